What follows belongs to an exercise in optimizing a design on an open flow for small area and a short achievable clock period; a production flow would make more cautious choices.
RTL that was checked went through simulation tests only; none was proved equivalent to the original.
Order is by start time. A run may have started before the one above it ended, and the first run may already hold edits.
Not every run is shown, and edits may drop behaviour that the tests do not exercise.
For runs 3 and 5, only the layout was checked, not whether the RTL still works.
No activity file was given, so power comes from the tool's default toggle rates.

`flow/run.sh`:
```
#!/bin/bash
# synth_recipe.tcl (not shown) runs the flow's synth.tcl, then flattens the netlist and writes it again
# the make line also repeats each setting of config.mk as NAME=value (left out here)
make -C /OpenROAD-flow-scripts/flow DESIGN_CONFIG=/design/flow/config.mk WORK_HOME=/design/flow/orfs CLKGATE_MAP_FILE= SYNTH_SCRIPT=/design/flow/synth_recipe.tcl finish
```
`flow/config.mk`:
```
export PLATFORM = sky130hd
export DESIGN_NAME = spi_ram
export DESIGN_NICKNAME = spi_ram
export VERILOG_FILES = /design/flow/design.v
export SDC_FILE = /design/flow/constraint.sdc
export NUM_CORES = 4
export LEC_CHECK = 0
export CAP_MARGIN = 20
export CORE_MARGIN = 2
export CORE_UTILIZATION = 40
export SLEW_MARGIN = 20
```
`flow/constraint.sdc`:
```
create_clock -name core_clock -period 4.4 [get_ports {clk}]
set_input_delay 0.8800 -clock core_clock [delete_from_list [all_inputs] [get_ports {clk}]]
set_output_delay 0.8800 -clock core_clock [all_outputs]
set_load 0.01 [all_outputs]
```
`flow/design.v`:
```
module spi_ram #(
   parameter int MEM_DEPTH = 256,
   parameter int ADDR_SIZE = 8,
   parameter int AUTO_INC  = 1
) (
   input  logic       clk,
   input  logic       rst_n,
   input  logic [9:0] rx_data,
   input  logic       rx_valid,
   output logic [7:0] tx_data,
   output logic       tx_valid,
   output logic       err,
   output logic [7:0] err_count
);
   typedef enum logic {
      TX_IDLE = 1'b0,
      TX_HOLD = 1'b1
   } tx_state_t;
   localparam logic [1:0] CMD_WR_ADDR = 2'b00;
   localparam logic [1:0] CMD_WR_DATA = 2'b01;
   localparam logic [1:0] CMD_RD_ADDR = 2'b10;
   localparam logic [1:0] CMD_RD_DATA = 2'b11;
   localparam logic [8:0] DEPTH9 = 9'(MEM_DEPTH);
   logic [7:0]           mem [MEM_DEPTH];
   tx_state_t            state;
   logic                 rx_prev;
   logic [ADDR_SIZE-1:0] wr_addr;
   logic [ADDR_SIZE-1:0] rd_addr;
   logic                 wr_ok;
   logic                 rd_ok;
   logic                 accept;
   logic [1:0]           cmd;
   logic [ADDR_SIZE-1:0] addr_in;
   logic                 addr_ok;
   logic [8:0]           wr_inc;
   logic [8:0]           rd_inc;
   logic [ADDR_SIZE-1:0] wr_next;
   logic [ADDR_SIZE-1:0] rd_next;
   logic                 do_write;
   assign accept  = rx_valid & ~rx_prev;
   assign cmd     = rx_data[9:8];
   assign addr_in = rx_data[ADDR_SIZE-1:0];
   assign addr_ok = (9'(addr_in) < DEPTH9);
   assign wr_inc  = 9'(wr_addr) + 9'd1;
   assign rd_inc  = 9'(rd_addr) + 9'd1;
   assign wr_next = (AUTO_INC == 0) ? wr_addr :
                    (wr_inc == DEPTH9) ? '0 : wr_inc[ADDR_SIZE-1:0];
   assign rd_next = (AUTO_INC == 0) ? rd_addr :
                    (rd_inc == DEPTH9) ? '0 : rd_inc[ADDR_SIZE-1:0];
   assign do_write = rst_n & accept & (cmd == CMD_WR_DATA) & wr_ok;
   assign tx_valid = (state == TX_HOLD);
   always_ff @(posedge clk) begin
      if (do_write) begin
         mem[wr_addr] <= rx_data[7:0];
      end
   end
   always_ff @(posedge clk) begin
      if (!rst_n) begin
         state     <= TX_IDLE;
         rx_prev   <= 1'b0;
         tx_data   <= 8'h00;
         err       <= 1'b0;
         err_count <= 8'h00;
         wr_addr   <= '0;
         rd_addr   <= '0;
         wr_ok     <= 1'b0;
         rd_ok     <= 1'b0;
      end else begin
         rx_prev <= rx_valid;
         err     <= 1'b0;
         if (accept) begin
            state <= TX_IDLE;
            case (cmd)
               CMD_WR_ADDR: begin
                  if (addr_ok) begin
                     wr_addr <= addr_in;
                     wr_ok   <= 1'b1;
                  end else begin
                     err <= 1'b1;
                     if (err_count != 8'hFF) err_count <= err_count + 8'd1;
                  end
               end
               CMD_WR_DATA: begin
                  if (wr_ok) begin
                     wr_addr <= wr_next;
                  end else begin
                     err <= 1'b1;
                     if (err_count != 8'hFF) err_count <= err_count + 8'd1;
                  end
               end
               CMD_RD_ADDR: begin
                  if (addr_ok) begin
                     rd_addr <= addr_in;
                     rd_ok   <= 1'b1;
                  end else begin
                     err <= 1'b1;
                     if (err_count != 8'hFF) err_count <= err_count + 8'd1;
                  end
               end
               default: begin
                  if (rd_ok) begin
                     tx_data <= mem[rd_addr];
                     rd_addr <= rd_next;
                     case (state)
                        TX_IDLE: state <= TX_HOLD;
                        default: state <= TX_HOLD;
                     endcase
                  end else begin
                     err <= 1'b1;
                     if (err_count != 8'hFF) err_count <= err_count + 8'd1;
                  end
               end
            endcase
         end
      end
   end
endmodule
```
==> flow_summary.toml, run 1 <==
[setup_path]
critPathMaxFanout = 33
crit_required_ps = 5120
startpoint_type = "flop"
cp_common_cell = "buf_4"
crit_slowest_cell = "dfxtp_4"
crit_family = "compound AO/OA/AOI/OAI gates"
crit_buf_inv = 3
cp.depth = 9
worstSetupPathType = "flop to flop"
crit_arrival_ps = 4550
slowest_delay_ps = 860
worstPathCellList = "buf_12, buf_4, mux4_2, a221oi_1, o22ai_1, buf_4, a211oi_1, or4_1, o31ai_1"
worstRegToRegCells = 9
cp-end-kind = "flop"

[yosys]
synth_edf_count = 2048
synth.distinct_cells = 67
synth_top_area_cell = "edfxtp_1"
synth_comb_area_leader = "multiplexers"
synth.avg_cell_area_um2 = 19.97
ys_seq_elements = 2085
yosys.area.top_type_share_pct = 75.48
async_reset_ff_share_pct = 0
synth_mux_area_share_pct = 14.21
syn_nets = 4100
syn-cell-area_um2 = 81480
synth_xor_area_share_pct = 0.06450
yosys_warnings = 1
synth_flop_cell = "edfxtp_1"
syn-instance-count = 4080
synth-compound-area-share_pct = 4.257
seq_area_frac_synth_pct = 76.39
synth_fa_ha_area_share_pct = 0.1075
synthTopCellsByArea = "edfxtp_1 (75%), mux4_2 (11%), mux2i_1 (3.3%), nor2_1 (1.4%), a22oi_1 (1.1%)"
synth-simple-area-share_pct = 3.107

[sta]
setup_ws_ps = 566.8
drv_slew = 0
tightest_slew_ps = 1124
setup_tns_ps = 0
finalHoldViolations = 0
setup_viol_count_final = 0
fmax_mhz = 260.9
fin_skew_ps = 60.41
layout_min_cycle_time_ps = 3833
slew_headroom_pct = 25.04
rsz0062_at_grt = "false"
period_share_pct = 87.12

[floorplan]
die_w_um = 455.3
fp.dieH_um = 455.3
coreArea_um2 = 202300
row_count = 165
io_pins = 31
die_area_um2 = 207300
start_util_pct = 40.27

[clock_tree]
clk_pin_slew_ps = 60
cts_resized = 0
htree_num_levels = 4
cts-hold-fix-buffers = 0
cts-root-buf = "clkbuf_16"
clock_path_buffers = 3
cts_setup_buffers = 0
cts_made_buffers = 208
cts_tree = "done"
insertion_delay_ps = 880
cts.sinks = 2085

[hold_path]
whs_path_depth = 1
hold_class = "primary input to flop"

[detailed_routing]
viasPerCell = 5.765
wl_per_cell_um = 29.22
first_iter_violations = 5187
drt_wl_total_um = 216300
vias = 42660
drcViolationCount = 0
antenna_left = 0
first_pass_iters = 6

[finish]
area_growth_syn_to_layout_pct = 16.52
drive_gt1_share_pct = 26.36
fin_util_pct = 46.92
nets = 4572

[global_routing]
grt_usage_pct = 20.76
antenna_found_initial = 12
grt_pass1_vias = 42520
grt_max_degree = 142
grt_pass1_wl_um = 309200
grt-ovfl-total = 0

[placement]
dp_slack_ps = 127.0
dpl.hpwl_um = 135400
place_congestion = 0.8620
numPortBuffers = 30

[run_status]
status = "finished clean"

[pwr]
power_density_nw_per_um2 = 437.5
leakage_nw = 29.19
ir_worst_vdd_uv = 442.3
power_mw = 41.54

[flow_run]
cap_violations = 0
final timing paths:
path | start | to | slack [ps]
worst max-delay path | rd_addr[0] | tx_data[6] | 570
worst max register to register | rd_addr[0] | tx_data[6] | 570
worst min register to register | state | state | 470
worst min-delay path | rx_data[2] | mem[12][2] | 410
worst reg2reg max path: cells and delay by family, from the launching register on:
family,cells,cell delay [ps]
flops,1,860
simple gates,1,250
mux,1,530
compound gates,4,1100
buf+inv,3,960
logic make-up after synthesis:
logic type | after synthesis
adder cells (fa/ha/maj) | 7
AO/OA/AOI/OAI | 487
XOR/XNOR | 6
buffers and inverters | 269
AND/OR/NAND/NOR | 559
flip-flops | 2085
multiplexers | 667
power by group:
| group | internal (mW) | total, mW | switching [mW] |
|---|---|---|---|
| sequential | 21.8 | 21.8 | 0.0316 |
| combinational | 0.517 | 1.49 | 0.969 |
| clock | 10.6 | 18.2 | 7.61 |
| total | 32.9 | 41.5 | 8.61 |
layout make-up:
class,count,area [µm²]
Antenna cell,1,2.502
Clock buffer,250,5456
Clock inverter,135,1584
Fill cell,16750,107400
Inverter,9,33.78
Multi-Input combinational cell,1726,17840
Sequential cell,2085,62250
Tap cell,2672,3343
Timing Repair Buffer,522,4424
registers in the layout, indices dropped and copies added (netlist names):
name and flops:
err 1, rd_ok 1, state 1, mem 2048
wr_addr 8, wr_ok 1, err_count 8, tx_data 8
rx_prev 1, rd_addr 8
synthesized netlist by cell type, types with 17 or more instances:
cell type,n
edfxtp_1,2048
mux4_2,387
nor2_1,312
mux2i_1,269
a22oi_1,115
a21oi_1,110
clkbuf_1,105
a221oi_1,96
buf_2,69
nor3_1,58
nand2_1,49
buf_4,40
o21ai_0,38
dfxtp_1,37
nand2b_1,31
buf_6,26
nand3_1,25
nor2b_1,21
o22ai_1,19
a22o_1,17
through the flow:
stage / hold slack (ps) / std cells / instance area (µm²)
2_1_floorplan: 480.5 / 4080 / 81480
3_3_place_gp: 456.5 / 7013 / 87860
3_5_place_dp: 457.9 / 7013 / 87860
4_1_cts: 473.7 / 7398 / 94900
5_1_grt: 399.1 / 7399 / 94930
6_report: 411.0 / 7400 / 94930
layout by cell type (no fill, tap or decap), types with 8 or more instances in the layout:
cell | Yosys | layout
clkdlybuf4s50_1 | 0 | 22
nand2b_1 | 31 | 31
a221o_1 | 11 | 11
a31oi_1 | 11 | 10
o211ai_1 | 13 | 13
a22oi_1 | 115 | 115
o22ai_1 | 19 | 19
dfxtp_1 | 37 | 33
clkbuf_16 | 0 | 211
bufinv_16 | 0 | 30
clkbuf_1 | 105 | 36
o21ai_0 | 38 | 38
clkinv_2 | 0 | 42
mux2i_1 | 269 | 269
buf_4 | 40 | 461
mux2_2 | 8 | 8
nor4_1 | 12 | 11
a21oi_1 | 110 | 110
nand2_1 | 49 | 37
a221oi_1 | 96 | 96
nand2_2 | 0 | 12
edfxtp_1 | 2048 | 2048
o31ai_1 | 11 | 11
clkinv_1 | 1 | 43
inv_1 | 8 | 8
nand3_1 | 25 | 21
a22o_1 | 17 | 17
mux4_2 | 387 | 387
nor3_1 | 58 | 58
buf_12 | 0 | 30
nor2b_1 | 21 | 15
nor2_1 | 312 | 310
metal layers:
layer  GRT usage, %  share of wire [%]  wire length, µm
met3          3.450                7.9            17160
met2          32.78                 47           102500
met1          29.57                 42            90110
met5              0              0.018               39
met4          6.575                3.0             6434
==> inputs of run 2 (changes only) <==
==> flow/design.v (replaced) <==
module spi_ram #(
   parameter int MEM_DEPTH = 256,
   parameter int ADDR_SIZE = 8,
   parameter int AUTO_INC  = 1
) (
   input  logic       clk,
   input  logic       rst_n,
   input  logic [9:0] rx_data,
   input  logic       rx_valid,
   output logic [7:0] tx_data,
   output logic       tx_valid,
   output logic       err,
   output logic [7:0] err_count
);
   logic [7:0] mem [256];
   logic [7:0] rd_part [4];
   logic       rx_prev;
   logic [7:0] wr_addr;
   logic [7:0] rd_addr;
   logic       wr_ok;
   logic       rd_ok;
   logic       accept;
   logic [1:0] cmd;
   logic       do_write;
   logic       reject;
   assign accept   = rst_n & rx_valid & ~rx_prev;
   assign cmd      = rx_data[9:8];
   assign do_write = accept & (cmd == 2'b01) & wr_ok;
   assign reject   = accept & cmd[0] & ~(cmd[1] ? rd_ok : wr_ok);
   always_ff @(posedge clk) begin
      for (int i = 0; i < 256; i++)
         if (do_write && wr_addr == 8'(i)) mem[i] <= rx_data[7:0];
   end
   always_ff @(posedge clk) begin
      for (int q = 0; q < 4; q++) begin
         logic [7:0] acc;
         acc = 8'h00;
         for (int i = 0; i < 64; i++)
            acc = acc | (mem[q*64+i] & {8{rd_addr[5:0] == 6'(i)}});
         rd_part[q] <= acc;
      end
   end
   always_ff @(posedge clk) begin
      if (!rst_n) begin
         rx_prev   <= 1'b0;
         tx_data   <= 8'h00;
         tx_valid  <= 1'b0;
         err       <= 1'b0;
         err_count <= 8'h00;
         wr_addr   <= 8'h00;
         rd_addr   <= 8'h00;
         wr_ok     <= 1'b0;
         rd_ok     <= 1'b0;
      end else begin
         rx_prev <= rx_valid;
         err     <= reject;
         if (reject && err_count != 8'hFF) err_count <= err_count + 8'd1;
         if (accept) begin
            tx_valid <= 1'b0;
            case (cmd)
               2'b00: begin
                  wr_addr <= rx_data[7:0];
                  wr_ok   <= 1'b1;
               end
               2'b01: begin
                  if (wr_ok) wr_addr <= wr_addr + 8'd1;
               end
               2'b10: begin
                  rd_addr <= rx_data[7:0];
                  rd_ok   <= 1'b1;
               end
               default: begin
                  if (rd_ok) begin
                     tx_data  <= rd_part[rd_addr[7:6]];
                     tx_valid <= 1'b1;
                     rd_addr  <= rd_addr + 8'd1;
                  end
               end
            endcase
         end
      end
   end
endmodule
==> run 2 against run 1 <==
Net effect:
- the layout now fails its checks (negative setup slack)
- combinational power down 47%
- total power decreased by 0.63%
- sequential power increased by 2%
- wire length grew 57%
- register-to-register slack lost 750 ps
- first-iteration DRC count rose by 120%
- synthesized cell count rose by 9.9%
- critical path depth is 2 lower
- clock power is essentially flat
- largest cell class unchanged
- hold slack gained 45 ps
- final cell count increased by 4.2%
- utilization grew 0.81 points
==> flow_summary.toml, run 2 <==
[sta]
slew_headroom_pct = 11.37
finalHoldViolations = 0
tightest_slew_ps = 1329
layout_min_cycle_time_ps = 4581
setup_ws_ps = -180.6
rsz0062_at_grt = "false"
setup_tns_ps = -181.8
setup_viol_count_final = 2
timing.hold.ws_ps = 456.1
fmax_mhz = 218.3
period_share_pct = 104.1
fin_skew_ps = 59.72
drv_slew = 0

[finish]
drive_gt1_share_pct = 18.26
final_area_um2 = 92020
fin_util_pct = 47.73
nets = 5003
final_cell_mix = "edfxtp_1 (2048), a22oi_1 (701), buf_4 (482)"
area_growth_syn_to_layout_pct = 18.49
mostFrequentLayoutCell = "edfxtp_1"
largest_reg_flops = 2048
fillers = 16050
finalNonFillerCells = 7710
top_regs = "mem x2048, rd_part x32"
regMostFlops = "mem"

[yosys]
synthTopCellsByArea = "edfxtp_1 (79%), a22oi_1 (6.8%), nor2_1 (1.8%), dfxtp_1 (1.8%), a22o_1 (1.5%)"
synth.avg_cell_area_um2 = 17.32
synth_edf_count = 2048
synth_most_common_cell = "edfxtp_1"
async_reset_ff_share_pct = 0
yosys.area.top_type_share_pct = 79.19
ys_seq_elements = 2117
synth_common_cells = "edfxtp_1 (2048), a22oi_1 (701), nor2_1 (375)"
syn-instance-count = 4484
seq_area_frac_synth_pct = 80.96
synth.distinct_cells = 71
synth_top_area_cell = "edfxtp_1"
syn_nets = 4506
syn-cell-area_um2 = 77660
synth_flop_cell = "edfxtp_1"
yosys_warnings = 3

[floorplan]
start_util_pct = 40.29
fp.dieH_um = 444.6
die_area_um2 = 197700
io_pins = 31
coreArea_um2 = 192800
die_w_um = 444.6
row_count = 161

[placement]
numPortBuffers = 30
placedCellCount = 7295
place_area_um2 = 84920
dp_slack_ps = 82.74
dpl.hpwl_um = 220100
place_congestion = 1.007

[run_status]
status = "complete, but fails checks"
violations = "negative setup slack"

[clock_tree]
cts-root-buf = "clkbuf_16"
cts-hold-fix-buffers = 0
htree_num_levels = 4
insertion_delay_ps = 900
cts.sinks = 2117
cts_tree = "done"
clk_pin_slew_ps = 60
cts_resized = 0
cts_setup_buffers = 0
clock_path_buffers = 3
cts_made_buffers = 209

[setup_path]
cp_common_cell = "nand4_1"
crit_slowest_cell = "dfxtp_1"
critPathMaxFanout = 24
cp-end-kind = "flop"
crit_arrival_ps = 5260
slowest_delay_ps = 1020
worstSetupPathType = "flop to flop"
startpoint_type = "flop"
crit_family = "simple AND/OR/NAND/NOR gates"
crit_buf_inv = 1
crit_required_ps = 5080
worstPathCellList = "nand3b_1, nor2_4, buf_4, a22oi_1, nand4_1, a2111oi_0, nand4_1"

[global_routing]
antenna_found_initial = 32
grt_pass1_vias = 48360
grt_pass1_wl_um = 445600
grt_max_degree = 132
grt-ovfl-total = 0
grt_usage_pct = 33.74

[pwr]
clkPwrFrac_pct = 44.4
ir_worst_vdd_uv = 387.2
combPwrFrac_pct = 1.9
swShare_pct = 21.28
power_density_nw_per_um2 = 448.5
leakage_nw = 29.33
seqPwrFrac_pct = 53.7
power_mw = 41.27
intPower_mw = 32.49
power_switching_mw = 8.784

[hold_path]
hold_class = "flop to flop"

[detailed_routing]
wl_per_cell_um = 44.11
vias = 53070
viasPerCell = 6.883
drcViolationCount = 0
drt_wl_total_um = 340100
antenna_left = 0
first_iter_violations = 11420
first_pass_iters = 9

[flow_run]
cap_violations = 0
[run 2: changes by cell type after synthesis, sizes merged, moves of 61 or more]
cell	previous run	this run
a21oi	110	49
a22o	17	131
a22oi	115	701
mux2i	269	18
mux4	390	8
nand2	49	191
nand4	4	139
nor2	312	376
[run 2: worst reg2reg max path, stage by stage (launching register included)]
cell	delay, ps
dfxtp_1	1020
nand3b_1	480
nor2_4	340
buf_4	320
a22oi_1	450
nand4_1	400
a2111oi_0	1030
nand4_1	330
[run 2: cell families after synthesis]
| group | Yosys count | share of synthesized area (%) |
|---|---|---|
| DFF | 2117 | 80.96 |
| AOI/OAI and AO/OA | 1103 | 10.96 |
| and+or+nand+nor | 939 | 5.763 |
| buffers and inverters | 273 | 1.474 |
| muxes | 38 | 0.6380 |
| adders and majority gates | 9 | 0.1450 |
| xor gates and xnor gates | 5 | 0.05640 |
[run 2: worst paths after layout]
path,startpoint,end,slack [ps],cells after the start
max,rd_addr[4],rd_part[2][5],-180,7
min,tx_valid,tx_valid,460,2
max reg2reg,rd_addr[4],rd_part[2][5],-180,7
min reg2reg,tx_valid,tx_valid,460,2
[run 2: layer usage]
layer  routed length (µm)  GRT usage [%]
met5                  253         0.2198
met4                23690          19.34
met3                58350          13.06
met2               142200          47.91
met1               115600          44.08
[run 2: power groups by stage]
| stage | combinational (mW) | clock [mW] | sequential, mW |
|---|---|---|---|
| floorplan | 0.158 | 0 | 22.5 |
| global placement | 0.738 | 0 | 22.6 |
| detailed placement | 0.747 | 0 | 22.6 |
| CTS | 0.746 | 18.2 | 22.2 |
| global route | 0.782 | 19.0 | 22.2 |
| finish | 0.786 | 18.3 | 22.2 |
[run 2: area by class of cell]
cell class	instances	area, µm²	area share [%]
Antenna cell	19	47.55	0.05167
Clock buffer	283	5758	6.257
Clock inverter	112	1275	1.385
Inverter	11	41.29	0.04487
Multi-Input combinational cell	2094	14160	15.38
Sequential cell	2117	62880	68.33
Tap cell	2526	3161	3.434
Timing Repair Buffer	548	4702	5.110
==> inputs of run 3 (changes only) <==
==> flow/design.v (replaced) <==
module spi_ram_andor8 (
   input  logic [7:0] d,
   input  logic [7:0] s,
   output logic       y
);
   assign y = |(d & s);
endmodule
module spi_ram_or8 (
   input  logic [7:0] a,
   output logic       y
);
   assign y = |a;
endmodule
module spi_ram #(
   parameter int MEM_DEPTH = 256,
   parameter int ADDR_SIZE = 8,
   parameter int AUTO_INC  = 1
) (
   input  logic       clk,
   input  logic       rst_n,
   input  logic [9:0] rx_data,
   input  logic       rx_valid,
   output logic [7:0] tx_data,
   output logic       tx_valid,
   output logic       err,
   output logic [7:0] err_count
);
   logic [7:0] mem [256];
   logic [7:0] rd_part [4];
   logic       rx_prev;
   logic [7:0] wr_addr;
   logic [7:0] rd_addr;
   logic [7:0] rd_lo;       
   logic [7:0] rd_mid;      
   logic       wr_ok;
   logic       rd_ok;
   logic       wr_pend;
   logic [7:0] wr_data;
   logic       rd_byp;
   logic       accept;
   logic [1:0] cmd;
   logic       do_write;
   logic       do_read;
   logic       reject;
   logic       rd_load;
   logic [7:0] rd_next;
   logic [63:0] rsel;
   assign accept   = rst_n & rx_valid & ~rx_prev;
   assign cmd      = rx_data[9:8];
   assign do_write = accept & (cmd == 2'b01) & wr_ok;
   assign do_read  = accept & (cmd == 2'b11) & rd_ok;
   assign reject   = accept & cmd[0] & ~(cmd[1] ? rd_ok : wr_ok);
   assign rd_load  = accept & (cmd == 2'b10);
   assign rd_next  = rd_load ? rx_data[7:0] : rd_addr + 8'd1;
   always_ff @(posedge clk) begin
      for (int i = 0; i < 256; i++)
         if (wr_pend && wr_addr == 8'(i)) mem[i] <= wr_data;
   end
   always_comb begin
      for (int j = 0; j < 8; j++)
         for (int k = 0; k < 8; k++)
            rsel[j*8+k] = rd_mid[j] & rd_lo[k];
   end
   for (genvar q = 0; q < 4; q++) begin : g_q
      for (genvar b = 0; b < 8; b++) begin : g_b
         logic [7:0] part;
         for (genvar j = 0; j < 8; j++) begin : g_j
            logic [7:0] d;
            for (genvar k = 0; k < 8; k++) begin : g_k
               assign d[k] = mem[q*64 + j*8 + k][b];
            end
            spi_ram_andor8 u_ao (.d(d), .s(rsel[j*8 +: 8]), .y(part[j]));
         end
         logic y;
         spi_ram_or8 u_or (.a(part), .y(y));
         always_ff @(posedge clk) rd_part[q][b] <= y;
      end
   end
   always_ff @(posedge clk) begin
      if (accept && cmd == 2'b01) wr_data <= rx_data[7:0];
      rd_byp <= wr_pend && wr_addr == rd_addr;
   end
   always_ff @(posedge clk) begin
      if (!rst_n) begin
         wr_pend   <= 1'b0;
         rx_prev   <= 1'b0;
         tx_data   <= 8'h00;
         tx_valid  <= 1'b0;
         err       <= 1'b0;
         err_count <= 8'h00;
         wr_addr   <= 8'h00;
         rd_addr   <= 8'h00;
         rd_lo     <= 8'h01;
         rd_mid    <= 8'h01;
         wr_ok     <= 1'b0;
         rd_ok     <= 1'b0;
      end else begin
         rx_prev <= rx_valid;
         wr_pend <= do_write;
         err     <= reject;
         if (reject && err_count != 8'hFF) err_count <= err_count + 8'd1;
         if (rd_load || do_read) begin
            rd_addr <= rd_next;
            rd_lo   <= 8'd1 << rd_next[2:0];
            rd_mid  <= 8'd1 << rd_next[5:3];
         end
         if (rd_load) rd_ok <= 1'b1;
         if (do_read) tx_data <= rd_byp ? wr_data : rd_part[rd_addr[7:6]];
         if (accept) tx_valid <= do_read;
         if (accept && cmd == 2'b00) begin
            wr_addr <= rx_data[7:0];
            wr_ok   <= 1'b1;
         end
         if (wr_pend) wr_addr <= wr_addr + 8'd1;
      end
   end
endmodule
--- a/flow/config.mk
+++ b/flow/config.mk
@@ -8,4 +8,8 @@
 export CAP_MARGIN = 20
 export CORE_MARGIN = 2
 export CORE_UTILIZATION = 40
+export CTS_CLUSTER_DIAMETER = 100
+export CTS_CLUSTER_SIZE = 30
+export SETUP_SLACK_MARGIN = 2.0
 export SLEW_MARGIN = 20
+export SYNTH_HIERARCHICAL = 1
==> run 3 against run 2 <==
Net effect:
- now clean on timing, DRC and antenna
- first-iteration DRC count is 48% lower
- register-to-register slack gained 2100 ps
- non-clock buffer count decreased by 317
==> flow_summary.toml, run 3 <==
[yosys]
synth_edf_count = 2056
syn-instance-count = 4179
async_reset_ff_share_pct = 0
synth_flop_cell = "edfxtp_1"
seq_area_frac_synth_pct = 82.70
synth_top_area_cell = "edfxtp_1"
synth_most_common_cell = "edfxtp_1"
yosys.area.top_type_share_pct = 80.44
synth.avg_cell_area_um2 = 18.37
syn-cell-area_um2 = 76760
synth.distinct_cells = 53
synth_common_cells = "edfxtp_1 (2056), a22oi_1 (1024), nor2_1 (286)"
ys_seq_elements = 2143
synthTopCellsByArea = "edfxtp_1 (80%), a22oi_1 (10%), dfxtp_1 (2.3%), nand4_1 (2.2%), nor2_1 (1.4%)"
yosys_warnings = 9
syn_nets = 4198

[global_routing]
grt_pass1_wl_um = 296800
antenna_found_initial = 4
grt_pass1_vias = 40010
grt-ovfl-total = 0
grt_usage_pct = 20.85
grt_max_degree = 199

[sta]
slew_headroom_pct = 19.52
drv_slew = 0
period_share_pct = 57.44
fin_skew_ps = 48.30
finalHoldViolations = 0
tightest_slew_ps = 1207
setup_viol_count_final = 0
layout_min_cycle_time_ps = 2527
fmax_mhz = 395.7
rsz0062_at_grt = "true"
setup_tns_ps = 0

[flow_run]
cap_violations = 0

[clock_tree]
cts_tree = "done"
clock_path_buffers = 3
cts-hold-fix-buffers = 0
cts-root-buf = "clkbuf_16"
clk_pin_slew_ps = 110
cts.sinks = 2143
htree_num_levels = 3
cts_made_buffers = 82
insertion_delay_ps = 760

[finish]
regMostFlops = "mem"
drive_gt1_share_pct = 15.99
finalNonFillerCells = 6996
area_growth_syn_to_layout_pct = 12.58
mostFrequentLayoutCell = "edfxtp_1"
top_regs = "mem x2048, rd_part x32"
fin_util_pct = 45.39
largest_reg_flops = 2048
nets = 4461
final_cell_mix = "edfxtp_1 (2056), a22oi_1 (1005), nand4_1 (265)"

[setup_path]
crit_slowest_cell = "dfxtp_2"
startpoint_type = "flop"
slowest_delay_ps = 580
cp_common_cell = "buf_4"
worstPathCellList = "nor2b_1, nand3_1, buf_4, nor2_1, buf_4"
crit_required_ps = 4850
worstSetupPathType = "flop to flop"
crit_arrival_ps = 2980
cp-end-kind = "flop"
crit_buf_inv = 2
critPathMaxFanout = 17
crit_family = "simple AND/OR/NAND/NOR gates"

[run_status]
status = "finished clean"

[pwr]
power_density_nw_per_um2 = 370.3
intPower_mw = 25.80
clkPwrFrac_pct = 29.9
combPwrFrac_pct = 1.0
ir_worst_vdd_uv = 362.3
leakage_nw = 25.13
power_switching_mw = 6.197
seqPwrFrac_pct = 69.1
swShare_pct = 19.37

[floorplan]
die_area_um2 = 195400
die_w_um = 442.1
io_pins = 31
start_util_pct = 40.32
row_count = 160
coreArea_um2 = 190400
fp.dieH_um = 442.1

[hold_path]
hold_class = "flop to flop"

[placement]
numPortBuffers = 30
place_congestion = 0.8695
dpl.hpwl_um = 130500
placedCellCount = 6822

[detailed_routing]
drcViolationCount = 0
first_iter_violations = 5962
first_pass_iters = 6
drt_wl_total_um = 211800
antenna_left = 0
viasPerCell = 6.080
wl_per_cell_um = 30.28
vias = 42540
run 3: cell types whose count changed after synthesis, moves of 40 or more:
cell,previous run,this run
buf_1,41,1
nor4_1,19,68
and2_1,4,67
a221oi_1,100,1
a22oi_1,701,1024
clkbuf_1,145,49
nor2_1,375,286
nand4_1,139,265
a22o_1,131,0
nand2_1,190,67
buf_2,69,10
run 3: logic make-up after synthesis:
logic type	share of synthesized area, %
AND/OR/NAND/NOR	5.639
multiplexers	0.3847
AO/OA/AOI/OAI	10.65
flip-flops	82.70
buffers and inverters	0.3391
XOR/XNOR	0.1826
adder cells (fa/ha/maj)	0.09780
run 3: layer usage:
| layer | part of all wire, % | wire (µm) | track usage [%] | up-vias |
|---|---|---|---|---|
| met2 | 47 | 100100 | 33.15 | 1985 |
| met4 | 3.5 | 7490 | 6.295 | 0 |
| li1 | - | - | - | 18210 |
| met1 | 40 | 85650 | 29.75 | 22080 |
| met5 | 0 | 0 | 0 | - |
| met3 | 8.8 | 18550 | 3.149 | 264 |
run 3: area by class of cell:
cell class	instances	area, µm²
inverter	6	22.52
sequential	2143	63530
fill	16110	104000
clock inverter	8	80.08
timing repair buffer	231	2127
antenna	2	5.005
clock buffer	117	2247
multi-input combinational	1978	15260
tap	2511	3142
run 3: power groups by stage:
stage                     Sequential [mW]  Combinational (mW)  Clock, mW
after CTS                            22.1               0.308       9.70
after global routing                 22.1               0.332       10.3
after global placement               22.6               0.289          0
final                                22.1               0.316       9.58
after floorplan                      22.6              0.0989          0
after detailed placement             22.6               0.293          0
run 3: modules after synthesis, one instance, submodules excluded:
module / cell area (µm²) / cells inside / copies in the design / flip-flops and latches
spi_ram: 66950 / 2803 / 1 / 2143
spi_ram_andor8: 36.28 / 5 / 256 / 0
spi_ram_or8: 16.27 / 3 / 32 / 0
run 3: worst register-to-register path, delay by kind of cell (launching register included):
kind	cells	cell delay, ps
simple gates	3	1090
flops	1	580
buf+inv	2	570
run 3: timing repair:
action                     in CTS  in global routing
gates cloned                    1                  9
pin swaps                      52                 42
setup endpoints to repair    1965               1532
resized for setup             516                150
setup buffers                   5                 32
run 3: per-stage QoR:
step	area [µm²]	total power [mW]	hold slack, ps	setup WS [ps]
4_1_cts	85370	32.11	486.9	1748
6_report	86410	32.00	492.3	1873
5_1_grt	86410	32.76	514.8	1850
3_3_place_gp	81330	22.86	465.2	881.6
2_1_floorplan	76760	22.70	439.9	336.9
3_5_place_dp	81350	22.86	467.5	960.5
run 3: worst paths after layout:
check | startpoint | end | slack (ps) | depth (start not counted)
setup reg to reg | wr_addr[4] | mem[116][3] | 1870 | 5
hold reg to reg | tx_valid | tx_valid | 490 | 2
setup / recovery | wr_addr[4] | mem[116][3] | 1870 | 5
hold / removal | tx_valid | tx_valid | 490 | 2
==> inputs of run 4 (changes only) <==
--- a/flow/design.v
+++ b/flow/design.v
@@ -34,9 +34,6 @@
    logic [7:0] rd_mid;      
    logic       wr_ok;
    logic       rd_ok;
-   logic       wr_pend;
-   logic [7:0] wr_data;
-   logic       rd_byp;
    logic       accept;
    logic [1:0] cmd;
    logic       do_write;
@@ -54,7 +51,7 @@
    assign rd_next  = rd_load ? rx_data[7:0] : rd_addr + 8'd1;
    always_ff @(posedge clk) begin
       for (int i = 0; i < 256; i++)
-         if (wr_pend && wr_addr == 8'(i)) mem[i] <= wr_data;
+         if (do_write && wr_addr == 8'(i)) mem[i] <= rx_data[7:0];
    end
    always_comb begin
       for (int j = 0; j < 8; j++)
@@ -77,12 +74,7 @@
       end
    end
    always_ff @(posedge clk) begin
-      if (accept && cmd == 2'b01) wr_data <= rx_data[7:0];
-      rd_byp <= wr_pend && wr_addr == rd_addr;
-   end
-   always_ff @(posedge clk) begin
       if (!rst_n) begin
-         wr_pend   <= 1'b0;
          rx_prev   <= 1'b0;
          tx_data   <= 8'h00;
          tx_valid  <= 1'b0;
@@ -96,7 +88,6 @@
          rd_ok     <= 1'b0;
       end else begin
          rx_prev <= rx_valid;
-         wr_pend <= do_write;
          err     <= reject;
          if (reject && err_count != 8'hFF) err_count <= err_count + 8'd1;
          if (rd_load || do_read) begin
@@ -105,13 +96,13 @@
             rd_mid  <= 8'd1 << rd_next[5:3];
          end
          if (rd_load) rd_ok <= 1'b1;
-         if (do_read) tx_data <= rd_byp ? wr_data : rd_part[rd_addr[7:6]];
+         if (do_read) tx_data <= rd_part[rd_addr[7:6]];
          if (accept) tx_valid <= do_read;
          if (accept && cmd == 2'b00) begin
             wr_addr <= rx_data[7:0];
             wr_ok   <= 1'b1;
          end
-         if (wr_pend) wr_addr <= wr_addr + 8'd1;
+         if (do_write) wr_addr <= wr_addr + 8'd1;
       end
    end
 endmodule
--- a/flow/config.mk
+++ b/flow/config.mk
@@ -8,8 +8,5 @@
 export CAP_MARGIN = 20
 export CORE_MARGIN = 2
 export CORE_UTILIZATION = 40
-export CTS_CLUSTER_DIAMETER = 100
-export CTS_CLUSTER_SIZE = 30
-export SETUP_SLACK_MARGIN = 2.0
 export SLEW_MARGIN = 20
 export SYNTH_HIERARCHICAL = 1
==> run 4 against run 3 <==
Net effect:
- critical path depth increased by 2
- die area decreased by 0.57%
- non-clock buffer count decreased by 19
- synthesized cell count decreased by 0.98%
- clock power increased by 87%
- register-to-register slack got worse by 1000 ps
- worst setup slack got worse by 1000 ps
- critical endpoint is now rd_part[1][6]
==> flow_summary.toml, run 4 <==
[yosys]
syn-instance-count = 4138
synth_common_cells = "edfxtp_1 (2048), a22oi_1 (1026), nor2_1 (289)"
async_reset_ff_share_pct = 0
synth_fa_ha_area_share_pct = 0.09837
synth_comb_area_leader = "compound AO/OA/AOI/OAI gates"
synth_xor_area_share_pct = 0.08033
seq_area_frac_synth_pct = 82.81
synth-simple-area-share_pct = 5.628
synthTopCellsByArea = "edfxtp_1 (81%), a22oi_1 (10%), dfxtp_1 (2.2%), nand4_1 (2.1%), nor2_1 (1.4%)"
synth_top_area_cell = "edfxtp_1"
syn-cell-area_um2 = 76320
yosys_warnings = 9
synth_edf_count = 2048
synth_most_common_cell = "edfxtp_1"
synth.distinct_cells = 58
yosys.area.top_type_share_pct = 80.58
synth_mux_area_share_pct = 0.4082
syn_nets = 4157
synth.avg_cell_area_um2 = 18.44
ys_seq_elements = 2133
synth_flop_cell = "edfxtp_1"
synth-compound-area-share_pct = 10.65

[setup_path]
crit_family = "simple AND/OR/NAND/NOR gates"
startpoint_type = "flop"
crit_arrival_ps = 4230
cp-end-kind = "flop"
worstRegToRegCells = 7
cp_common_cell = "buf_4"
cp.depth = 7
worstPathCellList = "and2_1, buf_4, a22oi_1, nand4_1, nor4_1, buf_4, nand2_1"
crit-reg2reg-launch = "rd_lo[2]"
slowest_delay_ps = 900
crit_slowest_cell = "nor4_1"
crit_buf_inv = 2
worstSetupPathType = "flop to flop"
critPathMaxFanout = 18
crit_required_ps = 5090
crit_path_start = "rd_lo[2]"

[pwr]
leakage_nw = 26.58
power_density_nw_per_um2 = 463.7
ir_worst_vdd_uv = 337.3

[global_routing]
grt_usage_pct = 21.86
antenna_found_initial = 8
grt_max_degree = 123
grt_pass1_vias = 41290
grt_pass1_wl_um = 304700
grt-ovfl-total = 0

[hold_path]
whs_path_depth = 2
hold_class = "flop to flop"
min_from = "tx_valid"

[sta]
layout_min_cycle_time_ps = 3535
period_share_pct = 80.33
drv_slew = 0
setup_ws_ps = 865.4
slew_headroom_pct = 22.00
fmax_mhz = 282.9
setup_viol_count_final = 0
fin_skew_ps = 32.35
rsz0062_at_grt = "false"
finalHoldViolations = 0
tightest_slew_ps = 1167
setup_tns_ps = 0

[clock_tree]
insertion_delay_ps = 840
clock_path_buffers = 3
cts-root-buf = "clkbuf_16"
htree_num_levels = 4
cts.sinks = 2133
cts_tree = "done"
cts-hold-fix-buffers = 0
cts_resized = 0
cts_setup_buffers = 0
clk_pin_slew_ps = 60
cts_made_buffers = 200

[finish]
area_growth_syn_to_layout_pct = 15.22
top_regs = "mem x2048, rd_part x32"
fillers = 15810
drive_gt1_share_pct = 11.13
largest_reg_flops = 2048
final_cell_mix = "edfxtp_1 (2048), a22oi_1 (1026), nor2_1 (289)"
finalNonFillerCells = 7184
multi_input_area_um2 = 12880
regMostFlops = "mem"
nets = 4523
seqCellArea_um2 = 63200
fin_util_pct = 46.33
mostFrequentLayoutCell = "edfxtp_1"

[placement]
dp_slack_ps = 181.5
place_congestion = 0.9180
placedCellCount = 6813
dpl.hpwl_um = 136800
numPortBuffers = 30

[floorplan]
coreArea_um2 = 189800
io_pins = 31
die_area_um2 = 194300
fp.dieH_um = 440.8
row_count = 160
start_util_pct = 40.21
die_w_um = 440.8

[detailed_routing]
first_iter_violations = 5992
vias = 43090
viasPerCell = 5.998
drcViolationCount = 0
wl_per_cell_um = 30.11
drt_wl_total_um = 216300
first_pass_iters = 5
antenna_left = 0

[run_status]
status = "finished clean"

[flow_run]
cap_violations = 0
==> run 4: cell types whose count changed after synthesis, sizes merged, moves of 8 or more <==
cell and change:
clkbuf -25, buf +13, a211oi -8, edfxtp -8
nor3 -8, o21ai +8
==> run 4: kinds of logic (layout without fill, tap and decap cells) <==
| family | Yosys count | in the layout |
|---|---|---|
| simple gates | 821 | 821 |
| buf+inv | 56 | 589 |
| other cells | 0 | 2 |
| fa+ha+maj | 6 | 6 |
| flops | 2133 | 2133 |
| xor+xnor | 7 | 7 |
| mux | 21 | 21 |
| compound gates | 1094 | 1094 |
==> run 4: area by class of cell <==
cell class	count	share of cell area, %
multi-input cells	1949	14.64
clock buffers	245	6.049
inverters	8	0.03415
diodes	2	0.005692
clock inverters	124	1.716
repair buffers	212	2.106
flip-flops and latches	2133	71.87
well taps	2511	3.573
==> run 4: modules after synthesis (local to each module, per instance) <==
module          cells inside  copies in the design
spi_ram_or8                3                    32
spi_ram_andor8             5                   256
spi_ram                 2762                     1
==> run 4: through the flow <==
step,power (mW),cell area [µm²],hold WS (ps)
floorplan,22.78,76320,458.7
global placement,23.31,81090,470.7
detailed placement,23.31,81100,482.3
CTS,40.96,87930,491.5
global route,41.78,87930,526.0
finish,40.77,87930,483.0
==> run 4: tightest hold or removal path, delay by kind of cell (launching register included) <==
family,cells,cell delay (ps)
compound gates,2,120
flops,1,310
==> run 4: where the power goes <==
part	total, mW	switching, mW	internal, mW
clock network	17.9	7.52	10.4
logic	0.606	0.513	0.0933
registers	22.3	0.0182	22.2
==> run 4: final timing paths <==
kind | to | slack, ps
max reg2reg | rd_part[1][6] | 870
max | rd_part[1][6] | 870
min | tx_valid | 480
min reg2reg | tx_valid | 480
==> run 4: per-layer routing <==
metal  track usage, %  wire [µm]  up-vias
li1                 -          -    18370
met1            30.62      86610    22020
met2            33.65      99390     2343
met3            3.829      20320      347
met4            9.490       9977        6
met5                0         45        -
==> inputs of run 5 (changes only) <==
--- a/flow/design.v
+++ b/flow/design.v
@@ -5,11 +5,33 @@
 );
    assign y = |(d & s);
 endmodule
+module spi_ram_nor2 (
+   input  logic [1:0] a,
+   output logic       y
+);
+   assign y = ~|a;
+endmodule
+module spi_ram_nand4 (
+   input  logic [3:0] a,
+   output logic       y
+);
+   assign y = ~&a;
+endmodule
 module spi_ram_or8 (
    input  logic [7:0] a,
    output logic       y
 );
-   assign y = |a;
+   logic [3:0] n;
+   for (genvar i = 0; i < 4; i++) begin : g_n
+      spi_ram_nor2 u_n (.a(a[2*i +: 2]), .y(n[i]));
+   end
+   spi_ram_nand4 u_y (.a(n), .y(y));
+endmodule
+module spi_ram_dec4n (
+   input  logic [3:0]  a,
+   output logic [15:0] y
+);
+   assign y = ~(16'd1 << a);
 endmodule
 module spi_ram #(
    parameter int MEM_DEPTH = 256,
@@ -27,20 +49,25 @@
 );
    logic [7:0] mem [256];
    logic [7:0] rd_part [4];
-   logic       rx_prev;
-   logic [7:0] wr_addr;
-   logic [7:0] rd_addr;
-   logic [7:0] rd_lo;       
-   logic [7:0] rd_mid;      
-   logic       wr_ok;
-   logic       rd_ok;
-   logic       accept;
-   logic [1:0] cmd;
-   logic       do_write;
-   logic       do_read;
-   logic       reject;
-   logic       rd_load;
-   logic [7:0] rd_next;
+   logic        rx_prev;
+   logic [7:0]  wr_addr;
+   logic [7:0]  rd_addr;
+   logic [7:0]  rd_lo;       
+   logic [7:0]  rd_mid;      
+   logic        wr_ok;
+   logic        rd_ok;
+   logic [15:0] wr_row_n;
+   logic [7:0]  wr_data;
+   logic        rd_byp;
+   logic        accept;
+   logic [1:0]  cmd;
+   logic        do_write;
+   logic        do_read;
+   logic        reject;
+   logic        rd_load;
+   logic        wr_pend;
+   logic [15:0] wr_col_n;
+   logic [255:0] wr_en;
    logic [63:0] rsel;
    assign accept   = rst_n & rx_valid & ~rx_prev;
    assign cmd      = rx_data[9:8];
@@ -48,10 +75,14 @@
    assign do_read  = accept & (cmd == 2'b11) & rd_ok;
    assign reject   = accept & cmd[0] & ~(cmd[1] ? rd_ok : wr_ok);
    assign rd_load  = accept & (cmd == 2'b10);
-   assign rd_next  = rd_load ? rx_data[7:0] : rd_addr + 8'd1;
+   assign wr_pend  = ~&wr_row_n;
+   spi_ram_dec4n u_col (.a(wr_addr[3:0]), .y(wr_col_n));
+   for (genvar i = 0; i < 256; i++) begin : g_we
+      spi_ram_nor2 u_we (.a({wr_row_n[i/16], wr_col_n[i%16]}), .y(wr_en[i]));
+   end
    always_ff @(posedge clk) begin
       for (int i = 0; i < 256; i++)
-         if (do_write && wr_addr == 8'(i)) mem[i] <= rx_data[7:0];
+         if (wr_en[i]) mem[i] <= wr_data;
    end
    always_comb begin
       for (int j = 0; j < 8; j++)
@@ -74,7 +105,12 @@
       end
    end
    always_ff @(posedge clk) begin
+      if (accept && cmd == 2'b01) wr_data <= rx_data[7:0];
+      rd_byp <= wr_pend && wr_addr == rd_addr;
+   end
+   always_ff @(posedge clk) begin
       if (!rst_n) begin
+         wr_row_n  <= 16'hFFFF;
          rx_prev   <= 1'b0;
          tx_data   <= 8'h00;
          tx_valid  <= 1'b0;
@@ -88,21 +124,27 @@
          rd_ok     <= 1'b0;
       end else begin
          rx_prev <= rx_valid;
+         wr_row_n <= do_write ? ~(16'd1 << wr_addr[7:4]) : 16'hFFFF;
          err     <= reject;
          if (reject && err_count != 8'hFF) err_count <= err_count + 8'd1;
-         if (rd_load || do_read) begin
-            rd_addr <= rd_next;
-            rd_lo   <= 8'd1 << rd_next[2:0];
-            rd_mid  <= 8'd1 << rd_next[5:3];
+         if (rd_load) begin
+            rd_addr <= rx_data[7:0];
+            rd_lo   <= 8'd1 << rx_data[2:0];
+            rd_mid  <= 8'd1 << rx_data[5:3];
+            rd_ok   <= 1'b1;
          end
-         if (rd_load) rd_ok <= 1'b1;
-         if (do_read) tx_data <= rd_part[rd_addr[7:6]];
+         if (do_read) begin
+            rd_addr <= rd_addr + 8'd1;
+            rd_lo   <= {rd_lo[6:0], rd_lo[7]};
+            if (rd_lo[7]) rd_mid <= {rd_mid[6:0], rd_mid[7]};
+            tx_data <= rd_byp ? wr_data : rd_part[rd_addr[7:6]];
+         end
          if (accept) tx_valid <= do_read;
          if (accept && cmd == 2'b00) begin
             wr_addr <= rx_data[7:0];
             wr_ok   <= 1'b1;
          end
-         if (do_write) wr_addr <= wr_addr + 8'd1;
+         if (wr_pend) wr_addr <= wr_addr + 8'd1;
       end
    end
 endmodule
--- a/flow/config.mk
+++ b/flow/config.mk
@@ -8,5 +8,8 @@
 export CAP_MARGIN = 20
 export CORE_MARGIN = 2
 export CORE_UTILIZATION = 40
+export CTS_CLUSTER_DIAMETER = 100
+export CTS_CLUSTER_SIZE = 30
+export SETUP_SLACK_MARGIN = 2.2
 export SLEW_MARGIN = 20
 export SYNTH_HIERARCHICAL = 1
==> run 5 against run 4 <==
Net effect:
- still clean
- synthesized area increased by 1.3%
- critical path depth shrank 4
- sequential power about the same
- synthesized cell count grew 2.6%
- register-to-register slack improved by 1300 ps
- flip-flop and latch count up 25
- utilization down 1.5 points
- largest cell class unchanged
- largest power group unchanged
- highest routed layer is now met4
==> flow_summary.toml, run 5 <==
[finish]
final_cell_mix = "edfxtp_1 (2056), a22oi_1 (1008), nand4_1 (304)"
drive_gt1_share_pct = 14.92
largest_reg_flops = 2048
finalNonFillerCells = 7041
regMostFlops = "mem"
fin_util_pct = 44.83
top_regs = "mem x2048, rd_part x32, wr_row_n x16"
nets = 4488
mostFrequentLayoutCell = "edfxtp_1"
area_growth_syn_to_layout_pct = 11.56

[yosys]
synth.distinct_cells = 63
yosys_warnings = 9
synth_edf_count = 2056
seq_area_frac_synth_pct = 82.51
synth_most_common_cell = "edfxtp_1"
synth_flop_cell = "edfxtp_1"
synth_top_area_cell = "edfxtp_1"
ys_seq_elements = 2158
yosys.area.top_type_share_pct = 79.87
async_reset_ff_share_pct = 0
syn-instance-count = 4247
syn-cell-area_um2 = 77300
synth_common_cells = "edfxtp_1 (2056), a22oi_1 (1030), nor2_1 (403)"
synth.avg_cell_area_um2 = 18.20
syn_nets = 4263
synthTopCellsByArea = "edfxtp_1 (80%), a22oi_1 (10%), dfxtp_1 (2.6%), nand4_1 (2.5%), nor2_1 (2.0%)"

[pwr]
leakage_nw = 24.87
ir_worst_vdd_uv = 296.5
swShare_pct = 19.31
seqPwrFrac_pct = 69.0
power_switching_mw = 6.224
intPower_mw = 26.01
clkPwrFrac_pct = 30.0
combPwrFrac_pct = 1.0
power_density_nw_per_um2 = 373.7

[clock_tree]
insertion_delay_ps = 740
cts_made_buffers = 83
cts_tree = "done"
htree_num_levels = 3
clk_pin_slew_ps = 110
cts-hold-fix-buffers = 0
cts-root-buf = "clkbuf_16"
cts.sinks = 2158
clock_path_buffers = 3

[placement]
place_congestion = 0.8700
placedCellCount = 6886
numPortBuffers = 30
dpl.hpwl_um = 128900

[hold_path]
hold_class = "flop to flop"
min_from = "tx_valid"

[sta]
setup_tns_ps = 0
setup_viol_count_final = 0
finalHoldViolations = 0
period_share_pct = 51.89
rsz0062_at_grt = "true"
slew_headroom_pct = 15.51
fmax_mhz = 438.0
tightest_slew_ps = 1267
drv_slew = 0
layout_min_cycle_time_ps = 2283
fin_skew_ps = 35.96

[detailed_routing]
first_iter_violations = 5453
first_pass_iters = 7
antenna_left = 0
viasPerCell = 6.131
vias = 43170
drt_wl_total_um = 210500
drcViolationCount = 0
wl_per_cell_um = 29.90

[floorplan]
die_w_um = 443.6
fp.dieH_um = 443.6
io_pins = 31
coreArea_um2 = 192400
start_util_pct = 40.18
row_count = 161
die_area_um2 = 196800

[setup_path]
crit_required_ps = 4770
startpoint_type = "flop"
critPathMaxFanout = 22
crit-reg2reg-launch = "wr_addr[2]"
cp-end-kind = "flop"
crit_path_start = "wr_addr[2]"
worstSetupPathType = "flop to flop"
crit_arrival_ps = 2660

[global_routing]
grt_usage_pct = 20.87
grt_pass1_wl_um = 298900
grt-ovfl-total = 0
grt_pass1_vias = 40710
grt_max_degree = 174
antenna_found_initial = 4

[flow_run]
cap_violations = 0

[run_status]
status = "finished clean"
-- run 5: cell types whose count changed after synthesis, sizes merged, moves of 5 or more --
cell,previous run,this run
or4,0,5
nor2,291,403
nand3,34,20
o21a,5,0
nand4b,1,9
nand2,74,42
dfxtp,85,102
nand4,259,304
nor4,66,5
edfxtp,2048,2056
buf,24,9
or4b,0,7
a311oi,0,8
-- run 5: metal layers --
layer	routed length, µm	vias to the layer above	GRT usage (%)	share of wire [%]
li1	-	18360	-	-
met1	87030	22610	30.26	41
met2	97520	1951	32.47	46
met3	19000	251	3.455	9.0
met4	6981	0	6.160	3.3
met5	0	-	0	0
-- run 5: cell families after synthesis --
family | synth area share, %
xor gates and xnor gates | 0.1020
buffers and inverters | 0.2379
and+or+nand+nor | 6.015
adders and majority gates | 0.04856
muxes | 0.4597
AOI/OAI and AO/OA | 10.63
DFF | 82.51
-- run 5: worst max-delay path, stage by stage, from the launching register on --
cell       delay (ps)
dfxtp_2           610
nand4bb_4         380
buf_4             460
nor2_2            460
-- run 5: final timing paths --
check,endpoint,slack (ps),depth (start not counted)
worst max-delay path,mem[236][3],2120,3
worst min-delay path,tx_valid,510,2
worst max register to register,mem[236][3],2120,3
worst min register to register,tx_valid,510,2
-- run 5: modules after synthesis (local to each module, per instance), a selection --
module          copies in the design  cells inside
spi_ram_andor8                   256             5
spi_ram                            1          2531
spi_ram_nor2                     384             1
spi_ram_nand4                     32             1
spi_ram_dec4n                      1            20
-- run 5: layout make-up --
cell class,count,area [µm²]
antenna,3,7.507
clock buffer,119,2301
clock inverter,6,78.83
fill,16350,106100
inverter,5,18.77
multi-input combinational,2047,15070
sequential,2158,63910
tap,2526,3161
timing repair buffer,177,1695
-- run 5: power by group through the flow --
stage          clock network, mW  logic (mW)  registers (mW)
2_1_floorplan                  0       0.111            22.7
3_3_place_gp                   0       0.300            22.7
3_5_place_dp                   0       0.306            22.7
4_1_cts                     9.82       0.321            22.2
5_1_grt                     10.5       0.343            22.2
6_report                    9.67       0.329            22.2
-- run 5: stage by stage --
stage          instance area, µm²  total power [mW]  worst slack [ps]  hold slack (ps)
2_1_floorplan               77330             22.86             336.9            432.3
3_3_place_gp                81720             23.01              1137            490.2
3_5_place_dp                81730             23.02              1133            486.6
4_1_cts                     85330             32.38              1990            504.4
5_1_grt                     86230             33.03              2098            516.9
6_report                    86240             32.23              2117            505.9
-- run 5: what timing repair did --
item / 4_1_cts / 5_1_grt
gates resized for setup: 504 / 196
gates cloned: 0 / 1
pin swaps: 18 / 42
setup buffers: 13 / 13
endpoints found under the setup margin: 2073 / 979
==> inputs of run 6 (changes only) <==
--- a/flow/design.v
+++ b/flow/design.v
@@ -67,6 +67,7 @@
    logic        rd_load;
    logic        wr_pend;
    logic [15:0] wr_col_n;
+   logic [15:0] wr_col_d;
    logic [255:0] wr_en;
    logic [63:0] rsel;
    assign accept   = rst_n & rx_valid & ~rx_prev;
@@ -76,7 +77,7 @@
    assign reject   = accept & cmd[0] & ~(cmd[1] ? rd_ok : wr_ok);
    assign rd_load  = accept & (cmd == 2'b10);
    assign wr_pend  = ~&wr_row_n;
-   spi_ram_dec4n u_col (.a(wr_addr[3:0]), .y(wr_col_n));
+   spi_ram_dec4n u_col (.a(wr_addr[3:0]), .y(wr_col_d));
    for (genvar i = 0; i < 256; i++) begin : g_we
       spi_ram_nor2 u_we (.a({wr_row_n[i/16], wr_col_n[i%16]}), .y(wr_en[i]));
    end
@@ -106,6 +107,7 @@
    end
    always_ff @(posedge clk) begin
       if (accept && cmd == 2'b01) wr_data <= rx_data[7:0];
+      wr_col_n <= wr_col_d;
       rd_byp <= wr_pend && wr_addr == rd_addr;
    end
    always_ff @(posedge clk) begin
--- a/flow/config.mk
+++ b/flow/config.mk
@@ -7,7 +7,7 @@
 export LEC_CHECK = 0
 export CAP_MARGIN = 20
 export CORE_MARGIN = 2
-export CORE_UTILIZATION = 40
+export CORE_UTILIZATION = 60
 export CTS_CLUSTER_DIAMETER = 100
 export CTS_CLUSTER_SIZE = 30
 export SETUP_SLACK_MARGIN = 2.2
==> run 6 against run 5 <==
Net effect:
- clock-buffer cell count up 28
- wire length rose by 2.9%
- synthesized cell count up 0.21%
- register-to-register slack lost 30 ps
- global-route usage up 12 points
- worst setup slack lost 29 ps
- critical endpoint is now rd_part[3][1]
- critical path type unchanged
- clock skew increased by 3.0 ps
- synthesized area is 0.26% higher
- still clean on timing, DRC and antenna
- utilization up 21 points
- maximum frequency decreased by 1.3%
==> flow_summary.toml, run 6 <==
[flow_run]
cap_violations = 0

[detailed_routing]
drcViolationCount = 0
first_iter_violations = 6288
first_pass_iters = 6
wl_per_cell_um = 35.06
drt_wl_total_um = 216600
antenna_left = 0
viasPerCell = 7.049
vias = 43550

[yosys]
synth_edf_count = 2056
syn-instance-count = 4256
synth.avg_cell_area_um2 = 18.21
syn_nets = 4272
synthTopCellsByArea = "edfxtp_1 (80%), a22oi_1 (10%), dfxtp_1 (3.0%), nand4_1 (2.4%), nor2_1 (2.0%)"
synth_common_cells = "edfxtp_1 (2056), a22oi_1 (1029), nor2_1 (417)"
ys_seq_elements = 2174
synth_flop_cell = "edfxtp_1"
syn-cell-area_um2 = 77500
synth_top_area_cell = "edfxtp_1"
seq_area_frac_synth_pct = 82.71
yosys_warnings = 9
synth_most_common_cell = "edfxtp_1"
synth.distinct_cells = 55
async_reset_ff_share_pct = 0
yosys.area.top_type_share_pct = 79.66

[pwr]
ir_worst_vdd_uv = 328.9
power_density_nw_per_um2 = 386.1
leakage_nw = 24.64

[sta]
slew_headroom_pct = 22.97
timing.hold.ws_ps = 483.5
finalHoldViolations = 0
layout_min_cycle_time_ps = 2312
drv_slew = 0
period_share_pct = 52.55
setup_viol_count_final = 0
rsz0062_at_grt = "true"
tightest_slew_ps = 1156
fmax_mhz = 432.5
fin_skew_ps = 39.00
setup_tns_ps = 0

[finish]
regMostFlops = "mem"
drive_gt1_share_pct = 9.519
top_regs = "mem x2048, rd_part x32"
area_growth_syn_to_layout_pct = 8.128
finalNonFillerCells = 6178
final_cell_mix = "edfxtp_1 (2056), a22oi_1 (1012), nor2_1 (329)"
largest_reg_flops = 2048
fillers = 8792
mostFrequentLayoutCell = "edfxtp_1"
nets = 4456

[setup_path]
worstSetupPathType = "flop to flop"
crit_slowest_cell = "dfxtp_1"
cp_common_cell = "nand4_1"
crit_buf_inv = 1
startpoint_type = "flop"
worstPathCellList = "and2_1, buf_4, a22oi_1, nand4_1, nor2_2, nand4_1"
crit-reg2reg-launch = "rd_mid[2]"
crit_family = "simple AND/OR/NAND/NOR gates"
r2r_slack_ps = 2090
critPathMaxFanout = 32
cp-end-kind = "flop"
crit_arrival_ps = 2900
worstRegToRegCells = 6
timing.rr.end = "rd_part[3][1]"
crit_required_ps = 4990
slowest_delay_ps = 470

[floorplan]
coreArea_um2 = 127800
start_util_pct = 60.62
row_count = 131
die_area_um2 = 132100
fp.dieH_um = 363.4
io_pins = 31
die_w_um = 363.4

[global_routing]
grt_pass1_wl_um = 301500
antenna_found_initial = 19
grt_max_degree = 177
grt_usage_pct = 32.53
grt-ovfl-total = 0
grt_pass1_vias = 40150

[clock_tree]
insertion_delay_ps = 740
cts_tree = "done"
cts_made_buffers = 82
cts-hold-fix-buffers = 0
clk_pin_slew_ps = 110
htree_num_levels = 3
clock_path_buffers = 3
cts-root-buf = "clkbuf_16"
cts.sinks = 2174

[hold_path]
whs_path_depth = 1
hold_path_end = "err_count[2]"
hold_class = "flop to flop"
min_from = "err_count[2]"

[run_status]
status = "finished clean"

[placement]
numPortBuffers = 30
place_congestion = 0.9094
placedCellCount = 6005
dpl.hpwl_um = 133000
[run 6: kinds of logic after synthesis]
family          Yosys count  synth area share (%)
compound gates         1109                 10.60
xor+xnor                 14                0.1582
fa+ha+maj                 3               0.04844
buf+inv                  36                0.2034
flops                  2174                 82.71
mux                      18                0.3616
simple gates            902                 5.918
[run 6: report_power, final]
group / switching [mW] / internal, mW
clock: 5.94 / 3.73
sequential: 0.0486 / 22.4
combinational: 0.216 / 0.0756
total: 6.20 / 26.2
[run 6: how the worst max path moves through the flow]
stage | from | endpoint | cells after the start
after floorplan | wr_data[0] | mem[0][0] | 0
after global placement | rx_data[9] | rd_mid[4] | 6
after detailed placement | rx_data[9] | rd_mid[7] | 5
after CTS | rd_lo[7] | rd_part[3][7] | 7
after global routing | rx_data[9] | rd_mid[6] | 5
final | rd_mid[2] | rd_part[3][1] | 6
[run 6: area by class of cell]
cell class	count	area, µm²	share of cell area, %
inverters	6	22.52	0.02687
well taps	1662	2079	2.481
multi-input cells	2050	13960	16.65
flip-flops and latches	2174	64210	76.62
repair buffers	126	1119	1.335
clock inverters	4	37.54	0.04479
diodes	9	22.52	0.02687
clock buffers	147	2360	2.816
[run 6: timing repair]
action | in CTS | in global routing
cloned | 1 | 3
resized for setup | 306 | 59
endpoints found under the setup margin | 66 | 55
pin swaps | 19 | 32
setup buffers | 5 | 4
[run 6: routing by layer]
metal,part of all wire (%),track usage (%)
met1,40,48.33
met5,0.017,0
met4,3.6,10.40
met3,10,5.254
met2,47,50.16
[run 6: modules after synthesis (local to each module, per instance), excerpt]
module          cells inside  area, µm²  flip-flops and latches  times used
spi_ram                 2540      66390                    2174           1
spi_ram_andor8             5      36.28                       0         256
spi_ram_dec4n             20      186.4                       0           1
spi_ram_nand4              1      6.256                       0          32
spi_ram_nor2               1      3.754                       0         384
[run 6: through the flow]
step | util [%] | total power, mW | setup WS, ps | instance area, µm²
after CTS | 65.34 | 32.43 | 2192 | 83540
after global placement | 63.02 | 23.15 | 1213 | 80570
after floorplan | - | 23.00 | 336.9 | 77510
after detailed placement | 63.03 | 23.16 | 1220 | 80580
final | 65.55 | 32.36 | 2088 | 83800
after global routing | 65.54 | 33.09 | 2099 | 83790
[run 6: worst reg2reg max path, stage by stage, from the launching register on]
cell and delay, ps:
dfxtp_1 470, and2_1 270, buf_4 270, a22oi_1 370, nand4_1 320, nor2_2 340
nand4_1 130
==> inputs of run 7 (changes only) <==
--- a/flow/design.v
+++ b/flow/design.v
@@ -32,6 +32,17 @@
    output logic [15:0] y
 );
    assign y = ~(16'd1 << a);
+endmodule
+module spi_ram_rsel (
+   input  logic [7:0]  lo,
+   input  logic [7:0]  mid,
+   output logic [63:0] s
+);
+   always_comb begin
+      for (int j = 0; j < 8; j++)
+         for (int k = 0; k < 8; k++)
+            s[j*8+k] = mid[j] & lo[k];
+   end
 endmodule
 module spi_ram #(
    parameter int MEM_DEPTH = 256,
@@ -69,7 +80,7 @@
    logic [15:0] wr_col_n;
    logic [15:0] wr_col_d;
    logic [255:0] wr_en;
-   logic [63:0] rsel;
+   logic [63:0] rsel [2];
    assign accept   = rst_n & rx_valid & ~rx_prev;
    assign cmd      = rx_data[9:8];
    assign do_write = accept & (cmd == 2'b01) & wr_ok;
@@ -85,10 +96,8 @@
       for (int i = 0; i < 256; i++)
          if (wr_en[i]) mem[i] <= wr_data;
    end
-   always_comb begin
-      for (int j = 0; j < 8; j++)
-         for (int k = 0; k < 8; k++)
-            rsel[j*8+k] = rd_mid[j] & rd_lo[k];
+   for (genvar h = 0; h < 2; h++) begin : g_sel
+      spi_ram_rsel u_sel (.lo(rd_lo), .mid(rd_mid), .s(rsel[h]));
    end
    for (genvar q = 0; q < 4; q++) begin : g_q
       for (genvar b = 0; b < 8; b++) begin : g_b
@@ -98,7 +107,7 @@
             for (genvar k = 0; k < 8; k++) begin : g_k
                assign d[k] = mem[q*64 + j*8 + k][b];
             end
-            spi_ram_andor8 u_ao (.d(d), .s(rsel[j*8 +: 8]), .y(part[j]));
+            spi_ram_andor8 u_ao (.d(d), .s(rsel[q/2][j*8 +: 8]), .y(part[j]));
          end
          logic y;
          spi_ram_or8 u_or (.a(part), .y(y));
--- a/flow/config.mk
+++ b/flow/config.mk
@@ -7,7 +7,7 @@
 export LEC_CHECK = 0
 export CAP_MARGIN = 20
 export CORE_MARGIN = 2
-export CORE_UTILIZATION = 60
+export CORE_UTILIZATION = 65
 export CTS_CLUSTER_DIAMETER = 100
 export CTS_CLUSTER_SIZE = 30
 export SETUP_SLACK_MARGIN = 2.2
==> run 7 against run 6 <==
Net effect:
- global-route usage down 0.16 points
- sequential share of layout area up 0.25 points
- final area down 0.31%
- clock power down 0.9%
- maximum frequency up 2.5%
- highest routed layer unchanged
- register-to-register slack better by 60 ps
- critical endpoint is now rd_part[3][7]
==> flow_summary.toml, run 7 <==
[run_status]
status = "finished clean"

[clock_tree]
cts.sinks = 2174
cts_made_buffers = 82
clock_path_buffers = 3
insertion_delay_ps = 720
clk_pin_slew_ps = 120
cts_tree = "done"
htree_num_levels = 3
cts-hold-fix-buffers = 0
cts-root-buf = "clkbuf_16"

[yosys]
async_reset_ff_share_pct = 0
synth.avg_cell_area_um2 = 18.00
synth_edf_count = 2056
synth_common_cells = "edfxtp_1 (2056), a22oi_1 (1027), nor2_1 (406)"
synthTopCellsByArea = "edfxtp_1 (79%), a22oi_1 (9.9%), dfxtp_1 (3.0%), nand4_1 (2.4%), nor2_1 (2.0%)"
synth_flop_cell = "edfxtp_1"
synth.distinct_cells = 58
synth_most_common_cell = "edfxtp_1"
synth_top_area_cell = "edfxtp_1"
yosys.area.top_type_share_pct = 79.12
ys_seq_elements = 2174
syn-cell-area_um2 = 78030
syn-instance-count = 4336
seq_area_frac_synth_pct = 82.14
yosys_warnings = 13
syn_nets = 4352

[hold_path]
whs_path_depth = 1
hold_path_end = "err_count[7]"
min_from = "err_count[7]"
hold_class = "flop to flop"

[global_routing]
grt_pass1_wl_um = 283500
antenna_found_initial = 18
grt_usage_pct = 32.37
grt_pass1_vias = 40640
grt-ovfl-total = 0
grt_max_degree = 194

[pwr]
power_mw = 32.27
leakage_nw = 24.47
ir_worst_vdd_uv = 438.4
power_density_nw_per_um2 = 386.2

[setup_path]
worstPathCellList = "buf_4, and2_4, a22oi_1, nand4_1, nor2_1, nand4_1"
cp-end-kind = "flop"
crit_required_ps = 4990
crit_family = "simple AND/OR/NAND/NOR gates"
worstRegToRegCells = 6
crit-reg2reg-launch = "rd_lo[7]"
worstSetupPathType = "flop to flop"
cp_common_cell = "nand4_1"
startpoint_type = "flop"
critPathMaxFanout = 16
crit_buf_inv = 1
timing.rr.end = "rd_part[3][7]"
crit_arrival_ps = 2840
slowest_delay_ps = 500
crit_slowest_cell = "dfxtp_2"
r2r_slack_ps = 2140

[finish]
area_growth_syn_to_layout_pct = 7.061
top_regs = "mem x2048, rd_part x32"
regMostFlops = "mem"
finalNonFillerCells = 6117
largest_reg_flops = 2048
final_cell_mix = "edfxtp_1 (2056), a22oi_1 (1025), nor2_1 (356)"
fillers = 7717
final_area_um2 = 83550
drive_gt1_share_pct = 8.467
nets = 4478
mostFrequentLayoutCell = "edfxtp_1"

[placement]
numPortBuffers = 30
place_area_um2 = 80630
place_congestion = 0.9076
dpl.hpwl_um = 121900
placedCellCount = 5981

[sta]
drv_slew = 0
fmax_mhz = 443.3
rsz0062_at_grt = "true"
layout_min_cycle_time_ps = 2256
setup_viol_count_final = 0
slew_headroom_pct = 18.85
finalHoldViolations = 0
setup_tns_ps = 0
period_share_pct = 51.27
fin_skew_ps = 28.97
timing.hold.ws_ps = 496.6
tightest_slew_ps = 1217

[floorplan]
row_count = 127
coreArea_um2 = 119500
io_pins = 31
start_util_pct = 65.30
fp.dieH_um = 350.5
die_area_um2 = 122800
die_w_um = 350.5

[detailed_routing]
drcViolationCount = 0
viasPerCell = 7.050
drt_wl_total_um = 198900
antenna_left = 0
first_iter_violations = 5776
first_pass_iters = 6
wl_per_cell_um = 32.51
vias = 43120

[flow_run]
cap_violations = 0
## run 7: changes by cell type after synthesis, sizes merged, moves of 4 or more
| cell | previous run | this run |
|---|---|---|
| nand2 | 34 | 41 |
| a41oi | 0 | 4 |
| nor2 | 417 | 406 |
| nand3 | 19 | 38 |
| a21oi | 35 | 22 |
| clkbuf | 20 | 30 |
| xnor2 | 12 | 8 |
| nor3 | 12 | 7 |
| and2 | 71 | 130 |
| a311oi | 5 | 11 |
| a31oi | 1 | 7 |
## run 7: routing by layer
layer	share of wire (%)	GRT usage, %
met3	9.7	5.620
met1	38	46.30
met2	48	50.74
met4	4.0	12.40
met5	0.059	0
## run 7: stage by stage
| stage | worst slack [ps] | util [%] |
|---|---|---|
| after floorplan | 336.9 | - |
| after global placement | 1192 | 67.46 |
| after detailed placement | 1152 | 67.47 |
| after CTS | 2145 | 69.78 |
| after global routing | 2141 | 69.90 |
| final | 2144 | 69.92 |
## run 7: what timing repair did
action	in CTS	in global routing
resized for setup	289	50
endpoints found under the setup margin	99	59
setup buffers	5	3
pin swaps	12	6
## run 7: worst max path at each step
stage	from	endpoint	slack (ps)	cells past startpoint
after floorplan	wr_data[0]	mem[0][0]	340	0
after global placement	rst_n	err_count[5]	1190	5
after detailed placement	rst_n	tx_data[4]	1150	6
after CTS	rd_lo[7]	rd_part[3][7]	2140	6
after global routing	wr_row_n[2]	wr_addr[0]	2140	4
final	rd_lo[7]	rd_part[3][7]	2140	6
## run 7: final cells by class
type	count	area, µm²	area share, %
flip-flops and latches	2174	64220	76.87
multi-input cells	2117	14140	16.93
clock buffers	120	2344	2.805
well taps	1612	2017	2.414
repair buffers	82	772.0	0.9240
clock inverters	2	20.02	0.02396
inverters	5	18.77	0.02246
diodes	5	12.51	0.01498
## run 7: cells by family after synthesis
group	Yosys count	share of synthesized area, %
flip-flops	2174	82.14
AO/OA/AOI/OAI	1104	10.53
AND/OR/NAND/NOR	981	6.531
buffers and inverters	45	0.2597
multiplexers	20	0.3864
XOR/XNOR	9	0.1010
adder cells (fa/ha/maj)	3	0.04811
## run 7: where the power goes
group	leakage, nW	switching (mW)	internal (mW)
Sequential	19.4	0.0547	22.3
Clock	1.14	5.82	3.76
Combinational	3.88	0.214	0.0730
## run 7: modules after synthesis (local to each module, per instance), excerpt
module          cells inside  area, µm²
spi_ram_rsel              64      400.4
spi_ram_dec4n             20      186.4
spi_ram_nor2               1      3.754
spi_ram                 2492      66120
spi_ram_andor8             5      36.28
spi_ram_nand4              1      6.256
==> inputs of run 8 (changes only) <==
--- a/flow/design.v
+++ b/flow/design.v
@@ -62,7 +62,7 @@
    logic [7:0] rd_part [4];
    logic        rx_prev;
    logic [7:0]  wr_addr;
-   logic [7:0]  rd_addr;
+   logic [1:0]  rd_hi;       
    logic [7:0]  rd_lo;       
    logic [7:0]  rd_mid;      
    logic        wr_ok;
@@ -117,7 +117,7 @@
    always_ff @(posedge clk) begin
       if (accept && cmd == 2'b01) wr_data <= rx_data[7:0];
       wr_col_n <= wr_col_d;
-      rd_byp <= wr_pend && wr_addr == rd_addr;
+      rd_byp <= wr_pend && wr_addr[7:6] == rd_hi && rd_mid[wr_addr[5:3]] && rd_lo[wr_addr[2:0]];
    end
    always_ff @(posedge clk) begin
       if (!rst_n) begin
@@ -128,7 +128,7 @@
          err       <= 1'b0;
          err_count <= 8'h00;
          wr_addr   <= 8'h00;
-         rd_addr   <= 8'h00;
+         rd_hi     <= 2'd0;
          rd_lo     <= 8'h01;
          rd_mid    <= 8'h01;
          wr_ok     <= 1'b0;
@@ -139,16 +139,16 @@
          err     <= reject;
          if (reject && err_count != 8'hFF) err_count <= err_count + 8'd1;
          if (rd_load) begin
-            rd_addr <= rx_data[7:0];
+            rd_hi   <= rx_data[7:6];
             rd_lo   <= 8'd1 << rx_data[2:0];
             rd_mid  <= 8'd1 << rx_data[5:3];
             rd_ok   <= 1'b1;
          end
          if (do_read) begin
-            rd_addr <= rd_addr + 8'd1;
+            if (rd_mid[7] && rd_lo[7]) rd_hi <= rd_hi + 2'd1;
             rd_lo   <= {rd_lo[6:0], rd_lo[7]};
             if (rd_lo[7]) rd_mid <= {rd_mid[6:0], rd_mid[7]};
-            tx_data <= rd_byp ? wr_data : rd_part[rd_addr[7:6]];
+            tx_data <= rd_byp ? wr_data : rd_part[rd_hi];
          end
          if (accept) tx_valid <= do_read;
          if (accept && cmd == 2'b00) begin
--- a/flow/config.mk
+++ b/flow/config.mk
@@ -10,6 +10,6 @@
 export CORE_UTILIZATION = 65
 export CTS_CLUSTER_DIAMETER = 100
 export CTS_CLUSTER_SIZE = 30
-export SETUP_SLACK_MARGIN = 2.2
+export SETUP_SLACK_MARGIN = 2.3
 export SLEW_MARGIN = 20
 export SYNTH_HIERARCHICAL = 1
==> run 8 against run 7 <==
Net effect:
- still clean
- clock-buffer cell count down 3
- highest routed layer unchanged
- register-to-register slack better by 130 ps
- worst setup slack better by 100 ps
- utilization up 0.76 points
- critical path depth down 5
==> flow_summary.toml, run 8 <==
[clock_tree]
clock_path_buffers = 3
htree_num_levels = 3
cts_made_buffers = 82
clk_pin_slew_ps = 120
cts-hold-fix-buffers = 0
cts-root-buf = "clkbuf_16"
cts_tree = "done"
insertion_delay_ps = 720
cts.sinks = 2168

[detailed_routing]
wl_per_cell_um = 32.59
drt_wl_total_um = 198400
first_iter_violations = 5961
first_pass_iters = 6
antenna_left = 0
drcViolationCount = 0
viasPerCell = 7.077
vias = 43080

[floorplan]
start_util_pct = 65.66
row_count = 126
io_pins = 31
die_area_um2 = 122400
coreArea_um2 = 118400
fp.dieH_um = 349.8
die_w_um = 349.8

[yosys]
synth_common_cells = "edfxtp_1 (2056), a22oi_1 (1024), nor2_1 (408)"
synth_most_common_cell = "edfxtp_1"
async_reset_ff_share_pct = 0
ys_seq_elements = 2168
synth_flop_cell = "edfxtp_1"
seq_area_frac_synth_pct = 82.30
syn_nets = 4334
synth.distinct_cells = 57
synthTopCellsByArea = "edfxtp_1 (79%), a22oi_1 (9.9%), dfxtp_1 (2.9%), nand4_1 (2.4%), nor2_1 (2.0%)"
syn-instance-count = 4315
yosys.area.top_type_share_pct = 79.42
synth.avg_cell_area_um2 = 18.02
synth_edf_count = 2056
yosys_warnings = 13
syn-cell-area_um2 = 77740
synth_top_area_cell = "edfxtp_1"

[finish]
final_area_um2 = 83680
largest_reg_flops = 2048
final_cell_mix = "edfxtp_1 (2056), a22oi_1 (1001), nor2_1 (321)"
top_regs = "mem x2048, rd_part x32"
mostFrequentLayoutCell = "edfxtp_1"
regMostFlops = "mem"
area_growth_syn_to_layout_pct = 7.634
nets = 4463
drive_gt1_share_pct = 10.18

[placement]
dpl.hpwl_um = 120400
dp_slack_ps = 961.9
numPortBuffers = 30
place_area_um2 = 80280
place_congestion = 0.9030

[sta]
setup_viol_count_final = 0
tightest_slew_ps = 1175
setup_tns_ps = 0
setup_ws_ps = 2245
drv_slew = 0
slew_headroom_pct = 21.67
period_share_pct = 48.99
finalHoldViolations = 0
fmax_mhz = 464.0
layout_min_cycle_time_ps = 2155
rsz0062_at_grt = "true"
fin_skew_ps = 25.55

[setup_path]
startpoint_type = "flop"
crit_path_start = "tx_data[6]"
cp-end-kind = "output port"
crit_family = "flip-flops"
crit-reg2reg-launch = "rd_mid[1]"
crit_slowest_cell = "dfxtp_4"
crit_buf_inv = 1
slowest_delay_ps = 430
worstSetupPathType = "flop to output port"
worstPathCellList = "buf_6"
crit_required_ps = 3520
crit_arrival_ps = 1280
critPathMaxFanout = 2

[pwr]
power_density_nw_per_um2 = 383.7
leakage_nw = 24.53
power_mw = 32.11
ir_worst_vdd_uv = 372.6

[global_routing]
grt_pass1_wl_um = 282200
antenna_found_initial = 12
grt-ovfl-total = 0
grt_max_degree = 207
grt_usage_pct = 32.38
grt_pass1_vias = 39980

[hold_path]
hold_class = "flop to flop"
min_from = "wr_ok"

[run_status]
status = "finished clean"

[flow_run]
cap_violations = 0
run 8: cell types whose count changed in the layout (fill, tap and decap cells not counted), sizes merged, moves of 7 or more:
cell	before	now
a221o	0	7
o21ai	16	24
nand3	38	30
a222oi	0	8
run 8: final cells by class:
class / count / area [µm²]
clock inverter: 2 / 38.79
timing repair buffer: 78 / 812.0
antenna: 8 / 20.02
sequential: 2168 / 64130
tap: 1600 / 2002
clock buffer: 117 / 2290
fill: 7506 / 34720
multi-input combinational: 2106 / 14360
inverter: 8 / 30.03
run 8: logic make-up after synthesis:
family	count (synthesis)	synth area share [%]
muxes	15	0.2269
buffers and inverters	41	0.2189
adders and majority gates	6	0.09656
AOI/OAI and AO/OA	1109	10.66
xor gates and xnor gates	3	0.03380
DFF	2168	82.30
and+or+nand+nor	973	6.464
run 8: tightest hold or removal path: stages (launching register included):
cell and delay (ps):
dfxtp_1 340, nor2_1 100, nor2_1 40
run 8: final timing paths:
path                                       to  slack, ps  cells past startpoint
worst max-delay path               tx_data[6]       2240                      1
worst min-delay path                    wr_ok        520                      2
worst min register to register          wr_ok        520                      2
worst max register to register  rd_part[3][7]       2270                      5
run 8: power breakdown:
| group | leakage, nW | total (mW) | internal [mW] | switching (mW) |
|---|---|---|---|---|
| sequential | 19.4 | 22.3 | 22.3 | 0.0594 |
| clock | 1.12 | 9.47 | 3.68 | 5.79 |
| combinational | 4.01 | 0.284 | 0.0706 | 0.213 |
run 8: modules after synthesis, one instance, submodules excluded, excerpt:
module	cells inside	times used	cell area (µm²)	flops+latches
spi_ram_nand4	1	32	6.256	0
spi_ram_andor8	5	256	36.28	0
spi_ram	2471	1	65820	2168
spi_ram_dec4n	20	1	186.4	0
spi_ram_nor2	1	384	3.754	0
spi_ram_rsel	64	2	400.4	0
run 8: layer usage:
metal	up-vias	GRT usage [%]	routed length, µm
met1	22280	49.88	80720
met5	-	0	25
li1	18340	-	-
met2	2166	48.51	91030
met4	4	9.140	6043
met3	284	5.778	20560
run 8: metrics by stage:
stage / hold WS [ps] / utilization, % / cells
final: 521.8 / 70.67 / 6087
after global routing: 539.7 / 70.66 / 6081
after CTS: 516.8 / 70.39 / 6074
after detailed placement: 493.3 / 67.80 / 5947
after global placement: 473.2 / 67.80 / 5947
after floorplan: 450.1 / - / 4315
run 8: what timing repair did:
| action | 4_1_cts | 5_1_grt |
|---|---|---|
| setup buffers | 8 | 5 |
| pin swaps | 13 | 14 |
| gates resized for setup | 399 | 85 |
| endpoints found under the setup margin | 110 | 246 |
==> inputs of run 9 (changes only) <==
--- a/flow/config.mk
+++ b/flow/config.mk
@@ -10,6 +10,6 @@
 export CORE_UTILIZATION = 65
 export CTS_CLUSTER_DIAMETER = 100
 export CTS_CLUSTER_SIZE = 30
-export SETUP_SLACK_MARGIN = 2.3
+export SETUP_SLACK_MARGIN = 2.4
 export SLEW_MARGIN = 20
 export SYNTH_HIERARCHICAL = 1
==> run 9 against run 8 <==
Net effect:
- clock skew shrank 2.2 ps
- via count shrank 0.51%
- flip-flop and latch count is the same
- synthesized cell count is the same
- largest power group unchanged
- sequential share of layout area shrank 0.42 points
- synthesized area is the same
- sequential power is essentially flat
- final area grew 0.58%
- global-route usage shrank 0.18 points
- hold slack lost 33 ps
==> flow_summary.toml, run 9 <==
[global_routing]
grt_use_met3_pct = 6.006
grt_max_degree = 210
gr-max-usage-layer = "met1"
antenna_found_initial = 9
grt-ovfl-total = 0
grt_pass1_vias = 40280
grt.met2_usage_pct = 48.04
grt_usage_pct = 32.20
grt_pass1_wl_um = 282200
gr-usage-met1_pct = 49.20

[finish]
final_cell_mix = "edfxtp_1 (2056), a22oi_1 (978), nor2_1 (306)"
largest_reg_flops = 2048
nets = 4482
fillers = 7391
regMostFlops = "mem"
drive_gt1_share_pct = 11.51
mostFrequentLayoutCell = "edfxtp_1"
top_regs = "mem x2048, rd_part x32"
area_growth_syn_to_layout_pct = 8.257

[setup_path]
crit_slowest_cell = "dfxtp_4"
startpoint_type = "flop"
worstPathCellList = "buf_6"
slowest_delay_ps = 450
r2r_slack_ps = 2380
crit_path_end = "tx_data[6]"
cp-end-kind = "output port"
worstRegToRegCells = 6
timing.rr.end = "rd_part[3][0]"
crit_required_ps = 3520
critPathMaxFanout = 2
worstSetupPathType = "flop to output port"
crit_arrival_ps = 1280
crit_buf_inv = 1
crit-reg2reg-launch = "rd_lo[4]"
crit_family = "flip-flops"
crit_path_start = "tx_data[6]"
cp.depth = 1

[detailed_routing]
vias = 42860
first_iter_violations = 6032
antenna_left = 0
wl_per_cell_um = 32.14
first_pass_iters = 7
drcViolationCount = 0
drt_wl_total_um = 196300
viasPerCell = 7.019

[floorplan]
io_pins = 31
die_area_um2 = 122400
row_count = 126
coreArea_um2 = 118400
die_w_um = 349.8
fp.dieH_um = 349.8
start_util_pct = 65.66

[flow_run]
cap_violations = 0

[run_status]
status = "finished clean"

[yosys]
synthTopCellsByArea = "edfxtp_1 (79%), a22oi_1 (9.9%), dfxtp_1 (2.9%), nand4_1 (2.4%), nor2_1 (2.0%)"
yosys.area.top_type_share_pct = 79.42
seq_area_frac_synth_pct = 82.30
syn_nets = 4334
synth_top_area_cell = "edfxtp_1"
syn-cell-area_um2 = 77740
synth.avg_cell_area_um2 = 18.02
synth_common_cells = "edfxtp_1 (2056), a22oi_1 (1024), nor2_1 (408)"
synth_most_common_cell = "edfxtp_1"
syn-instance-count = 4315
synth_flop_cell = "edfxtp_1"
yosys_warnings = 13
synth.distinct_cells = 57
ys_seq_elements = 2168
synth_edf_count = 2056
async_reset_ff_share_pct = 0

[sta]
layout_min_cycle_time_ps = 2161
tightest_slew_ps = 1134
slew_headroom_pct = 24.37
period_share_pct = 49.12
setup_tns_ps = 0
fmax_mhz = 462.7
rsz0062_at_grt = "true"
drv_slew = 0
fin_skew_ps = 23.36
finalHoldViolations = 0
setup_viol_count_final = 0
timing.hold.ws_ps = 489.0

[clock_tree]
cts_made_buffers = 82
htree_num_levels = 3
cts-root-buf = "clkbuf_16"
cts_tree = "done"
cts.sinks = 2168
clk_pin_slew_ps = 120
insertion_delay_ps = 710
clock_path_buffers = 3

[placement]
dpl.hpwl_um = 121400
place_congestion = 0.9310
numPortBuffers = 30

[pwr]
swShare_pct = 18.82
ir_worst_vdd_uv = 457.5
power_density_nw_per_um2 = 381.3
leakage_nw = 24.74
power_switching_mw = 6.038
clkPwrFrac_pct = 29.5
intPower_mw = 26.05
seqPwrFrac_pct = 69.7
combPwrFrac_pct = 0.9

[hold_path]
hold_class = "primary input to flop"
==> run 9: cell type report <==
class | count | area [µm²] | area share (%)
Inverter | 8 | 30.03 | 0.03568
Timing Repair Buffer | 96 | 988.4 | 1.174
Tap cell | 1600 | 2002 | 2.379
Clock buffer | 118 | 2293 | 2.725
Sequential cell | 2168 | 64140 | 76.21
Multi-Input combinational cell | 2107 | 14650 | 17.41
Antenna cell | 7 | 17.52 | 0.02081
Clock inverter | 2 | 38.79 | 0.04609
==> run 9: repair_timing <==
item,4_1_cts,5_1_grt
setup buffers,14,8
cloned,0,1
resized for setup,456,118
endpoints found under the setup margin,153,130
hold buffers,0,0
pin swaps,32,49
==> run 9: modules after synthesis, one instance, submodules excluded, a selection <==
| module | flip-flops and latches | cells | copies in the design |
|---|---|---|---|
| spi_ram | 2168 | 2471 | 1 |
| spi_ram_rsel | 0 | 64 | 2 |
| spi_ram_dec4n | 0 | 20 | 1 |
| spi_ram_andor8 | 0 | 5 | 256 |
| spi_ram_nand4 | 0 | 1 | 32 |
| spi_ram_nor2 | 0 | 1 | 384 |
==> run 9: power by group through the flow <==
stage	clock, mW	combinational [mW]	sequential (mW)
detailed placement	0	0.259	22.8
global route	10.2	0.298	22.3
finish	9.46	0.280	22.3
global placement	0	0.252	22.8
floorplan	0	0.0925	22.8
CTS	9.56	0.271	22.3
==> run 9: worst reg2reg max path: stages, from the launching register on <==
cell	delay, ps
dfxtp_4	450
buf_4	260
and2_4	260
a22oi_1	230
nand4_1	270
nor2_2	300
nand4_1	130
==> run 9: cells by family after synthesis <==
| kind of cell | synth area share [%] |
|---|---|
| and+or+nand+nor | 6.464 |
| adders and majority gates | 0.09656 |
| xor gates and xnor gates | 0.03380 |
| muxes | 0.2269 |
| buffers and inverters | 0.2189 |
| AOI/OAI and AO/OA | 10.66 |
| DFF | 82.30 |
==> run 9: how the worst min path moves through the flow <==
stage / start / slack [ps] / endpoint / cells past startpoint
floorplan: rd_ok / 450 / rd_ok / 2
global placement: rd_ok / 470 / rd_ok / 2
detailed placement: wr_ok / 480 / wr_ok / 2
CTS: wr_ok / 500 / wr_ok / 2
global route: rx_valid / 470 / rx_prev / 3
finish: rx_valid / 490 / rx_prev / 3
==> run 9: metrics by stage <==
| stage | worst slack, ps | total power [mW] | utilization [%] | cell area (µm²) | std cells |
|---|---|---|---|---|---|
| after global placement | 971.5 | 23.09 | 67.88 | 80370 | 5955 |
| after CTS | 2222 | 32.18 | 70.72 | 83730 | 6090 |
| after floorplan | 336.5 | 22.94 | - | 77760 | 4315 |
| after detailed placement | 913.9 | 23.10 | 67.89 | 80380 | 5956 |
| final | 2239 | 32.09 | 71.08 | 84160 | 6106 |
| after global routing | 2192 | 32.82 | 71.07 | 84150 | 6101 |
==> run 9: metal layers <==
metal  part of all wire, %  vias up
li1                      -    18390
met1                    41    21950
met2                    46     2234
met3                    10      288
met4                   3.3        4
met5                 0.012        -
==> inputs of run 10 (changes only) <==
==> flow/flow/run.sh (new file) <==
#!/bin/bash
# The standard layout (standard.sh, synthesis through finish, final DEF in
# out/), changed in one way only: the buffer that buffer_ports puts on every
# input and output port is a plain sky130_fd_sc_hd__buf_4 instead of the delay
# cell it picks by default, which the footprint-matched repair cannot resize.
# make's full output goes to make_finish.log; ORFS keeps each step's log under
# orfs/logs/.
set -euo pipefail
bash standard.sh "BUFFER_PORTS_ARGS=-buffer_cell sky130_fd_sc_hd__buf_4" finish > make_finish.log 2>&1
==> flow/standard.sh (new file) <==
#!/bin/bash
# synth_recipe.tcl (not shown) runs the flow's synth.tcl, then flattens the netlist and writes it again
# the make line also repeats each setting of config.mk as NAME=value (left out here)
make -C /OpenROAD-flow-scripts/flow DESIGN_CONFIG=/design/flow/config.mk WORK_HOME=/design/flow/orfs CLKGATE_MAP_FILE= SYNTH_SCRIPT=/design/flow/synth_recipe.tcl "${@:-finish}"
--- a/flow/config.mk
+++ b/flow/config.mk
@@ -8,6 +8,7 @@
 export CAP_MARGIN = 20
 export CORE_MARGIN = 2
 export CORE_UTILIZATION = 65
+export CTS_BUF_LIST = sky130_fd_sc_hd__clkbuf_8 sky130_fd_sc_hd__clkbuf_16
 export CTS_CLUSTER_DIAMETER = 100
 export CTS_CLUSTER_SIZE = 30
 export SETUP_SLACK_MARGIN = 2.4
removed: flow/run.sh
==> run 10 against run 9 <==
Net effect:
- still clean
- sequential share of layout area grew 0.22 points
- register-to-register slack lost 20 ps
- total power is essentially flat
- clock power about the same
- critical path depth stayed put
- final area fell by 0.28%
- via count rose by 0.80%
- synthesized area stayed put
- global-route usage rose by 0.64 points
- die area did not move
- utilization fell by 0.20 points
- flip-flop and latch count did not move
- critical endpoint is now tx_data[5]
==> flow_summary.toml, run 10 <==
[setup_path]
startpoint_type = "flop"
crit_buf_inv = 1
worstSetupPathType = "flop to output port"
crit_family = "flip-flops"
crit_arrival_ps = 1280
timing.rr.end = "rd_part[1][0]"
worstRegToRegCells = 6
worstPathCellList = "buf_6"
cp-end-kind = "output port"
slowest_delay_ps = 440
r2r_slack_ps = 2360
crit_slowest_cell = "dfxtp_4"
critPathMaxFanout = 2
crit-reg2reg-launch = "rd_lo[3]"
crit_path_start = "tx_data[5]"
crit_required_ps = 3520

[pwr]
swShare_pct = 19.12
combPwrFrac_pct = 0.9
leakage_nw = 24.88
power_density_nw_per_um2 = 382.2
intPower_mw = 25.94
clkPwrFrac_pct = 29.4
seqPwrFrac_pct = 69.7
ir_worst_vdd_uv = 430.4
power_switching_mw = 6.133

[clock_tree]
clock_path_buffers = 3
insertion_delay_ps = 730
cts.sinks = 2168
htree_num_levels = 3
cts_tree = "done"
cts-root-buf = "clkbuf_16"
cts_made_buffers = 82
clk_pin_slew_ps = 110
cts-hold-fix-buffers = 0

[detailed_routing]
antenna_left = 0
drcViolationCount = 0
vias = 43200
wl_per_cell_um = 32.91
drt_wl_total_um = 201200
viasPerCell = 7.066
first_pass_iters = 8
first_iter_violations = 6144

[floorplan]
row_count = 126
coreArea_um2 = 118400
start_util_pct = 65.66
fp.dieH_um = 349.8
die_w_um = 349.8
io_pins = 31
die_area_um2 = 122400

[finish]
final_area_um2 = 83920
final_cell_mix = "edfxtp_1 (2056), a22oi_1 (1006), nor2_1 (311)"
area_growth_syn_to_layout_pct = 7.954
regMostFlops = "mem"
top_regs = "mem x2048, rd_part x32"
mostFrequentLayoutCell = "edfxtp_1"
nets = 4465
largest_reg_flops = 2048
drive_gt1_share_pct = 10.82
finalNonFillerCells = 6114

[yosys]
seq_area_frac_synth_pct = 82.30
synth.distinct_cells = 57
synth_common_cells = "edfxtp_1 (2056), a22oi_1 (1024), nor2_1 (408)"
ys_seq_elements = 2168
async_reset_ff_share_pct = 0
synth.avg_cell_area_um2 = 18.02
synth_top_area_cell = "edfxtp_1"
yosys.area.top_type_share_pct = 79.42
synth_most_common_cell = "edfxtp_1"
syn_nets = 4334
synth_flop_cell = "edfxtp_1"
yosys_warnings = 13
syn-instance-count = 4315
synth_edf_count = 2056
synthTopCellsByArea = "edfxtp_1 (79%), a22oi_1 (9.9%), dfxtp_1 (2.9%), nand4_1 (2.4%), nor2_1 (2.0%)"
syn-cell-area_um2 = 77740

[run_status]
status = "finished clean"

[global_routing]
antenna_found_initial = 11
grt-ovfl-total = 0
grt_use_met3_pct = 6.703
grt_max_degree = 206
grt_pass1_vias = 40030
grt_pass1_wl_um = 285100
grt.met2_usage_pct = 49.18
gr-usage-met1_pct = 49.82
grt_usage_pct = 32.84
gr-max-usage-layer = "met1"

[sta]
drv_slew = 0
setup_viol_count_final = 0
layout_min_cycle_time_ps = 2163
setup_tns_ps = 0
finalHoldViolations = 0
timing.hold.ws_ps = 410.4
period_share_pct = 49.15
rsz0062_at_grt = "true"
fmax_mhz = 462.4
tightest_slew_ps = 1168
fin_skew_ps = 38.34
setup_ws_ps = 2237
slew_headroom_pct = 22.11

[placement]
dp_slack_ps = 1448
placedCellCount = 5946
place_congestion = 0.9061
dpl.hpwl_um = 123200
place_area_um2 = 80260
numPortBuffers = 30

[hold_path]
hold_class = "primary input to flop"
min_from = "rx_data[2]"
hold_path_end = "wr_data[2]"
whs_path_depth = 1

[flow_run]
cap_violations = 0
-- run 10: worst max-delay path by stage --
stage	to	slack [ps]	depth (start not counted)
2_1_floorplan	mem[0][0]	340	0
3_3_place_gp	rd_part[0][5]	1470	5
3_5_place_dp	rd_part[0][5]	1450	5
4_1_cts	tx_data[6]	2210	1
5_1_grt	tx_data[2]	2200	1
6_report	tx_data[5]	2240	1
-- run 10: layout make-up --
type	instances	area, µm²
antenna	4	10.01
sequential	2168	64150
clock buffer	85	2127
timing repair buffer	75	872.1
clock inverter	63	272.8
tap	1600	2002
multi-input combinational	2111	14460
inverter	8	30.03
fill	7439	34470
-- run 10: worst reg2reg max path: stages, from the launching register on --
cell and delay [ps]:
dfxtp_4 420, buf_12 210, and2_2 330, a22oi_1 320, nand4_1 210, nor2_1 310, nand4_1 130
-- run 10: power groups by stage --
stage	registers (mW)	clock network [mW]	logic, mW
4_1_cts	22.4	9.54	0.284
2_1_floorplan	22.8	0	0.0925
3_3_place_gp	22.8	0	0.265
5_1_grt	22.4	10.2	0.309
6_report	22.4	9.43	0.294
3_5_place_dp	22.8	0	0.270
-- run 10: logic make-up (layout without fill, tap and decap cells) --
logic type / after synthesis / in the layout / synth area share [%]
AOI/OAI and AO/OA: 1109 / 1109 / 10.66
xor gates and xnor gates: 3 / 3 / 0.03380
adders and majority gates: 6 / 6 / 0.09656
buffers and inverters: 41 / 231 / 0.2189
DFF: 2168 / 2168 / 82.30
muxes: 15 / 15 / 0.2269
other: 0 / 4 / 0
and+or+nand+nor: 973 / 978 / 6.464
-- run 10: what timing repair did --
item                       in CTS  in global routing
gates resized for setup       388                106
setup buffers                  11                  0
pin swaps                      27                 23
cloned                          0                  5
setup endpoints to repair     224                147
-- run 10: metrics by stage --
stage | total power, mW | utilization [%]
floorplan | 22.94 | -
global placement | 23.10 | 67.79
detailed placement | 23.11 | 67.79
CTS | 32.18 | 70.61
global route | 32.82 | 70.88
finish | 32.07 | 70.88
-- run 10: metal layers --
metal / vias to the layer above / wire (µm)
li1: 18340 / -
met1: 22140 / 80470
met2: 2406 / 91480
met3: 305 / 23040
met4: 12 / 6134
met5: - / 71
-- run 10: per-module statistics from Yosys (local to each module, per instance), a selection --
module	cell area [µm²]	cells inside	flops+latches
spi_ram_andor8	36.28	5	0
spi_ram_nand4	6.256	1	0
spi_ram_dec4n	186.4	20	0
spi_ram_nor2	3.754	1	0
spi_ram_rsel	400.4	64	0
spi_ram	65820	2471	2168
==> inputs of run 11 (changes only) <==
==> flow/run.sh (new file) <==
#!/bin/bash
# synth_recipe.tcl (not shown) runs the flow's synth.tcl, then flattens the netlist and writes it again
# the make line also repeats each setting of config.mk as NAME=value (left out here)
make -C /OpenROAD-flow-scripts/flow DESIGN_CONFIG=/design/flow/config.mk WORK_HOME=/design/flow/orfs CLKGATE_MAP_FILE= SYNTH_SCRIPT=/design/flow/synth_recipe.tcl finish
removed: flow/flow/run.sh
removed: flow/standard.sh
==> run 11 against run 10 <==
Net effect:
- still clean on timing, DRC and antenna
- die area stayed put
- utilization rose by 0.19 points
- first-iteration DRC count is 3.2% lower
- synthesized cell count is the same
- hold slack improved by 78 ps
- final cell count down 0.16%
- flip-flop and latch count did not move
- critical path type unchanged
- critical endpoint unchanged
==> flow_summary.toml, run 11 <==
[sta]
rsz0062_at_grt = "true"
timing.hold.ws_ps = 488.0
fin_skew_ps = 22.25
setup_tns_ps = 0
layout_min_cycle_time_ps = 2163
slew_headroom_pct = 22.49
tightest_slew_ps = 1163
setup_viol_count_final = 0
fmax_mhz = 462.3
period_share_pct = 49.17
finalHoldViolations = 0
drv_slew = 0

[yosys]
synth_common_cells = "edfxtp_1 (2056), a22oi_1 (1024), nor2_1 (408)"
synthTopCellsByArea = "edfxtp_1 (79%), a22oi_1 (9.9%), dfxtp_1 (2.9%), nand4_1 (2.4%), nor2_1 (2.0%)"
yosys.area.top_type_share_pct = 79.42
synth.distinct_cells = 57
syn-cell-area_um2 = 77740
yosys_warnings = 13
synth_edf_count = 2056
synth.avg_cell_area_um2 = 18.02
syn-instance-count = 4315
seq_area_frac_synth_pct = 82.30
synth_top_area_cell = "edfxtp_1"
syn_nets = 4334
synth_most_common_cell = "edfxtp_1"
synth_flop_cell = "edfxtp_1"
async_reset_ff_share_pct = 0
ys_seq_elements = 2168

[floorplan]
start_util_pct = 65.66
fp.dieH_um = 349.8
row_count = 126
die_w_um = 349.8
io_pins = 31
die_area_um2 = 122400
coreArea_um2 = 118400

[pwr]
leakage_nw = 24.86
ir_worst_vdd_uv = 457.6
power_density_nw_per_um2 = 380.4

[placement]
dpl.hpwl_um = 121400
numPortBuffers = 30
place_congestion = 0.9310

[finish]
top_regs = "mem x2048, rd_part x32"
drive_gt1_share_pct = 11.49
regMostFlops = "mem"
final_cell_mix = "edfxtp_1 (2056), a22oi_1 (979), nor2_1 (306)"
largest_reg_flops = 2048
fin_util_pct = 71.07
nets = 4482
area_growth_syn_to_layout_pct = 8.242
mostFrequentLayoutCell = "edfxtp_1"

[global_routing]
grt_pass1_wl_um = 282200
antenna_found_initial = 9
grt_usage_pct = 32.20
grt-ovfl-total = 0
grt_max_degree = 210
grt_pass1_vias = 40280

[clock_tree]
insertion_delay_ps = 710
cts_made_buffers = 82
cts-hold-fix-buffers = 0
cts.sinks = 2168
cts_tree = "done"
htree_num_levels = 3
clock_path_buffers = 3
cts-root-buf = "clkbuf_16"
clk_pin_slew_ps = 110

[setup_path]
slowest_delay_ps = 440
startpoint_type = "flop"
crit_required_ps = 3520
worstPathCellList = "buf_6"
cp-end-kind = "output port"
crit_family = "flip-flops"
crit_buf_inv = 1
crit_arrival_ps = 1280
worstSetupPathType = "flop to output port"
crit_slowest_cell = "dfxtp_4"
critPathMaxFanout = 2

[detailed_routing]
viasPerCell = 7.036
first_pass_iters = 6
drcViolationCount = 0
first_iter_violations = 5949
vias = 42950
wl_per_cell_um = 32.16
drt_wl_total_um = 196300
antenna_left = 0

[flow_run]
cap_violations = 0

[run_status]
status = "finished clean"

[hold_path]
hold_class = "primary input to flop"
-- run 11: cell counts after synthesis --
No cell type changed its count.
-- run 11: what timing repair did --
item | in CTS | in global routing
gates cloned | 0 | 1
pin swaps | 33 | 48
resized for setup | 456 | 116
setup buffers | 14 | 8
setup endpoints to repair | 153 | 130
-- run 11: final cells by class --
| type | count | area [µm²] |
|---|---|---|
| timing repair buffer | 96 | 988.4 |
| tap | 1600 | 2002 |
| inverter | 8 | 30.03 |
| clock buffer | 87 | 2177 |
| multi-input combinational | 2107 | 14640 |
| clock inverter | 33 | 155.1 |
| fill | 7387 | 34250 |
| sequential | 2168 | 64140 |
| antenna | 5 | 12.51 |
-- run 11: power breakdown --
part	total [mW]	switching, mW	leakage [nW]	internal, mW
Clock	9.38	5.77	1.25	3.62
Combinational	0.280	0.207	4.21	0.0739
Sequential	22.3	0.0639	19.4	22.3
Total	32.0	6.04	24.9	26.0
-- run 11: modules after synthesis (local to each module, per instance), a selection --
module / cells inside / times used / flip-flops and latches
spi_ram_nand4: 1 / 32 / 0
spi_ram_dec4n: 20 / 1 / 0
spi_ram_rsel: 64 / 2 / 0
spi_ram_nor2: 1 / 384 / 0
spi_ram_andor8: 5 / 256 / 0
spi_ram: 2471 / 1 / 2168
-- run 11: metal layers --
layer | track usage (%) | part of all wire, % | vias to the layer above
met2 | 48.04 | 46 | 2206
met1 | 49.20 | 41 | 22060
met4 | 10.00 | 3.4 | 4
met5 | 0 | 0.012 | -
li1 | - | - | 18380
met3 | 6.006 | 10 | 302
-- run 11: kinds of logic after synthesis --
kind of cell | share of synthesized area (%)
AOI/OAI and AO/OA | 10.66
xor gates and xnor gates | 0.03380
DFF | 82.30
adders and majority gates | 0.09656
muxes | 0.2269
buffers and inverters | 0.2189
and+or+nand+nor | 6.464
-- run 11: worst min-delay path: cells and delay by family --
family / cells / cell delay (ps)
buffers and inverters: 2 / 240
AND/OR/NAND/NOR: 1 / 40
-- run 11: through the flow --
step / power [mW] / worst slack, ps / std cells / instance area, µm²
after floorplan: 22.94 / 336.5 / 4315 / 77760
after global placement: 23.09 / 971.5 / 5955 / 80370
after detailed placement: 23.10 / 913.9 / 5956 / 80380
after CTS: 32.11 / 2221 / 6090 / 83730
after global routing: 32.76 / 2192 / 6101 / 84140
final: 32.01 / 2237 / 6104 / 84150
-- run 11: worst paths after layout --
path | from | to | slack, ps | cells after the start
max | tx_data[5] | tx_data[5] | 2240 | 1
min | rx_valid | rx_prev | 490 | 3
max reg2reg | rd_lo[1] | rd_part[0][7] | 2370 | 6
min reg2reg | rd_ok | rd_ok | 510 | 2

## static timing again, ports no longer ideal
The flow's constraints put no driver on any port. The routed layouts listed below were extracted and timed again, unchanged, in two steps. Step 1: set_driving_cell puts a clkbuf_16 on clk and a buf_2 on each other input, an assumption about the parent block. Step 2, shift: input delay + t, output delay - t, t = (earliest + latest rising clock arrival at the registers) / 2. This alone moves slack from input paths to output paths. Three values: ideal ports, drivers, drivers and shift; two values: the first two.
run	t (ns)	setup slack, ns	cell pins on the clock port's net
run 1	0.939	0.567 / 0.567 / 0.050	1
run 2	0.965	-0.181 / -0.181 / -0.224	1
run 3	0.817	1.873 / 1.873 / 1.403	1
run 4	0.905	0.865 / 0.865 / 0.174	1
run 5	0.804	2.117 / 2.117 / 1.594	1
run 6	0.801	2.088 / 2.088 / 1.343	1
run 7	0.780	2.144 / 2.144 / 1.437	1
run 8	0.787	2.245 / 2.164 / 1.491	1
run 9	0.778	2.239 / 2.161 / 1.600	1
run 10	0.780	2.237 / 2.167 / 1.719	1
run 11	0.782	2.237 / 2.159 / 1.648	1
For run 8, which loses most, drivers alone change the setup slack by -0.081 ns; drivers and shift together by -0.754 ns.
